Context: an optimization exercise on an open-source flow, tuned for a short achievable clock period and few clock cycles. The choices shown serve that exercise and are no tape-out recipe.
Only simulation tests tie the RTL to the original design; equivalence was not proved.
Order is by start time. A run may have started before the one above it ended, and the first run may already hold edits.
Some runs may be left out. An edit can pass the tests and still lose a function that they never use.
Power and IR drop assume default switching activity.

===== flow/design.v =====
package proc_pkg;
   typedef struct packed {
      logic [4:0] op;
      logic [2:0] rs;
      logic [2:0] rt;
      logic [2:0] rd;
      logic [1:0] fn;
   } instr_fmt_r_t;
   typedef struct packed {
      logic [4:0]        op;
      logic [2:0]        rs;
      logic [2:0]        rd;
      logic signed [4:0] imm;
   } instr_fmt_i_t;
   typedef union packed {
      instr_fmt_r_t r;
      instr_fmt_i_t i;
   } instr_u;
endpackage
`timescale 1ns/1ps
module fetch (
   input  logic                     clk_i,
   input  logic                     rst_i,
   input  logic                     load_en_i,
   input  logic [6-1:0] load_addr_i,
   input  logic [15:0]              load_instr_i,
   input  logic                     stall_id_i,
   input  logic                     redirect_i,
   input  logic [15:0]              redirect_pc_i,
   input  logic                     halt_id_i,
   output logic                     id_valid_o,
   output proc_pkg::instr_u         id_instr_o,
   output logic [15:0]              id_pc_inc_o
);
   logic [15:0] imem [0:(1 << 6)-1];
   logic [15:0] pc;
   logic        halted;
   always_ff @(posedge clk_i) begin
      if (rst_i && load_en_i) begin
         imem[load_addr_i] <= load_instr_i;
      end
   end
   always_ff @(posedge clk_i) begin
      if (rst_i) begin
         pc         <= 16'd0;
         halted     <= 1'b0;
         id_valid_o <= 1'b0;
      end else if (halted || halt_id_i) begin
         halted     <= 1'b1;
         id_valid_o <= 1'b0;
      end else if (redirect_i) begin
         pc         <= redirect_pc_i;
         id_valid_o <= 1'b0;
      end else if (!stall_id_i) begin
         pc         <= pc + 16'd1;
         id_valid_o <= 1'b1;
      end
   end
   always_ff @(posedge clk_i) begin
      if (!stall_id_i) begin
         id_instr_o  <= imem[pc[6-1:0]];
         id_pc_inc_o <= pc + 16'd1;
      end
   end
endmodule
`timescale 1ns/1ps
module decode (
   input  logic        clk_i,
   input  logic        rst_i,
   input  logic        id_valid_i,
   input  proc_pkg::instr_u id_instr_i,
   input  logic [15:0] id_pc_inc_i,
   input  logic        wb_en_i,
   input  logic [2:0]  wb_reg_i,
   input  logic [15:0] wb_data_i,
   input  logic        mem_wr_en_i,
   input  logic [2:0]  mem_rd_i,
   output logic        stall_id_o,
   output logic        redirect_o,
   output logic [15:0] redirect_pc_o,
   output logic        halt_id_o,
   output logic        ex_valid_o,
   output logic [1:0]  ex_fn_o,
   output logic        ex_use_imm_o,
   output logic [15:0] ex_a_o,
   output logic [15:0] ex_b_o,
   output logic [4:0]  ex_imm_o,
   output logic [2:0]  ex_rd_o,
   output logic        ex_wr_en_o,
   output logic        ex_ld_o,
   output logic        ex_st_o,
   output logic        ex_halt_o,
   output logic        ex_illegal_o
);
   logic [15:0] regs [0:7];
   logic [4:0]  op;
   logic        is_rtype;
   logic        is_addi;
   logic        is_ld;
   logic        is_st;
   logic        is_beqz;
   logic        is_bnez;
   logic        is_j;
   logic        is_halt;
   logic        is_nop;
   logic        is_illegal;
   logic [2:0]  src_a;
   logic [2:0]  src_b;
   logic [2:0]  dst;
   logic        use_a;
   logic        use_b;
   logic        writes;
   logic        hazard_a;
   logic        hazard_b;
   logic [15:0] val_a;
   logic [15:0] val_b;
   logic        taken;
   logic        issue;
   assign op         = id_instr_i.r.op;
   assign is_rtype   = op == 5'b11011;
   assign is_addi    = op == 5'b01000;
   assign is_ld      = op == 5'b10001;
   assign is_st      = op == 5'b10000;
   assign is_beqz    = op == 5'b01100;
   assign is_bnez    = op == 5'b01101;
   assign is_j       = op == 5'b00100;
   assign is_halt    = op == 5'b00000;
   assign is_nop     = op == 5'b00001;
   assign is_illegal = !(is_rtype || is_addi || is_ld || is_st || is_beqz ||
                         is_bnez || is_j || is_halt || is_nop);
   assign src_a = id_instr_i.r.rs;
   assign src_b = id_instr_i.r.rt;
   assign dst = is_rtype ? id_instr_i.r.rd : id_instr_i.i.rd;
   assign use_a  = is_rtype || is_addi || is_ld || is_st || is_beqz || is_bnez;
   assign use_b  = is_rtype || is_st;
   assign writes = is_rtype || is_addi || is_ld;
   assign hazard_a = use_a && ((ex_wr_en_o && ex_rd_o == src_a) ||
                               (mem_wr_en_i && mem_rd_i == src_a));
   assign hazard_b = use_b && ((ex_wr_en_o && ex_rd_o == src_b) ||
                               (mem_wr_en_i && mem_rd_i == src_b));
   assign stall_id_o = id_valid_i && (hazard_a || hazard_b);
   assign issue      = id_valid_i && !stall_id_o;
   assign halt_id_o  = id_valid_i && is_halt;
   always_ff @(posedge clk_i) begin
      if (rst_i) begin
         for (int i = 0; i < 8; i++) begin
            regs[i] <= 16'd0;
         end
      end else if (wb_en_i) begin
         regs[wb_reg_i] <= wb_data_i;
      end
   end
   assign val_a = (wb_en_i && wb_reg_i == src_a) ? wb_data_i : regs[src_a];
   assign val_b = (wb_en_i && wb_reg_i == src_b) ? wb_data_i : regs[src_b];
   assign taken = is_j || (is_beqz && val_a == 16'd0) || (is_bnez && val_a != 16'd0);
   assign redirect_o    = issue && taken;
   assign redirect_pc_o = id_pc_inc_i + {{11{id_instr_i.i.imm[4]}}, id_instr_i.i.imm};
   always_ff @(posedge clk_i) begin
      if (rst_i) begin
         ex_valid_o   <= 1'b0;
         ex_wr_en_o   <= 1'b0;
         ex_ld_o      <= 1'b0;
         ex_st_o      <= 1'b0;
         ex_halt_o    <= 1'b0;
         ex_illegal_o <= 1'b0;
      end else begin
         ex_valid_o   <= issue;
         ex_wr_en_o   <= issue && writes;
         ex_ld_o      <= issue && is_ld;
         ex_st_o      <= issue && is_st;
         ex_halt_o    <= issue && is_halt;
         ex_illegal_o <= issue && is_illegal;
      end
   end
   always_ff @(posedge clk_i) begin
      ex_fn_o      <= is_rtype ? id_instr_i.r.fn : 2'b00;
      ex_use_imm_o <= !is_rtype;
      ex_a_o       <= val_a;
      ex_b_o       <= val_b;
      ex_imm_o     <= id_instr_i.i.imm;
      ex_rd_o      <= dst;
   end
endmodule
`timescale 1ns/1ps
module execute (
   input  logic        clk_i,
   input  logic        rst_i,
   input  logic        ex_valid_i,
   input  logic [1:0]  ex_fn_i,
   input  logic        ex_use_imm_i,
   input  logic [15:0] ex_a_i,
   input  logic [15:0] ex_b_i,
   input  logic [4:0]  ex_imm_i,
   input  logic [2:0]  ex_rd_i,
   input  logic        ex_wr_en_i,
   input  logic        ex_ld_i,
   input  logic        ex_st_i,
   input  logic        ex_halt_i,
   input  logic        ex_illegal_i,
   output logic        mem_valid_o,
   output logic [15:0] mem_result_o,
   output logic [15:0] mem_store_data_o,
   output logic [2:0]  mem_rd_o,
   output logic        mem_wr_en_o,
   output logic        mem_ld_o,
   output logic        mem_st_o,
   output logic        mem_halt_o,
   output logic        mem_illegal_o
);
   logic [15:0] op_b;
   logic [15:0] alu_res;
   assign op_b = ex_use_imm_i ? {{11{ex_imm_i[4]}}, ex_imm_i} : ex_b_i;
   always_comb begin
      case (ex_fn_i)
         2'b00: alu_res = ex_a_i + op_b;
         2'b01: alu_res = ex_a_i - op_b;
         2'b11: alu_res = ex_a_i & op_b;
         2'b10: alu_res = ex_a_i ^ op_b;
         default:      alu_res = ex_a_i + op_b;
      endcase
   end
   always_ff @(posedge clk_i) begin
      if (rst_i) begin
         mem_valid_o   <= 1'b0;
         mem_wr_en_o   <= 1'b0;
         mem_ld_o      <= 1'b0;
         mem_st_o      <= 1'b0;
         mem_halt_o    <= 1'b0;
         mem_illegal_o <= 1'b0;
      end else begin
         mem_valid_o   <= ex_valid_i;
         mem_wr_en_o   <= ex_wr_en_i;
         mem_ld_o      <= ex_ld_i;
         mem_st_o      <= ex_st_i;
         mem_halt_o    <= ex_halt_i;
         mem_illegal_o <= ex_illegal_i;
      end
   end
   always_ff @(posedge clk_i) begin
      mem_result_o     <= alu_res;
      mem_store_data_o <= ex_b_i;
      mem_rd_o         <= ex_rd_i;
   end
endmodule
`timescale 1ns/1ps
module memory (
   input  logic        clk_i,
   input  logic        rst_i,
   input  logic        mem_valid_i,
   input  logic [15:0] mem_result_i,
   input  logic [15:0] mem_store_data_i,
   input  logic [2:0]  mem_rd_i,
   input  logic        mem_wr_en_i,
   input  logic        mem_ld_i,
   input  logic        mem_st_i,
   input  logic        mem_halt_i,
   input  logic        mem_illegal_i,
   output logic        wb_en_o,
   output logic [2:0]  wb_reg_o,
   output logic [15:0] wb_data_o,
   output logic        halt_o,
   output logic        err_o
);
   logic [15:0]              dmem [0:(1 << 6)-1];
   logic [6-1:0] addr;
   assign addr = mem_result_i[6-1:0];
   always_ff @(posedge clk_i) begin
      if (mem_valid_i && mem_st_i) begin
         dmem[addr] <= mem_store_data_i;
      end
   end
   always_ff @(posedge clk_i) begin
      wb_reg_o  <= mem_rd_i;
      wb_data_o <= mem_ld_i ? dmem[addr] : mem_result_i;
   end
   always_ff @(posedge clk_i) begin
      if (rst_i) begin
         wb_en_o <= 1'b0;
         halt_o  <= 1'b0;
         err_o   <= 1'b0;
      end else begin
         wb_en_o <= mem_valid_i && mem_wr_en_i;
         halt_o  <= halt_o || (mem_valid_i && mem_halt_i);
         err_o   <= mem_valid_i && mem_illegal_i;
      end
   end
endmodule
`timescale 1ns/1ps
module proc (
   input  logic                     clk_i,
   input  logic                     rst_i,
   input  logic                     load_en_i,
   input  logic [6-1:0] load_addr_i,
   input  logic [15:0]              load_instr_i,
   output logic                     wb_en_o,
   output logic [2:0]               wb_reg_o,
   output logic [15:0]              wb_data_o,
   output logic                     halt_o,
   output logic                     err_o
);
   logic        id_valid;
   proc_pkg::instr_u id_instr;
   logic [15:0] id_pc_inc;
   logic        stall_id;
   logic        redirect;
   logic [15:0] redirect_pc;
   logic        halt_id;
   logic        ex_valid;
   logic [1:0]  ex_fn;
   logic        ex_use_imm;
   logic [15:0] ex_a;
   logic [15:0] ex_b;
   logic [4:0]  ex_imm;
   logic [2:0]  ex_rd;
   logic        ex_wr_en;
   logic        ex_ld;
   logic        ex_st;
   logic        ex_halt;
   logic        ex_illegal;
   logic        mem_valid;
   logic [15:0] mem_result;
   logic [15:0] mem_store_data;
   logic [2:0]  mem_rd;
   logic        mem_wr_en;
   logic        mem_ld;
   logic        mem_st;
   logic        mem_halt;
   logic        mem_illegal;
   fetch fetch_i (
      .clk_i(clk_i), .rst_i(rst_i), .load_en_i(load_en_i), .load_addr_i(load_addr_i),
      .load_instr_i(load_instr_i), .stall_id_i(stall_id), .redirect_i(redirect),
      .redirect_pc_i(redirect_pc), .halt_id_i(halt_id), .id_valid_o(id_valid),
      .id_instr_o(id_instr), .id_pc_inc_o(id_pc_inc));
   decode decode_i (
      .clk_i(clk_i), .rst_i(rst_i), .id_valid_i(id_valid), .id_instr_i(id_instr),
      .id_pc_inc_i(id_pc_inc), .wb_en_i(wb_en_o), .wb_reg_i(wb_reg_o), .wb_data_i(wb_data_o),
      .mem_wr_en_i(mem_wr_en), .mem_rd_i(mem_rd), .stall_id_o(stall_id),
      .redirect_o(redirect), .redirect_pc_o(redirect_pc), .halt_id_o(halt_id),
      .ex_valid_o(ex_valid), .ex_fn_o(ex_fn), .ex_use_imm_o(ex_use_imm), .ex_a_o(ex_a),
      .ex_b_o(ex_b), .ex_imm_o(ex_imm), .ex_rd_o(ex_rd), .ex_wr_en_o(ex_wr_en),
      .ex_ld_o(ex_ld), .ex_st_o(ex_st), .ex_halt_o(ex_halt), .ex_illegal_o(ex_illegal));
   execute execute_i (
      .clk_i(clk_i), .rst_i(rst_i), .ex_valid_i(ex_valid), .ex_fn_i(ex_fn),
      .ex_use_imm_i(ex_use_imm), .ex_a_i(ex_a), .ex_b_i(ex_b), .ex_imm_i(ex_imm),
      .ex_rd_i(ex_rd), .ex_wr_en_i(ex_wr_en), .ex_ld_i(ex_ld), .ex_st_i(ex_st),
      .ex_halt_i(ex_halt), .ex_illegal_i(ex_illegal), .mem_valid_o(mem_valid),
      .mem_result_o(mem_result), .mem_store_data_o(mem_store_data), .mem_rd_o(mem_rd),
      .mem_wr_en_o(mem_wr_en), .mem_ld_o(mem_ld), .mem_st_o(mem_st),
      .mem_halt_o(mem_halt), .mem_illegal_o(mem_illegal));
   memory memory_i (
      .clk_i(clk_i), .rst_i(rst_i), .mem_valid_i(mem_valid), .mem_result_i(mem_result),
      .mem_store_data_i(mem_store_data), .mem_rd_i(mem_rd), .mem_wr_en_i(mem_wr_en),
      .mem_ld_i(mem_ld), .mem_st_i(mem_st), .mem_halt_i(mem_halt),
      .mem_illegal_i(mem_illegal), .wb_en_o(wb_en_o), .wb_reg_o(wb_reg_o),
      .wb_data_o(wb_data_o), .halt_o(halt_o), .err_o(err_o));
endmodule

===== flow/run.sh =====
#!/bin/bash
# synth_recipe.tcl (not shown) runs the flow's synth.tcl, then flattens the netlist and writes it again
# the make line also repeats each setting of config.mk as NAME=value (left out here)
make -C /OpenROAD-flow-scripts/flow DESIGN_CONFIG=/design/flow/config.mk WORK_HOME=/design/flow/orfs CLKGATE_MAP_FILE= SYNTH_SCRIPT=/design/flow/synth_recipe.tcl finish

===== flow/config.mk =====
export PLATFORM = sky130hd
export DESIGN_NAME = proc
export DESIGN_NICKNAME = proc
export VERILOG_FILES = /design/flow/design.v
export SDC_FILE = /design/flow/constraint.sdc
export NUM_CORES = 4
export LEC_CHECK = 0
export CAP_MARGIN = 20
export CORE_MARGIN = 2
export CORE_UTILIZATION = 40
export SLEW_MARGIN = 20

===== flow/constraint.sdc =====
create_clock -name core_clock -period 5.0 [get_ports {clk_i}]
set_input_delay 1.0000 -clock core_clock [delete_from_list [all_inputs] [get_ports {clk_i}]]
set_output_delay 1.0000 -clock core_clock [all_outputs]
set_load 0.01 [all_outputs]

==> impl_metrics.yaml, run 1 <==
routing:
  first_pass_iters: 5
  final_antenna_net_count: 0
  met1_length_mm: 94.2
  drc_errors: 0
  wirelength_mm: 227
  drtIter0Drc: 4772
  vias: 45600
  routed_via_density: 5.72
  wire_per_inst_um: 28.6
  wl_met3_mm: 18.4
  routed-wl-met2_mm: 108
  top_layer: "met5"
yosys:
  syn-instance-count: 4518
  ys_seq_elements: 2318
  synth_area_sq_mm: 0.0890
  async_flop_share: 0
  synth_comb_area_leader: "multiplexers"
  synth_edf_count: 2198
  yosysSeqAreaShare: 0.769
  synth_fa_ha_area_frac: 0.00579
  avgSynthCellArea_sq_um: 19.7
  syn-num-nets: 4583
  synth_ff_type: "edfxtp_1"
  synth_compound_area_frac: 0.0646
  synth_cell_type_count: 65
  synth_top_cell_by_area: "edfxtp_1"
  synth.top_cell.area_share: 0.742
  yosys.area_share.simple: 0.0318
  synth_xor_area_frac: 0.00532
  synthMuxAreaShare: 0.110
  yosysWarnings: 4
  yosys-top-cells-area: "edfxtp_1 (74%), mux4_2 (9.9%), a22oi_1 (3.6%), dfxtp_1 (2.7%), and2_1 (0.93%)"
setup_path:
  crit_type: "reg2reg"
  reg2regPathDepth: 12
  crit_path_start_kind: "flip-flop"
  cp.required_ns: 5.76
  endpoint_kind: "flip-flop"
  path_max_fanout: 20
  critical_path_arrival_ns: 4.85
placement:
  port_buffers: 46
  pre_cts_ws_ns: 0.912
  place_congestion: 0.825
  dpl.hpwl_mm: 133
cts:
  cts_tree: "built"
  cts_buffers: 228
  cts-resized-gates: 0
  clkSinkCount: 2318
  root_buffer: "clkbuf_16"
  clkLatencyLatePin_ns: 0.88
  post_cts_buffers: 0
  cts_hold_buf: 0
  htreeDepth: 4
  clk_pin_slew_ns: 0.06
  cts_buffer_depth: 3
floorplan:
  dieArea_sq_mm: 0.226
  core_area_sq_mm: 0.222
  die_w_um: 476
  fp-row-count: 173
  pin_count: 47
  die_y_um: 476
  initial_core_util: 0.401
sta:
  finalSetupViolations: 0
  rsz0062_at_grt: "false"
  finalHoldViolations: 0
  worst_slew_pin_slew_ns: 1.05
  fin_crit_sh: 0.818
  fin_skew_ns: 0.0747
  setup_tns_ns: 0
  fmax_mhz: 245
  final_max_slew_viol_count: 0
  fin_crit_ns: 4.09
  slew_headroom: 0.299
  fin_ws_ns: 0.912
worst_hold_path:
  hold_depth: 0
  worstHoldPathType: "reg2reg"
pwr:
  p_seq_frac: 0.430
  switching_power_uw: 17400
  finalPower_uw: 56300
  clock_power_share: 0.312
  p_int_uw: 38900
  p_leak_uw: 0.0319
  combPwrFrac: 0.258
  peakVddDrop_uv: 377
  switching_share: 0.310
  power.density_mw_per_mm2: 551
global_route:
  grt_usage: 0.199
  antenna_found_initial: 12
  grt-ovfl-total: 0
  grt_pass1_vias: 45300
  grt_max_degree: 75
  grt_pass1_wl_mm: 327
job:
  cap_violations: 0
layout:
  final_layout_size_suffix_gt1_frac: 0.227
  areaGrowthSynthToFinish_pct: 15.0
  nNetsFinal: 4838
status:
  status: "finished clean"
==> cell usage in the layout, fill, tap and decap left out, drive strengths merged, types with 12 or more instances in the layout <==
master	synthesis	routed
and2	132	132
edfxtp	2198	2198
mux4	400	400
clkdlybuf4s50	0	29
nor4	31	31
nand2	45	45
dfxtp	120	120
a22oi	425	425
clkinv	0	103
a221oi	45	45
nor2	216	216
inv	33	39
mux2i	41	41
nor3	13	13
ha	38	38
nand3	16	16
a21oi	58	58
bufinv	0	28
o21ai	32	32
xnor2	42	42
mux2	28	28
clkbuf	194	291
a22o	44	44
diode	0	13
buf	85	275
a41oi	75	75
a31oi	47	47
xor2	12	12
nor2b	14	14
nand4	27	27
==> per-layer routing <==
layer  up-vias  global-route usage
li1      19400                   -
met1     24100               0.274
met2      1776               0.311
met3       320              0.0472
met4         4              0.0682
met5         -                   0
==> per-stage QoR <==
step	utilization	instance area, sq um	hold slack, ns	cells
2_1_floorplan	-	89000	0.330	4518
3_3_place_gp	0.426	94400	0.341	7516
3_5_place_dp	0.426	94400	0.341	7518
4_1_cts	0.461	102000	0.310	7949
5_1_grt	0.462	102000	0.323	7958
6_report	0.462	102000	0.317	7962
==> worst max-delay path, cell delays in order (launching register included) <==
cell,delay (ns)
dfxtp_1,0.75
mux2i_1,0.41
ha_1,0.23
nand2_1,0.10
a2111oi_0,0.54
nand4_1,0.19
o21ai_0,0.33
nand2_1,0.12
xnor2_1,0.14
ha_1,0.37
or3b_2,0.45
a211o_1,0.28
o311ai_0,0.10
==> area by class of cell <==
class / count / area, sq um
Multi-Input combinational cell: 1888 / 19600
Sequential cell: 2318 / 68400
Tap cell: 2975 / 3720
Clock inverter: 140 / 1620
Clock buffer: 291 / 6170
Inverter: 33 / 124
Fill cell: 18600 / 119000
Timing Repair Buffer: 304 / 2620
Antenna cell: 13 / 32.5
==> cells in the mapped netlist (38+ instances only) <==
cell,n
a22oi_1,425
a41oi_1,75
and2_1,132
clkbuf_1,194
a31oi_1,47
mux4_2,390
nor2_1,216
a22o_1,44
a21oi_1,58
nand2_1,45
ha_1,38
dfxtp_1,120
a221oi_1,45
edfxtp_1,2198
buf_1,72
xnor2_1,42
mux2i_1,41
==> sequential cells by signal (all words and copies together), names as in the netlist, 2 cells and up <==
name	flops
fetch_i.pc	6
fetch_i.id_instr_o	16
memory_i.wb_reg_o	3
fetch_i.id_pc_inc_o	6
memory_i.wb_data_o	16
decode_i.regs	128
execute_i.mem_store_data_o	16
decode_i.ex_fn_o	2
decode_i.ex_imm_o	5
execute_i.mem_rd_o	3
decode_i.ex_b_o	16
decode_i.ex_rd_o	3
fetch_i.imem	1024
memory_i.dmem	1024
decode_i.ex_a_o	16
execute_i.mem_result_o	16
==> cells by family (layout without fill, tap and decap cells) <==
group | after synthesis | after routing
flops | 2318 | 2318
compound gates | 772 | 772
simple gates | 553 | 553
mux | 469 | 469
buf+inv | 312 | 768
xor+xnor | 54 | 54
fa+ha+maj | 40 | 40
other cells | 0 | 13
==> power groups by stage <==
stage                     Sequential, uW  Clock [uW]  Combinational, uW
after floorplan                    24300           0               8590
after global placement             24600           0              14400
after detailed placement           24600           0              14500
after CTS                          24200       17900              14600
after global routing               24300       18600              15500
final                              24200       17600              14500
==> final timing paths <==
kind | slack [ns] | from | to
max reg2reg | 0.91 | decode_i.ex_use_imm_o | execute_i.mem_result_o[14]
max | 0.91 | decode_i.ex_use_imm_o | execute_i.mem_result_o[14]
min reg2reg | 0.32 | decode_i.ex_b_o[15] | execute_i.mem_store_data_o[15]
min | 0.32 | decode_i.ex_b_o[15] | execute_i.mem_store_data_o[15]
Testbench counts, summed over its fixed seeds: cycles 39,895.
==> run 2: changes to the inputs <==
==> flow/design.v (replaced) <==
package proc_pkg;
   typedef struct packed {
      logic [4:0] op;
      logic [2:0] rs;
      logic [2:0] rt;
      logic [2:0] rd;
      logic [1:0] fn;
   } instr_fmt_r_t;
   typedef struct packed {
      logic [4:0]        op;
      logic [2:0]        rs;
      logic [2:0]        rd;
      logic signed [4:0] imm;
   } instr_fmt_i_t;
   typedef union packed {
      instr_fmt_r_t r;
      instr_fmt_i_t i;
   } instr_u;
endpackage
`timescale 1ns/1ps
module proc (
   input  logic                     clk_i,
   input  logic                     rst_i,
   input  logic                     load_en_i,
   input  logic [6-1:0] load_addr_i,
   input  logic [15:0]              load_instr_i,
   output logic                     wb_en_o,
   output logic [2:0]               wb_reg_o,
   output logic [15:0]              wb_data_o,
   output logic                     halt_o,
   output logic                     err_o
);
   logic [15:0] imem [0:63];
   logic [5:0]  itgt [0:63];
   logic [5:0]  load_tgt;
   assign load_tgt = load_addr_i + 6'd1 + {load_instr_i[4], load_instr_i[4:0]};
   always_ff @(posedge clk_i) begin
      if (rst_i && load_en_i) begin
         imem[load_addr_i] <= load_instr_i;
         itgt[load_addr_i] <= load_tgt;
      end
   end
   logic [15:0] ir;
   logic [5:0]  ir_tgt;
   logic [5:0]  seq_pc;
   logic        ir_valid;
   logic [4:0]  op;
   logic        is_r, is_addi, is_ld, is_st, is_beqz, is_bnez, is_j, is_halt, is_nop;
   logic        is_illegal;
   logic        writes;
   logic [15:0] a, b, imm, op_b, sum, res, ld_data, wdata;
   logic [5:0]  addr;
   logic [2:0]  wreg;
   logic        a_zero, taken;
   assign op        = ir[15:11];
   assign is_r      = op == 5'b11011;
   assign is_addi   = op == 5'b01000;
   assign is_ld     = op == 5'b10001;
   assign is_st     = op == 5'b10000;
   assign is_beqz   = op == 5'b01100;
   assign is_bnez   = op == 5'b01101;
   assign is_j      = op == 5'b00100;
   assign is_halt   = op == 5'b00000;
   assign is_nop    = op == 5'b00001;
   assign is_illegal = !(is_r || is_addi || is_ld || is_st || is_beqz || is_bnez ||
                         is_j || is_halt || is_nop);
   assign writes    = is_r || is_addi || is_ld;
   logic [15:0] regs [0:7];
   assign a   = regs[ir[10:8]];
   assign b   = regs[ir[7:5]];
   assign imm = {{11{ir[4]}}, ir[4:0]};
   assign op_b = is_r ? ((ir[1:0] == 2'b01) ? ~b : b) : imm;
   assign sum  = a + op_b + {15'd0, is_r && ir[1:0] == 2'b01};
   always_comb begin
      case ({is_r, ir[1:0]})
         {1'b1, 2'b10}: res = a ^ b;
         {1'b1, 2'b11}: res = a & b;
         default:              res = sum;
      endcase
   end
   logic [15:0] dmem [0:63];
   assign addr    = a[5:0] + {ir[4], ir[4:0]};
   assign ld_data = dmem[addr];
   assign wdata   = is_ld ? ld_data : res;
   assign wreg    = is_r ? ir[4:2] : ir[7:5];
   always_ff @(posedge clk_i) begin
      if (ir_valid && !rst_i && is_st) begin
         dmem[addr] <= b;
      end
   end
   always_ff @(posedge clk_i) begin
      if (rst_i) begin
         for (int i = 0; i < 8; i++) begin
            regs[i] <= 16'd0;
         end
      end else if (ir_valid && writes) begin
         regs[wreg] <= wdata;
      end
   end
   assign a_zero = a == 16'd0;
   assign taken  = is_j || (is_beqz && a_zero) || (is_bnez && !a_zero);
   always_ff @(posedge clk_i) begin
      if (rst_i) begin
         ir_valid <= 1'b1;
         seq_pc   <= 6'd1;
         if (load_en_i && load_addr_i == 6'd0) begin
            ir     <= load_instr_i;
            ir_tgt <= load_tgt;
         end else begin
            ir     <= imem[0];
            ir_tgt <= itgt[0];
         end
      end else if (ir_valid) begin
         if (is_halt) begin
            ir_valid <= 1'b0;
         end else if (taken) begin
            ir     <= imem[ir_tgt];
            ir_tgt <= itgt[ir_tgt];
            seq_pc <= ir_tgt + 6'd1;
         end else begin
            ir     <= imem[seq_pc];
            ir_tgt <= itgt[seq_pc];
            seq_pc <= seq_pc + 6'd1;
         end
      end
   end
   always_ff @(posedge clk_i) begin
      if (rst_i) begin
         wb_en_o <= 1'b0;
         halt_o  <= 1'b0;
         err_o   <= 1'b0;
      end else begin
         wb_en_o <= ir_valid && writes;
         halt_o  <= halt_o || (ir_valid && is_halt);
         err_o   <= ir_valid && is_illegal;
      end
   end
   always_ff @(posedge clk_i) begin
      wb_reg_o  <= wreg;
      wb_data_o <= wdata;
   end
endmodule
--- a/flow/config.mk
+++ b/flow/config.mk
@@ -8,4 +8,6 @@
 export CAP_MARGIN = 20
 export CORE_MARGIN = 2
 export CORE_UTILIZATION = 40
+export SETUP_SLACK_MARGIN = 1.0
 export SLEW_MARGIN = 20
+export TNS_END_PERCENT = 10
==> impl_metrics.yaml, run 2 <==
setup_path:
  cp_slowest_cell: "fa_4"
  critical_path_arrival_ns: 5.59
  crit_chain: "mux4_2, mux2_4, ha_4, inv_2, fa_4, buf_12, buf_12, buf_12, buf_12, mux2_2, a221oi_2, a21oi_2, a221oi_2, buf_4, o22ai_1, buf_4, nor4_4, buf_12, buf_12, nor3_1"
  crit_top_cell: "buf_12"
  rrSetupSlack_ns: -0.003
  critPathMaxStageDelay_ns: 0.69
  cp.required_ns: 5.59
  path_max_fanout: 9
  endpoint_kind: "flip-flop"
  crit_type: "reg2reg"
  crit_path_start_kind: "flip-flop"
placement:
  dpl.hpwl_mm: 219
  pre_cts_ws_ns: -0.503
  dp.cells: 9867
  place_congestion: 0.911
  port_buffers: 46
cts:
  cts_tree: "built"
  cts_buffer_depth: 4
  clk_pin_slew_ns: 0.06
  htreeDepth: 5
  cts_buffers: 283
  clkSinkCount: 2629
  clkLatencyLatePin_ns: 0.86
  root_buffer: "clkbuf_16"
layout:
  reg_top3: "dmem (1024), imem (1024), itgt (384)"
  layout_common_cells: "edfxtp_1 (2,582), mux4_2 (1,004), buf_4 (507)"
  final_common_cell: "edfxtp_1"
  areaGrowthSynthToFinish_pct: 19.9
  final_layout_size_suffix_gt1_frac: 0.388
  nNetsFinal: 6590
  fin_cells: 10500
status:
  failed_checks: "setup timing"
  status: "complete, but fails checks"
sta:
  hold_slack_ns: 0.494
  finalHoldViolations: 0
  setup_tns_ns: -0.00325
  fmax_mhz: 200
  fin_skew_ns: 0.0407
  fin_crit_sh: 1.00
  finalSetupViolations: 2
  fin_crit_ns: 5.00
  final_max_slew_viol_count: 0
  worst_slew_pin_slew_ns: 1.08
  slew_headroom: 0.279
  fin_ws_ns: -0.00304
  rsz0062_at_grt: "true"
yosys:
  synth_most_common_cell: "edfxtp_1"
  syn-num-nets: 5966
  synthTopCellsByCount: "edfxtp_1 (2,582), mux4_2 (1,004), nor2_1 (270)"
  yosys-top-cells-area: "edfxtp_1 (67%), mux4_2 (20%), a22oi_1 (1.4%), mux2i_1 (1.0%), nor2_1 (0.88%)"
  syn-instance-count: 5896
  yosysSeqAreaShare: 0.682
  ys_seq_elements: 2629
  synth_area_sq_mm: 0.115
  synth_top_cell_by_area: "edfxtp_1"
  synth_edf_count: 2582
  synth.top_cell.area_share: 0.674
  avgSynthCellArea_sq_um: 19.5
  async_flop_share: 0
  synth_ff_type: "edfxtp_1"
  yosysWarnings: 1
  synth_cell_type_count: 84
routing:
  routed_via_density: 6.33
  first_pass_iters: 8
  final_antenna_net_count: 0
  vias: 66500
  drc_errors: 0
  wire_per_inst_um: 34.2
  drtIter0Drc: 9352
  wirelength_mm: 359
global_route:
  grt_usage: 0.240
  grt_pass1_wl_mm: 502
  grt_max_degree: 66
  antenna_found_initial: 17
  grt-ovfl-total: 0
  grt_pass1_vias: 65900
job:
  cap_violations: 0
worst_hold_path:
  worstHoldPathType: "in2reg"
floorplan:
  core_area_sq_mm: 0.285
  die_y_um: 540
  fp-row-count: 196
  initial_core_util: 0.403
  die_w_um: 540
  dieArea_sq_mm: 0.292
  pin_count: 47
==> run 2: cell types whose count changed in the layout (fill, tap and decap cells not counted), sizes merged, moves of 79 or more <==
cell	change
mux4	+604
and2	-126
clkbuf	+86
mux2i	+79
nor3	+85
buf	+448
a22oi	-214
nand2	+172
nand3	+91
edfxtp	+384
==> run 2: final timing paths <==
check | endpoint | from | cells after the start
worst min-delay path | imem[0][7] | load_instr_i[7] | 1
worst min register to register | flip-flop | seq_pc[1] | 2
worst max register to register | regs[5][6] | regs[6][0] | 20
worst max-delay path | regs[5][6] | regs[6][0] | 20
==> run 2: timing repair <==
item,in CTS,in global routing
gates cloned,8,16
hold buffers,0,0
pin swaps,64,118
setup endpoints to repair,1205,1208
setup buffers,54,52
resized for setup,135,265
==> run 2: area by class of cell <==
cell class	count	area (sq um)
inverters	27	104
repair buffers	770	8340
diodes	3	7.51
clock buffers	362	7650
fillers	23300	148000
well taps	3762	4710
clock inverters	138	1270
flip-flops and latches	2629	78500
multi-input cells	2809	37200
==> run 2: critical path, delay by kind of cell, from the launching register on <==
family	cells	cell delay, ns
buf+inv	9	1.31
mux	3	1.12
fa+ha+maj	2	0.86
compound gates	4	0.64
flops	1	0.40
simple gates	2	0.36
==> run 2: per-stage QoR <==
| stage | instance area, sq um | util |
|---|---|---|
| final | 138000 | 0.483 |
| after global routing | 138000 | 0.483 |
| after CTS | 136000 | 0.475 |
| after detailed placement | 125000 | 0.440 |
| after global placement | 125000 | 0.440 |
| after floorplan | 116000 | - |
==> run 2: kinds of logic after synthesis <==
| family | synth area share |
|---|---|
| AO/OA/AOI/OAI | 0.0439 |
| XOR/XNOR | 0.00372 |
| adder cells (fa/ha/maj) | 0.00516 |
| buffers and inverters | 0.0163 |
| flip-flops | 0.682 |
| multiplexers | 0.215 |
| AND/OR/NAND/NOR | 0.0339 |
==> run 2: routing by layer <==
metal	global-route usage	share of wire
met5	0	0.000078
met4	0.0806	0.038
met3	0.0476	0.097
met2	0.377	0.47
met1	0.336	0.39
Testbench counts for the RTL of run 2, summed over its fixed seeds: cycles 20,275.
Power of run 2 is not shown: the default activity estimate is doubtful for this run.
==> run 3: changes to the inputs <==
==> flow/design.v: back to that of run 1 <==
==> flow/config.mk (replaced) <==
export PLATFORM = sky130hd
export DESIGN_NAME = proc
export DESIGN_NICKNAME = proc
export VERILOG_FILES = /design/flow/design.v
export SDC_FILE = /design/flow/constraint.sdc
export NUM_CORES = 4
export LEC_CHECK = 0
export ABC_CLOCK_PERIOD_IN_PS = 2000
export CAP_MARGIN = 20
export CORE_MARGIN = 2
export CORE_UTILIZATION = 40
export SETUP_SLACK_MARGIN = 2.0
export SLEW_MARGIN = 20
export SYNTH_HIERARCHICAL = 1
export SYNTH_MINIMUM_KEEP_SIZE = 0
export TNS_END_PERCENT = 20
==> impl_metrics.yaml, run 3 <==
sta:
  worst_slew_pin_slew_ns: 1.08
  fin_crit_ns: 3.34
  final_max_slew_viol_count: 0
  fmax_mhz: 299
  finalSetupViolations: 0
  setup_tns_ns: 0
  rsz0062_at_grt: "true"
  fin_skew_ns: 0.0848
  fin_crit_sh: 0.668
  slew_headroom: 0.278
  fin_ws_ns: 1.66
  finalHoldViolations: 0
cts:
  clk_pin_slew_ns: 0.06
  cts_hold_buf: 0
  cts_buffer_depth: 3
  root_buffer: "clkbuf_16"
  htreeDepth: 4
  clkLatencyLatePin_ns: 0.88
  cts_tree: "built"
  clkSinkCount: 2318
  cts_buffers: 230
global_route:
  grt-ovfl-total: 0
  grt_usage: 0.212
  grt_max_degree: 65
  grt_pass1_wl_mm: 361
  grt_pass1_vias: 49100
  antenna_found_initial: 7
setup_path:
  rrSetupSlack_ns: 1.66
  reg2reg_from: "fetch_i.id_instr_o[8]"
  critPathMaxStageDelay_ns: 0.41
  critical_path.startpoint: "fetch_i.id_instr_o[8]"
  reg2regPathDepth: 18
  critical_path_arrival_ns: 4.07
  path_max_fanout: 8
  cp_slowest_cell: "edfxtp_1"
  crit_chain: "buf_12, buf_4, xnor2_1, nand4_1, buf_6, buf_6, clkbuf_16, a21oi_1, nor4_4, a41oi_2, xnor2_1, and4_1, buf_6, inv_2, a21boi_4, buf_6, nor2_2, a211oi_2"
  crit_type: "reg2reg"
  crit_top_cell: "buf_6"
  endpoint_kind: "flip-flop"
  cp.required_ns: 5.73
  crit_path_start_kind: "flip-flop"
worst_hold_path:
  worstHoldPathType: "reg2reg"
  hold_depth: 0
  min_from: "decode_i.ex_b_o[15]"
yosys:
  yosysWarnings: 10
  syn-instance-count: 4978
  avgSynthCellArea_sq_um: 18.5
  syn-num-nets: 5044
  synth_area_sq_mm: 0.0920
routing:
  top_layer: "met5"
  drc_errors: 0
  drtIter0Drc: 5997
  wire_per_inst_um: 29.6
  wirelength_mm: 254
  routed-wl-met2_mm: 119
  final_antenna_net_count: 0
  met1_length_mm: 103
  wl_met3_mm: 22.1
  vias: 49900
  first_pass_iters: 6
  routed_via_density: 5.82
layout:
  areaGrowthSynthToFinish_pct: 15.4
  nNetsFinal: 5398
  final_layout_size_suffix_gt1_frac: 0.242
  fillers: 19300
  layout_common_cells: "edfxtp_1 (2,198), mux4_2 (377), buf_4 (326)"
  reg_top3: "fetch_i.imem (1024), memory_i.dmem (1024), decode_i.regs (128)"
  fin_area_sq_mm: 0.106
  fin_util: 0.463
  final_common_cell: "edfxtp_1"
placement:
  place_area_sq_mm: 0.0972
  port_buffers: 46
  place_congestion: 0.867
  pre_cts_ws_ns: 0.302
  dpl.hpwl_mm: 151
floorplan:
  die_y_um: 484
  die_w_um: 484
  pin_count: 47
  core_area_sq_mm: 0.229
  dieArea_sq_mm: 0.234
  initial_core_util: 0.401
  fp-row-count: 176
pwr:
  switching_power_uw: 20200
  p_seq_frac: 0.400
  combPwrFrac: 0.314
  switching_share: 0.336
  finalPower_uw: 60000
  power.density_mw_per_mm2: 565
  clock_power_share: 0.286
  p_leak_uw: 0.0346
  p_int_uw: 39900
  peakVddDrop_uv: 428
status:
  status: "finished clean"
job:
  cap_violations: 0
-- run 3: cell types whose count changed in the layout (fill, tap and decap cells not counted), sizes merged, moves of 73 or more --
cell	delta
mux2i	+172
clkbuf	-81
a22oi	-125
edfxtp	-384
and2	+139
mux4	-626
buf	-326
dfxtp	+73
nand2	-109
nor3	-86
-- run 3: critical path: cells and delay by family, from the launching register on --
family,cells,cell delay (ns)
buffers and inverters,8,1.07
AO/OA/AOI/OAI,4,0.98
AND/OR/NAND/NOR,4,0.48
flip-flops,1,0.41
XOR/XNOR,2,0.30
-- run 3: power by group through the flow --
stage          registers, uW  logic, uW  clock network [uW]
2_1_floorplan          24400      10600                   0
3_3_place_gp           24700      16900                   0
3_5_place_dp           24800      17000                   0
4_1_cts                24100      18300               17400
5_1_grt                24100      19800               18200
6_report               24000      18800               17200
-- run 3: final cells by class --
| cell class | count | area [sq um] | share of cell area |
|---|---|---|---|
| Antenna cell | 2 | 5.00 | 0.0000471 |
| Clock buffer | 292 | 6210 | 0.0584 |
| Clock inverter | 144 | 1350 | 0.0127 |
| Inverter | 33 | 124 | 0.00117 |
| Multi-Input combinational cell | 2317 | 22400 | 0.210 |
| Sequential cell | 2318 | 68500 | 0.645 |
| Tap cell | 3026 | 3790 | 0.0357 |
| Timing Repair Buffer | 432 | 3900 | 0.0367 |
-- run 3: final timing paths --
path	to
worst max register to register	fetch_i.pc[1]
worst max-delay path	fetch_i.pc[1]
worst min register to register	execute_i.mem_store_data_o[15]
worst min-delay path	execute_i.mem_store_data_o[15]
-- run 3: repair_timing --
action,in CTS,in global routing
gates resized for setup,99,67
pin swaps,28,23
endpoints found under the setup margin,679,349
setup buffers,52,12
cloned,1,4
-- run 3: layer usage --
metal  vias up  track usage
met3       456       0.0402
met4         2       0.0773
met5         -            0
met2      2313        0.335
met1     26200        0.295
li1      20900            -
-- run 3: per-stage QoR --
step | hold WS (ns) | instances
after floorplan | 0.331 | 4978
after global placement | 0.341 | 8057
after detailed placement | 0.355 | 8057
after CTS | 0.361 | 8546
after global routing | 0.367 | 8563
final | 0.357 | 8564
Testbench counts for the RTL of run 3, summed over its fixed seeds: cycles 39,895.
==> run 4: changes to the inputs <==
--- a/flow/design.v
+++ b/flow/design.v
@@ -74,7 +74,9 @@
    input  logic [2:0]  wb_reg_i,
    input  logic [15:0] wb_data_i,
    input  logic        mem_wr_en_i,
+   input  logic        mem_ld_i,
    input  logic [2:0]  mem_rd_i,
+   input  logic [15:0] mem_result_i,
    output logic        stall_id_o,
    output logic        redirect_o,
    output logic [15:0] redirect_pc_o,
@@ -90,7 +92,11 @@
    output logic        ex_ld_o,
    output logic        ex_st_o,
    output logic        ex_halt_o,
-   output logic        ex_illegal_o
+   output logic        ex_illegal_o,
+   output logic        ex_fwd_a_m_o,
+   output logic        ex_fwd_a_w_o,
+   output logic        ex_fwd_b_m_o,
+   output logic        ex_fwd_b_w_o
 );
    logic [15:0] regs [0:7];
    logic [4:0]  op;
@@ -134,10 +140,17 @@
    assign use_a  = is_rtype || is_addi || is_ld || is_st || is_beqz || is_bnez;
    assign use_b  = is_rtype || is_st;
    assign writes = is_rtype || is_addi || is_ld;
-   assign hazard_a = use_a && ((ex_wr_en_o && ex_rd_o == src_a) ||
-                               (mem_wr_en_i && mem_rd_i == src_a));
-   assign hazard_b = use_b && ((ex_wr_en_o && ex_rd_o == src_b) ||
-                               (mem_wr_en_i && mem_rd_i == src_b));
+   logic is_br;
+   logic fwd_a_m, fwd_a_w, fwd_b_m, fwd_b_w;
+   assign is_br    = is_beqz || is_bnez;
+   assign hazard_a = use_a && ((ex_ld_o && ex_rd_o == src_a) ||
+                               (is_br && ex_wr_en_o && ex_rd_o == src_a) ||
+                               (is_br && mem_ld_i && mem_rd_i == src_a));
+   assign hazard_b = use_b && ex_ld_o && ex_rd_o == src_b;
+   assign fwd_a_m = ex_wr_en_o && !ex_ld_o && ex_rd_o == src_a;
+   assign fwd_a_w = !fwd_a_m && mem_wr_en_i && mem_rd_i == src_a;
+   assign fwd_b_m = ex_wr_en_o && !ex_ld_o && ex_rd_o == src_b;
+   assign fwd_b_w = !fwd_b_m && mem_wr_en_i && mem_rd_i == src_b;
    assign stall_id_o = id_valid_i && (hazard_a || hazard_b);
    assign issue      = id_valid_i && !stall_id_o;
    assign halt_id_o  = id_valid_i && is_halt;
@@ -152,7 +165,9 @@
    end
    assign val_a = (wb_en_i && wb_reg_i == src_a) ? wb_data_i : regs[src_a];
    assign val_b = (wb_en_i && wb_reg_i == src_b) ? wb_data_i : regs[src_b];
-   assign taken = is_j || (is_beqz && val_a == 16'd0) || (is_bnez && val_a != 16'd0);
+   logic [15:0] br_a;
+   assign br_a  = (mem_wr_en_i && !mem_ld_i && mem_rd_i == src_a) ? mem_result_i : val_a;
+   assign taken = is_j || (is_beqz && br_a == 16'd0) || (is_bnez && br_a != 16'd0);
    assign redirect_o    = issue && taken;
    assign redirect_pc_o = id_pc_inc_i + {{11{id_instr_i.i.imm[4]}}, id_instr_i.i.imm};
    always_ff @(posedge clk_i) begin
@@ -173,6 +188,10 @@
       end
    end
    always_ff @(posedge clk_i) begin
+      ex_fwd_a_m_o <= fwd_a_m;
+      ex_fwd_a_w_o <= fwd_a_w;
+      ex_fwd_b_m_o <= fwd_b_m;
+      ex_fwd_b_w_o <= fwd_b_w;
       ex_fn_o      <= is_rtype ? id_instr_i.r.fn : 2'b00;
       ex_use_imm_o <= !is_rtype;
       ex_a_o       <= val_a;
@@ -197,6 +216,11 @@
    input  logic        ex_st_i,
    input  logic        ex_halt_i,
    input  logic        ex_illegal_i,
+   input  logic        ex_fwd_a_m_i,
+   input  logic        ex_fwd_a_w_i,
+   input  logic        ex_fwd_b_m_i,
+   input  logic        ex_fwd_b_w_i,
+   input  logic [15:0] wb_data_i,
    output logic        mem_valid_o,
    output logic [15:0] mem_result_o,
    output logic [15:0] mem_store_data_o,
@@ -207,16 +231,19 @@
    output logic        mem_halt_o,
    output logic        mem_illegal_o
 );
+   logic [15:0] a, b;
    logic [15:0] op_b;
    logic [15:0] alu_res;
-   assign op_b = ex_use_imm_i ? {{11{ex_imm_i[4]}}, ex_imm_i} : ex_b_i;
+   assign a = ex_fwd_a_m_i ? mem_result_o : (ex_fwd_a_w_i ? wb_data_i : ex_a_i);
+   assign b = ex_fwd_b_m_i ? mem_result_o : (ex_fwd_b_w_i ? wb_data_i : ex_b_i);
+   assign op_b = ex_use_imm_i ? {{11{ex_imm_i[4]}}, ex_imm_i} : b;
    always_comb begin
       case (ex_fn_i)
-         2'b00: alu_res = ex_a_i + op_b;
-         2'b01: alu_res = ex_a_i - op_b;
-         2'b11: alu_res = ex_a_i & op_b;
-         2'b10: alu_res = ex_a_i ^ op_b;
-         default:      alu_res = ex_a_i + op_b;
+         2'b00: alu_res = a + op_b;
+         2'b01: alu_res = a - op_b;
+         2'b11: alu_res = a & op_b;
+         2'b10: alu_res = a ^ op_b;
+         default:      alu_res = a + op_b;
       endcase
    end
    always_ff @(posedge clk_i) begin
@@ -238,7 +265,7 @@
    end
    always_ff @(posedge clk_i) begin
       mem_result_o     <= alu_res;
-      mem_store_data_o <= ex_b_i;
+      mem_store_data_o <= b;
       mem_rd_o         <= ex_rd_i;
    end
 endmodule
@@ -317,6 +344,7 @@
    logic        ex_st;
    logic        ex_halt;
    logic        ex_illegal;
+   logic        ex_fwd_a_m, ex_fwd_a_w, ex_fwd_b_m, ex_fwd_b_w;
    logic        mem_valid;
    logic [15:0] mem_result;
    logic [15:0] mem_store_data;
@@ -334,16 +362,21 @@
    decode decode_i (
       .clk_i(clk_i), .rst_i(rst_i), .id_valid_i(id_valid), .id_instr_i(id_instr),
       .id_pc_inc_i(id_pc_inc), .wb_en_i(wb_en_o), .wb_reg_i(wb_reg_o), .wb_data_i(wb_data_o),
-      .mem_wr_en_i(mem_wr_en), .mem_rd_i(mem_rd), .stall_id_o(stall_id),
+      .mem_wr_en_i(mem_wr_en), .mem_ld_i(mem_valid && mem_ld), .mem_rd_i(mem_rd),
+      .mem_result_i(mem_result), .stall_id_o(stall_id),
       .redirect_o(redirect), .redirect_pc_o(redirect_pc), .halt_id_o(halt_id),
       .ex_valid_o(ex_valid), .ex_fn_o(ex_fn), .ex_use_imm_o(ex_use_imm), .ex_a_o(ex_a),
       .ex_b_o(ex_b), .ex_imm_o(ex_imm), .ex_rd_o(ex_rd), .ex_wr_en_o(ex_wr_en),
-      .ex_ld_o(ex_ld), .ex_st_o(ex_st), .ex_halt_o(ex_halt), .ex_illegal_o(ex_illegal));
+      .ex_ld_o(ex_ld), .ex_st_o(ex_st), .ex_halt_o(ex_halt), .ex_illegal_o(ex_illegal),
+      .ex_fwd_a_m_o(ex_fwd_a_m), .ex_fwd_a_w_o(ex_fwd_a_w), .ex_fwd_b_m_o(ex_fwd_b_m),
+      .ex_fwd_b_w_o(ex_fwd_b_w));
    execute execute_i (
       .clk_i(clk_i), .rst_i(rst_i), .ex_valid_i(ex_valid), .ex_fn_i(ex_fn),
       .ex_use_imm_i(ex_use_imm), .ex_a_i(ex_a), .ex_b_i(ex_b), .ex_imm_i(ex_imm),
       .ex_rd_i(ex_rd), .ex_wr_en_i(ex_wr_en), .ex_ld_i(ex_ld), .ex_st_i(ex_st),
-      .ex_halt_i(ex_halt), .ex_illegal_i(ex_illegal), .mem_valid_o(mem_valid),
+      .ex_halt_i(ex_halt), .ex_illegal_i(ex_illegal), .ex_fwd_a_m_i(ex_fwd_a_m),
+      .ex_fwd_a_w_i(ex_fwd_a_w), .ex_fwd_b_m_i(ex_fwd_b_m), .ex_fwd_b_w_i(ex_fwd_b_w),
+      .wb_data_i(wb_data_o), .mem_valid_o(mem_valid),
       .mem_result_o(mem_result), .mem_store_data_o(mem_store_data), .mem_rd_o(mem_rd),
       .mem_wr_en_o(mem_wr_en), .mem_ld_o(mem_ld), .mem_st_o(mem_st),
       .mem_halt_o(mem_halt), .mem_illegal_o(mem_illegal));
==> impl_metrics.yaml, run 4 <==
status:
  status: "finished clean"
cts:
  htreeDepth: 4
  clk_pin_slew_ns: 0.06
  clkSinkCount: 2322
  cts_buffer_depth: 3
  clkLatencyLatePin_ns: 0.88
  cts_tree: "built"
  cts_buffers: 226
  root_buffer: "clkbuf_16"
layout:
  final_layout_size_suffix_gt1_frac: 0.237
  reg_top3: "fetch_i.imem (1024), memory_i.dmem (1024), decode_i.regs (128)"
  fin_cells: 8640
  fillers: 19300
  areaGrowthSynthToFinish_pct: 15.2
  nNetsFinal: 5485
  layout_common_cells: "edfxtp_1 (2,198), mux4_2 (373), buf_4 (326)"
  final_common_cell: "edfxtp_1"
floorplan:
  pin_count: 47
  core_area_sq_mm: 0.231
  fp-row-count: 176
  initial_core_util: 0.403
  die_y_um: 486
  die_w_um: 486
  dieArea_sq_mm: 0.236
sta:
  fmax_mhz: 259
  slew_headroom: 0.253
  hold_slack_ns: 0.406
  finalSetupViolations: 0
  finalHoldViolations: 0
  worst_slew_pin_slew_ns: 1.12
  fin_crit_ns: 3.85
  fin_crit_sh: 0.771
  final_max_slew_viol_count: 0
  fin_skew_ns: 0.0738
  setup_tns_ns: 0
  rsz0062_at_grt: "true"
placement:
  port_buffers: 46
  place_congestion: 0.886
  dp.cells: 8136
  dpl.hpwl_mm: 151
pwr:
  p_leak_uw: 0.0348
  power.density_mw_per_mm2: 568
  peakVddDrop_uv: 410
routing:
  vias: 50800
  drtIter0Drc: 6076
  drc_errors: 0
  final_antenna_net_count: 0
  wire_per_inst_um: 29.8
  routed_via_density: 5.88
  first_pass_iters: 6
  wirelength_mm: 258
global_route:
  grt_pass1_vias: 50000
  grt-ovfl-total: 0
  antenna_found_initial: 9
  grt_pass1_wl_mm: 369
  grt_max_degree: 65
  grt_usage: 0.215
setup_path:
  cp.required_ns: 5.75
  reg2reg_from: "fetch_i.id_instr_o[8]"
  path_max_fanout: 6
  cp_top_family: "simple AND/OR/NAND/NOR gates"
  crit_type: "reg2reg"
  crit_chain: "buf_6, buf_12, buf_4, mux4_2, mux2_4, mux2_4, or4_4, nor4_4, mux2i_1, nand2_1, buf_6, buf_12, nor3b_2, a21oi_1, nor2_1, a21oi_1, nor2_1"
  path_buf_inv: 5
  cp_slowest_cell: "or4_4"
  endpoint_kind: "flip-flop"
  critical_path_arrival_ns: 4.61
  crit_path_start_kind: "flip-flop"
  critPathMaxStageDelay_ns: 0.58
  critical_path.startpoint: "fetch_i.id_instr_o[8]"
yosys:
  synth_area_sq_mm: 0.0929
  syn-num-nets: 5156
  syn-instance-count: 5090
  yosysWarnings: 10
  avgSynthCellArea_sq_um: 18.3
worst_hold_path:
  min_from: "decode_i.ex_rd_o[0]"
  worstHoldPathType: "reg2reg"
job:
  cap_violations: 0
==> run 4: where the power goes <==
group / internal (uW) / switching, uW / total [uW]
Sequential: 23200 / 932 / 24100
Clock: 9970 / 7400 / 17400
Combinational: 7310 / 12000 / 19300
==> run 4: metal layers <==
| layer | vias up | global-route usage | part of all wire |
|---|---|---|---|
| met1 | 26700 | 0.306 | 0.42 |
| met5 | - | 0 | 0.00027 |
| met2 | 2309 | 0.327 | 0.45 |
| met4 | 10 | 0.0731 | 0.035 |
| met3 | 470 | 0.0493 | 0.091 |
| li1 | 21300 | - | - |
==> run 4: stage by stage <==
stage	total power [uW]	util	cell area [sq um]	setup slack, ns
floorplan	35200	-	93000	1.65
global placement	41900	0.425	98000	0.482
detailed placement	42000	0.425	98000	0.515
CTS	60800	0.464	107000	1.16
global route	62800	0.464	107000	1.04
finish	60800	0.464	107000	1.15
==> run 4: path summary, 6_finish.rpt <==
kind | to | slack, ns | cells after the start
worst min register to register | execute_i.mem_rd_o[0] | 0.41 | 0
worst max-delay path | fetch_i.pc[2] | 1.15 | 17
worst min-delay path | execute_i.mem_rd_o[0] | 0.41 | 0
worst max register to register | fetch_i.pc[2] | 1.15 | 17
==> run 4: cell type report <==
| type | count | area (sq um) | area share |
|---|---|---|---|
| Multi-Input combinational cell | 2407 | 23100 | 0.216 |
| Clock inverter | 121 | 1480 | 0.0138 |
| Clock buffer | 299 | 6090 | 0.0569 |
| Timing Repair inverter | 1 | 7.51 | 0.0000702 |
| Timing Repair Buffer | 421 | 3790 | 0.0354 |
| Antenna cell | 3 | 7.51 | 0.0000702 |
| Inverter | 40 | 160 | 0.00150 |
| Sequential cell | 2322 | 68600 | 0.641 |
| Tap cell | 3026 | 3790 | 0.0354 |
==> run 4: worst register-to-register path, stage by stage, from the launching register on <==
cell and delay (ns):
edfxtp_1 0.41, buf_6 0.15, buf_12 0.13, buf_4 0.15, mux4_2 0.41, mux2_4 0.29, mux2_4 0.27, or4_4 0.58
nor4_4 0.33, mux2i_1 0.23, nand2_1 0.09, buf_6 0.14, buf_12 0.13, nor3b_2 0.15, a21oi_1 0.06, nor2_1 0.10
a21oi_1 0.06, nor2_1 0.10
==> run 4: timing repair <==
item	CTS	global route
resized for setup	137	17
endpoints found under the setup margin	579	94
gates cloned	7	0
pin swaps	41	11
setup buffers	67	7
hold buffers	0	0
Testbench counts for the RTL of run 4, summed over its fixed seeds: cycles 27,375.
==> run 5: changes to the inputs <==
--- a/flow/design.v
+++ b/flow/design.v
@@ -28,22 +28,46 @@
    input  logic                     redirect_i,
    input  logic [15:0]              redirect_pc_i,
    input  logic                     halt_id_i,
+   input  logic                     ex_redirect_i,
+   input  logic [15:0]              ex_redirect_pc_i,
    output logic                     id_valid_o,
    output proc_pkg::instr_u         id_instr_o,
-   output logic [15:0]              id_pc_inc_o
+   output logic [15:0]              id_pc_inc_o,
+   output logic                     id_pred_o      
 );
    logic [15:0] imem [0:(1 << 6)-1];
    logic [15:0] pc;
    logic        halted;
+   logic        ipt [0:(1 << 6)-1];
+   logic [5:0]  itg [0:(1 << 6)-1];
    always_ff @(posedge clk_i) begin
       if (rst_i && load_en_i) begin
          imem[load_addr_i] <= load_instr_i;
+         ipt[load_addr_i]  <= load_instr_i[15:11] == 5'b00100 ||
+                              load_instr_i[15:11] == 5'b01101;
+         itg[load_addr_i]  <= load_addr_i + 6'd1 + {load_instr_i[4], load_instr_i[4:0]};
       end
    end
+   logic       w_pt;
+   logic [5:0] w_tg;
+   assign w_pt = ipt[pc[6-1:0]];
+   assign w_tg = itg[pc[6-1:0]];
+   logic        ld0;
+   logic [15:0] w0;
+   logic        w0_pt;
+   logic [5:0]  w0_tg;
+   assign ld0   = load_en_i && load_addr_i == 6'd0;
+   assign w0    = ld0 ? load_instr_i : imem[0];
+   assign w0_pt = ld0 ? (load_instr_i[15:11] == 5'b00100 ||
+                         load_instr_i[15:11] == 5'b01101) : ipt[0];
+   assign w0_tg = ld0 ? 6'd1 + {load_instr_i[4], load_instr_i[4:0]} : itg[0];
    always_ff @(posedge clk_i) begin
       if (rst_i) begin
-         pc         <= 16'd0;
+         pc         <= w0_pt ? {10'd0, w0_tg} : 16'd1;
          halted     <= 1'b0;
+         id_valid_o <= 1'b1;
+      end else if (ex_redirect_i) begin
+         pc         <= ex_redirect_pc_i;
          id_valid_o <= 1'b0;
       end else if (halted || halt_id_i) begin
          halted     <= 1'b1;
@@ -52,14 +76,19 @@
          pc         <= redirect_pc_i;
          id_valid_o <= 1'b0;
       end else if (!stall_id_i) begin
-         pc         <= pc + 16'd1;
+         pc         <= w_pt ? {10'd0, w_tg} : pc + 16'd1;
          id_valid_o <= 1'b1;
       end
    end
    always_ff @(posedge clk_i) begin
-      if (!stall_id_i) begin
+      if (rst_i) begin
+         id_instr_o  <= w0;
+         id_pc_inc_o <= 16'd1;
+         id_pred_o   <= w0_pt;
+      end else if (!stall_id_i) begin
          id_instr_o  <= imem[pc[6-1:0]];
          id_pc_inc_o <= pc + 16'd1;
+         id_pred_o   <= w_pt;
       end
    end
 endmodule
@@ -70,6 +99,8 @@
    input  logic        id_valid_i,
    input  proc_pkg::instr_u id_instr_i,
    input  logic [15:0] id_pc_inc_i,
+   input  logic        id_pred_i,     
+   input  logic        ex_redirect_i,  
    input  logic        wb_en_i,
    input  logic [2:0]  wb_reg_i,
    input  logic [15:0] wb_data_i,
@@ -96,7 +127,13 @@
    output logic        ex_fwd_a_m_o,
    output logic        ex_fwd_a_w_o,
    output logic        ex_fwd_b_m_o,
-   output logic        ex_fwd_b_w_o
+   output logic        ex_fwd_b_w_o,
+   output logic        ex_chk_o,
+   output logic        ex_a_zero_o,    
+   output logic        ex_pred_o,
+   output logic        ex_beqz_o,
+   output logic [15:0] ex_tgt_o,
+   output logic [15:0] ex_fall_o
 );
    logic [15:0] regs [0:7];
    logic [4:0]  op;
@@ -142,18 +179,19 @@
    assign writes = is_rtype || is_addi || is_ld;
    logic is_br;
    logic fwd_a_m, fwd_a_w, fwd_b_m, fwd_b_w;
+   logic br_dep;
    assign is_br    = is_beqz || is_bnez;
-   assign hazard_a = use_a && ((ex_ld_o && ex_rd_o == src_a) ||
-                               (is_br && ex_wr_en_o && ex_rd_o == src_a) ||
-                               (is_br && mem_ld_i && mem_rd_i == src_a));
+   assign br_dep   = is_br && ((ex_wr_en_o && ex_rd_o == src_a) ||
+                               (mem_ld_i && mem_rd_i == src_a));
+   assign hazard_a = use_a && ex_ld_o && ex_rd_o == src_a;
    assign hazard_b = use_b && ex_ld_o && ex_rd_o == src_b;
    assign fwd_a_m = ex_wr_en_o && !ex_ld_o && ex_rd_o == src_a;
    assign fwd_a_w = !fwd_a_m && mem_wr_en_i && mem_rd_i == src_a;
    assign fwd_b_m = ex_wr_en_o && !ex_ld_o && ex_rd_o == src_b;
    assign fwd_b_w = !fwd_b_m && mem_wr_en_i && mem_rd_i == src_b;
    assign stall_id_o = id_valid_i && (hazard_a || hazard_b);
-   assign issue      = id_valid_i && !stall_id_o;
-   assign halt_id_o  = id_valid_i && is_halt;
+   assign issue      = id_valid_i && !stall_id_o && !ex_redirect_i;
+   assign halt_id_o  = id_valid_i && is_halt && !ex_redirect_i;
    always_ff @(posedge clk_i) begin
       if (rst_i) begin
          for (int i = 0; i < 8; i++) begin
@@ -165,11 +203,24 @@
    end
    assign val_a = (wb_en_i && wb_reg_i == src_a) ? wb_data_i : regs[src_a];
    assign val_b = (wb_en_i && wb_reg_i == src_b) ? wb_data_i : regs[src_b];
-   logic [15:0] br_a;
-   assign br_a  = (mem_wr_en_i && !mem_ld_i && mem_rd_i == src_a) ? mem_result_i : val_a;
-   assign taken = is_j || (is_beqz && br_a == 16'd0) || (is_bnez && br_a != 16'd0);
-   assign redirect_o    = issue && taken;
-   assign redirect_pc_o = id_pc_inc_i + {{11{id_instr_i.i.imm[4]}}, id_instr_i.i.imm};
+   logic [7:0] rzero;
+   logic       br_zero;
+   always_ff @(posedge clk_i) begin
+      if (rst_i) begin
+         rzero <= 8'hff;
+      end else if (wb_en_i) begin
+         rzero[wb_reg_i] <= wb_data_i == 16'd0;
+      end
+   end
+   always_comb begin
+      if (mem_wr_en_i && !mem_ld_i && mem_rd_i == src_a) br_zero = mem_result_i == 16'd0;
+      else if (wb_en_i && wb_reg_i == src_a)             br_zero = wb_data_i == 16'd0;
+      else                                              br_zero = rzero[src_a];
+   end
+   assign taken = is_j || (is_beqz && br_zero) || (is_bnez && !br_zero);
+   assign redirect_o    = issue && !br_dep && (taken != id_pred_i);
+   assign redirect_pc_o = taken ? id_pc_inc_i + {{11{id_instr_i.i.imm[4]}}, id_instr_i.i.imm} :
+                                  id_pc_inc_i;
    always_ff @(posedge clk_i) begin
       if (rst_i) begin
          ex_valid_o   <= 1'b0;
@@ -188,6 +239,12 @@
       end
    end
    always_ff @(posedge clk_i) begin
+      ex_chk_o     <= issue && br_dep;
+      ex_a_zero_o  <= br_zero;
+      ex_pred_o    <= id_pred_i;
+      ex_beqz_o    <= is_beqz;
+      ex_tgt_o     <= id_pc_inc_i + {{11{id_instr_i.i.imm[4]}}, id_instr_i.i.imm};
+      ex_fall_o    <= id_pc_inc_i;
       ex_fwd_a_m_o <= fwd_a_m;
       ex_fwd_a_w_o <= fwd_a_w;
       ex_fwd_b_m_o <= fwd_b_m;
@@ -221,6 +278,14 @@
    input  logic        ex_fwd_b_m_i,
    input  logic        ex_fwd_b_w_i,
    input  logic [15:0] wb_data_i,
+   input  logic        ex_chk_i,
+   input  logic        ex_a_zero_i,
+   input  logic        ex_pred_i,
+   input  logic        ex_beqz_i,
+   input  logic [15:0] ex_tgt_i,
+   input  logic [15:0] ex_fall_i,
+   output logic        ex_redirect_o,
+   output logic [15:0] ex_redirect_pc_o,
    output logic        mem_valid_o,
    output logic [15:0] mem_result_o,
    output logic [15:0] mem_store_data_o,
@@ -236,14 +301,23 @@
    logic [15:0] alu_res;
    assign a = ex_fwd_a_m_i ? mem_result_o : (ex_fwd_a_w_i ? wb_data_i : ex_a_i);
    assign b = ex_fwd_b_m_i ? mem_result_o : (ex_fwd_b_w_i ? wb_data_i : ex_b_i);
+   logic br_taken;
+   logic a_zero;
+   assign a_zero   = ex_fwd_a_m_i ? mem_result_o == 16'd0 :
+                     (ex_fwd_a_w_i ? wb_data_i == 16'd0 : ex_a_zero_i);
+   assign br_taken = ex_beqz_i ? a_zero : !a_zero;
+   assign ex_redirect_o    = ex_valid_i && ex_chk_i && br_taken != ex_pred_i;
+   assign ex_redirect_pc_o = br_taken ? ex_tgt_i : ex_fall_i;
    assign op_b = ex_use_imm_i ? {{11{ex_imm_i[4]}}, ex_imm_i} : b;
+   logic [15:0] sum;
+   logic        is_sub;
+   assign is_sub = ex_fn_i == 2'b01;
+   ex_add add_i (.a_i(a), .b_i(op_b ^ {16{is_sub}}), .cin_i(is_sub), .s_o(sum));
    always_comb begin
       case (ex_fn_i)
-         2'b00: alu_res = a + op_b;
-         2'b01: alu_res = a - op_b;
          2'b11: alu_res = a & op_b;
          2'b10: alu_res = a ^ op_b;
-         default:      alu_res = a + op_b;
+         default:      alu_res = sum;
       endcase
    end
    always_ff @(posedge clk_i) begin
@@ -269,6 +343,35 @@
       mem_rd_o         <= ex_rd_i;
    end
 endmodule
+module ex_add (
+   input  logic [15:0] a_i,
+   input  logic [15:0] b_i,
+   input  logic        cin_i,
+   output logic [15:0] s_o
+);
+   logic [15:0] pg_g [0:4];
+   logic [15:0] pg_p [0:4];
+   logic [15:0] carry;
+   always_comb begin
+      pg_g[0] = a_i & b_i;
+      pg_p[0] = a_i ^ b_i;
+      pg_g[0][0] = (a_i[0] & b_i[0]) | ((a_i[0] ^ b_i[0]) & cin_i);
+      for (int l = 0; l < 4; l++) begin
+         for (int i = 0; i < 16; i++) begin
+            if (i >= (1 << l)) begin
+               pg_g[l+1][i] = pg_g[l][i] | (pg_p[l][i] & pg_g[l][i - (1 << l)]);
+               pg_p[l+1][i] = pg_p[l][i] & pg_p[l][i - (1 << l)];
+            end else begin
+               pg_g[l+1][i] = pg_g[l][i];
+               pg_p[l+1][i] = pg_p[l][i];
+            end
+         end
+      end
+      carry[0] = cin_i;
+      for (int i = 1; i < 16; i++) carry[i] = pg_g[4][i-1];
+   end
+   assign s_o = (a_i ^ b_i) ^ carry;
+endmodule
 `timescale 1ns/1ps
 module memory (
    input  logic        clk_i,
@@ -328,6 +431,7 @@
    logic        id_valid;
    proc_pkg::instr_u id_instr;
    logic [15:0] id_pc_inc;
+   logic        id_pred;
    logic        stall_id;
    logic        redirect;
    logic [15:0] redirect_pc;
@@ -345,6 +449,8 @@
    logic        ex_halt;
    logic        ex_illegal;
    logic        ex_fwd_a_m, ex_fwd_a_w, ex_fwd_b_m, ex_fwd_b_w;
+   logic        ex_chk, ex_a_zero, ex_pred, ex_beqz, ex_redirect;
+   logic [15:0] ex_tgt, ex_fall, ex_redirect_pc;
    logic        mem_valid;
    logic [15:0] mem_result;
    logic [15:0] mem_store_data;
@@ -357,11 +463,12 @@
    fetch fetch_i (
       .clk_i(clk_i), .rst_i(rst_i), .load_en_i(load_en_i), .load_addr_i(load_addr_i),
       .load_instr_i(load_instr_i), .stall_id_i(stall_id), .redirect_i(redirect),
-      .redirect_pc_i(redirect_pc), .halt_id_i(halt_id), .id_valid_o(id_valid),
-      .id_instr_o(id_instr), .id_pc_inc_o(id_pc_inc));
+      .redirect_pc_i(redirect_pc), .halt_id_i(halt_id), .ex_redirect_i(ex_redirect),
+      .ex_redirect_pc_i(ex_redirect_pc), .id_valid_o(id_valid),
+      .id_instr_o(id_instr), .id_pc_inc_o(id_pc_inc), .id_pred_o(id_pred));
    decode decode_i (
       .clk_i(clk_i), .rst_i(rst_i), .id_valid_i(id_valid), .id_instr_i(id_instr),
-      .id_pc_inc_i(id_pc_inc), .wb_en_i(wb_en_o), .wb_reg_i(wb_reg_o), .wb_data_i(wb_data_o),
+      .id_pc_inc_i(id_pc_inc), .id_pred_i(id_pred), .ex_redirect_i(ex_redirect), .wb_en_i(wb_en_o), .wb_reg_i(wb_reg_o), .wb_data_i(wb_data_o),
       .mem_wr_en_i(mem_wr_en), .mem_ld_i(mem_valid && mem_ld), .mem_rd_i(mem_rd),
       .mem_result_i(mem_result), .stall_id_o(stall_id),
       .redirect_o(redirect), .redirect_pc_o(redirect_pc), .halt_id_o(halt_id),
@@ -369,14 +476,17 @@
       .ex_b_o(ex_b), .ex_imm_o(ex_imm), .ex_rd_o(ex_rd), .ex_wr_en_o(ex_wr_en),
       .ex_ld_o(ex_ld), .ex_st_o(ex_st), .ex_halt_o(ex_halt), .ex_illegal_o(ex_illegal),
       .ex_fwd_a_m_o(ex_fwd_a_m), .ex_fwd_a_w_o(ex_fwd_a_w), .ex_fwd_b_m_o(ex_fwd_b_m),
-      .ex_fwd_b_w_o(ex_fwd_b_w));
+      .ex_fwd_b_w_o(ex_fwd_b_w), .ex_chk_o(ex_chk), .ex_a_zero_o(ex_a_zero), .ex_pred_o(ex_pred), .ex_beqz_o(ex_beqz),
+      .ex_tgt_o(ex_tgt), .ex_fall_o(ex_fall));
    execute execute_i (
       .clk_i(clk_i), .rst_i(rst_i), .ex_valid_i(ex_valid), .ex_fn_i(ex_fn),
       .ex_use_imm_i(ex_use_imm), .ex_a_i(ex_a), .ex_b_i(ex_b), .ex_imm_i(ex_imm),
       .ex_rd_i(ex_rd), .ex_wr_en_i(ex_wr_en), .ex_ld_i(ex_ld), .ex_st_i(ex_st),
       .ex_halt_i(ex_halt), .ex_illegal_i(ex_illegal), .ex_fwd_a_m_i(ex_fwd_a_m),
       .ex_fwd_a_w_i(ex_fwd_a_w), .ex_fwd_b_m_i(ex_fwd_b_m), .ex_fwd_b_w_i(ex_fwd_b_w),
-      .wb_data_i(wb_data_o), .mem_valid_o(mem_valid),
+      .wb_data_i(wb_data_o), .ex_chk_i(ex_chk), .ex_a_zero_i(ex_a_zero), .ex_pred_i(ex_pred), .ex_beqz_i(ex_beqz),
+      .ex_tgt_i(ex_tgt), .ex_fall_i(ex_fall), .ex_redirect_o(ex_redirect),
+      .ex_redirect_pc_o(ex_redirect_pc), .mem_valid_o(mem_valid),
       .mem_result_o(mem_result), .mem_store_data_o(mem_store_data), .mem_rd_o(mem_rd),
       .mem_wr_en_o(mem_wr_en), .mem_ld_o(mem_ld), .mem_st_o(mem_st),
       .mem_halt_o(mem_halt), .mem_illegal_o(mem_illegal));
==> impl_metrics.yaml, run 5 <==
sta:
  setup_tns_ns: 0
  fmax_mhz: 289
  hold_slack_ns: 0.394
  slew_headroom: 0.243
  finalHoldViolations: 0
  final_max_slew_viol_count: 0
  finalSetupViolations: 0
  fin_crit_sh: 0.693
  fin_crit_ns: 3.47
  worst_slew_pin_slew_ns: 1.13
  fin_skew_ns: 0.107
  rsz0062_at_grt: "true"
layout:
  layout_common_cells: "edfxtp_1 (2,647), mux4_2 (582), buf_4 (412)"
  final_common_cell: "edfxtp_1"
  nNetsFinal: 6460
  reg_top3: "fetch_i.imem (1024), memory_i.dmem (1024), fetch_i.itg (384)"
  areaGrowthSynthToFinish_pct: 18.1
  fillers: 22900
  final_layout_size_suffix_gt1_frac: 0.294
global_route:
  grt_pass1_wl_mm: 463
  grt-ovfl-total: 0
  grt_usage: 0.227
  antenna_found_initial: 18
  grt_pass1_vias: 60800
  grt_max_degree: 70
yosys:
  synth_area_sq_mm: 0.112
  avgSynthCellArea_sq_um: 19.1
  syn-num-nets: 5928
  yosysWarnings: 13
  syn-instance-count: 5853
job:
  cap_violations: 0
setup_path:
  rrSetupSlack_ns: 1.53
  endpoint_kind: "flip-flop"
  r2r-end: "execute_i.mem_result_o[14]"
  crit_top_cell: "fa_2"
  crit_type: "reg2reg"
  critical_path.startpoint: "decode_i.ex_fwd_b_w_o"
  crit_path_start_kind: "flip-flop"
  cp.required_ns: 5.81
  cp_top_family: "compound AO/OA/AOI/OAI gates"
  endpoint: "execute_i.mem_result_o[14]"
  critPathMaxStageDelay_ns: 0.37
  worst-path-stages: 14
  path_max_fanout: 3
  cp_slowest_cell: "fa_2"
  reg2reg_from: "decode_i.ex_fwd_b_w_o"
  reg2regPathDepth: 14
  path_buf_inv: 0
  critical_path_arrival_ns: 4.28
  crit_chain: "mux2i_1, o21ai_1, mux2_4, xor2_2, fa_2, fa_2, a21o_1, a221oi_4, o21ai_2, a22o_1, o41ai_2, xnor2_1, nor2_1, a21oi_1"
cts:
  htreeDepth: 5
  cts_buffer_depth: 4
  clk_pin_slew_ns: 0.06
  cts_hold_buf: 0
  cts_buffers: 299
  clkLatencyLatePin_ns: 0.93
  root_buffer: "clkbuf_16"
  cts_tree: "built"
  clkSinkCount: 2801
placement:
  place_congestion: 0.876
  port_buffers: 46
  dpl.hpwl_mm: 191
floorplan:
  die_y_um: 533
  die_w_um: 533
  fp-row-count: 194
  core_area_sq_mm: 0.279
  pin_count: 47
  dieArea_sq_mm: 0.284
  initial_core_util: 0.402
pwr:
  finalPower_uw: 78600
  p_leak_uw: 0.0431
  peakVddDrop_uv: 492
  power.density_mw_per_mm2: 594
routing:
  wire_per_inst_um: 31.7
  final_antenna_net_count: 0
  wirelength_mm: 328
  first_pass_iters: 6
  routed_via_density: 5.91
  drtIter0Drc: 8457
  vias: 61300
  drc_errors: 0
worst_hold_path:
  min_from: "fetch_i.id_pc_inc_o[0]"
  worstHoldPathType: "reg2reg"
status:
  status: "finished clean"
[run 5: report_power, final]
group / leakage [uW] / switching (uW) / internal (uW) / total, uW
sequential: 0.0253 / 1060 / 27900 / 29000
combinational: 0.0132 / 16200 / 11600 / 27800
clock: 0.00469 / 9350 / 12500 / 21900
total: 0.0431 / 26600 / 52100 / 78600
[run 5: stage by stage]
step / util / setup WS, ns / instances / area (sq um)
6_report: 0.474 / 1.53 / 10400 / 132000
5_1_grt: 0.474 / 1.45 / 10400 / 132000
4_1_cts: 0.473 / 1.55 / 10300 / 132000
3_5_place_dp: 0.426 / 0.904 / 9628 / 119000
3_3_place_gp: 0.426 / 0.916 / 9628 / 119000
2_1_floorplan: - / 1.71 / 5853 / 112000
[run 5: layout make-up]
type	instances	area, sq um	area share
Clock buffer	375	7890	0.0596
Clock inverter	173	1780	0.0135
Tap cell	3724	4660	0.0352
Sequential cell	2801	82700	0.625
Inverter	29	123	0.000927
Multi-Input combinational cell	2654	28900	0.218
Timing Repair Buffer	600	6310	0.0477
Antenna cell	6	15.0	0.000113
[run 5: per-layer routing]
layer	GRT usage	vias up	wire, um	part of all wire
li1	-	25100	-	-
met1	0.316	32500	132000	0.40
met2	0.360	3160	155000	0.47
met3	0.0357	598	28200	0.086
met4	0.0849	2	13300	0.041
met5	0	-	15	0.000046
[run 5: repair_timing]
| item | CTS | global route |
|---|---|---|
| pin swaps | 79 | 31 |
| setup endpoints to repair | 625 | 193 |
| setup buffers | 137 | 16 |
| gates cloned | 25 | 2 |
| gates resized for setup | 355 | 33 |
[run 5: worst min-delay path by stage]
stage	end	cells past startpoint	slack (ns)
floorplan	decode_i.ex_fall_o[0]	0	0.36
global placement	decode_i.ex_fall_o[5]	0	0.38
detailed placement	decode_i.ex_fall_o[5]	0	0.38
CTS	decode_i.ex_fall_o[0]	0	0.39
global route	memory_i.wb_reg_o[1]	0	0.40
finish	decode_i.ex_fall_o[0]	0	0.39
Testbench counts for the RTL of run 5, summed over its fixed seeds: cycles 23,611.
==> run 6: changes to the inputs <==
--- a/flow/design.v
+++ b/flow/design.v
@@ -181,13 +181,12 @@
    logic fwd_a_m, fwd_a_w, fwd_b_m, fwd_b_w;
    logic br_dep;
    assign is_br    = is_beqz || is_bnez;
-   assign br_dep   = is_br && ((ex_wr_en_o && ex_rd_o == src_a) ||
-                               (mem_ld_i && mem_rd_i == src_a));
-   assign hazard_a = use_a && ex_ld_o && ex_rd_o == src_a;
-   assign hazard_b = use_b && ex_ld_o && ex_rd_o == src_b;
-   assign fwd_a_m = ex_wr_en_o && !ex_ld_o && ex_rd_o == src_a;
+   assign br_dep   = is_br && ex_wr_en_o && ex_rd_o == src_a;
+   assign hazard_a = 1'b0;
+   assign hazard_b = 1'b0;
+   assign fwd_a_m = ex_wr_en_o && ex_rd_o == src_a;
    assign fwd_a_w = !fwd_a_m && mem_wr_en_i && mem_rd_i == src_a;
-   assign fwd_b_m = ex_wr_en_o && !ex_ld_o && ex_rd_o == src_b;
+   assign fwd_b_m = ex_wr_en_o && ex_rd_o == src_b;
    assign fwd_b_w = !fwd_b_m && mem_wr_en_i && mem_rd_i == src_b;
    assign stall_id_o = id_valid_i && (hazard_a || hazard_b);
    assign issue      = id_valid_i && !stall_id_o && !ex_redirect_i;
@@ -213,7 +212,7 @@
       end
    end
    always_comb begin
-      if (mem_wr_en_i && !mem_ld_i && mem_rd_i == src_a) br_zero = mem_result_i == 16'd0;
+      if (mem_wr_en_i && mem_rd_i == src_a)              br_zero = mem_result_i == 16'd0;
       else if (wb_en_i && wb_reg_i == src_a)             br_zero = wb_data_i == 16'd0;
       else                                              br_zero = rzero[src_a];
    end
@@ -311,6 +310,19 @@
    assign op_b = ex_use_imm_i ? {{11{ex_imm_i[4]}}, ex_imm_i} : b;
    logic [15:0] sum;
    logic        is_sub;
+   logic [15:0] dmem [0:(1 << 6)-1];
+   logic [63:0] row;
+   logic [15:0] ld_data;
+   ex_sam sam_i (.x_i(a[5:0]), .imm_i(ex_imm_i), .row_o(row));
+   always_comb begin
+      ld_data = 16'd0;
+      for (int k = 0; k < 64; k++) ld_data = ld_data | (row[k] ? dmem[k] : 16'd0);
+   end
+   always_ff @(posedge clk_i) begin
+      for (int k = 0; k < 64; k++) begin
+         if (ex_valid_i && ex_st_i && row[k]) dmem[k] <= b;
+      end
+   end
    assign is_sub = ex_fn_i == 2'b01;
    ex_add add_i (.a_i(a), .b_i(op_b ^ {16{is_sub}}), .cin_i(is_sub), .s_o(sum));
    always_comb begin
@@ -338,7 +350,7 @@
       end
    end
    always_ff @(posedge clk_i) begin
-      mem_result_o     <= alu_res;
+      mem_result_o     <= ex_ld_i ? ld_data : alu_res;
       mem_store_data_o <= b;
       mem_rd_o         <= ex_rd_i;
    end
@@ -372,6 +384,29 @@
    end
    assign s_o = (a_i ^ b_i) ^ carry;
 endmodule
+module ex_sam (
+   input  logic [5:0]  x_i,
+   input  logic [4:0]  imm_i,
+   output logic [63:0] row_o
+);
+   logic [5:0] y;
+   assign y = {imm_i[4], imm_i};
+   always_comb begin
+      for (int k = 0; k < 64; k++) begin
+         logic [5:0] kk;
+         logic       mt;
+         logic       c;
+         kk = 6'(k);
+         mt = 1'b1;
+         for (int i = 0; i < 6; i++) begin
+            if (i == 0) c = 1'b0;
+            else c = kk[i-1] ? (x_i[i-1] & y[i-1]) : (x_i[i-1] | y[i-1]);
+            mt = mt & ((x_i[i] ^ y[i] ^ kk[i]) == c);
+         end
+         row_o[k] = mt;
+      end
+   end
+endmodule
 `timescale 1ns/1ps
 module memory (
    input  logic        clk_i,
@@ -391,17 +426,9 @@
    output logic        halt_o,
    output logic        err_o
 );
-   logic [15:0]              dmem [0:(1 << 6)-1];
-   logic [6-1:0] addr;
-   assign addr = mem_result_i[6-1:0];
-   always_ff @(posedge clk_i) begin
-      if (mem_valid_i && mem_st_i) begin
-         dmem[addr] <= mem_store_data_i;
-      end
-   end
    always_ff @(posedge clk_i) begin
       wb_reg_o  <= mem_rd_i;
-      wb_data_o <= mem_ld_i ? dmem[addr] : mem_result_i;
+      wb_data_o <= mem_result_i;
    end
    always_ff @(posedge clk_i) begin
       if (rst_i) begin
==> impl_metrics.yaml, run 6 <==
sta:
  fin_crit_sh: 0.779
  worst_slew_pin_slew_ns: 1.11
  finalHoldViolations: 0
  fin_ws_ns: 1.10
  final_max_slew_viol_count: 0
  hold_slack_ns: 0.380
  fin_crit_ns: 3.90
  rsz0062_at_grt: "true"
  finalSetupViolations: 0
  setup_tns_ns: 0
  fmax_mhz: 257
  slew_headroom: 0.260
  fin_skew_ns: 0.0892
routing:
  final_antenna_net_count: 0
  first_pass_iters: 6
  vias: 64200
  wire_per_inst_um: 36.3
  drtIter0Drc: 10700
  wirelength_mm: 370
  drc_errors: 0
  routed_via_density: 6.30
yosys:
  syn-num-nets: 5813
  avgSynthCellArea_sq_um: 19.1
  syn-instance-count: 5728
  yosysWarnings: 15
  synth_area_sq_mm: 0.109
layout:
  final_common_cell: "edfxtp_1"
  layout_common_cells: "edfxtp_1 (2,647), mux4_2 (515), buf_4 (477)"
  multiInputGateArea_sq_mm: 0.0282
  reg_top3: "execute_i.dmem (1024), fetch_i.imem (1024), fetch_i.itg (384)"
  areaGrowthSynthToFinish_pct: 20.3
  regArea_sq_mm: 0.0823
  nNetsFinal: 6465
  final_layout_size_suffix_gt1_frac: 0.317
  fillers: 22200
setup_path:
  path_max_fanout: 17
  crit_type: "reg2reg"
  critical_path_arrival_ns: 4.64
  crit_path_start_kind: "flip-flop"
  endpoint_kind: "flip-flop"
  cp.required_ns: 5.74
floorplan:
  initial_core_util: 0.403
  core_area_sq_mm: 0.271
  fp-row-count: 191
  dieArea_sq_mm: 0.278
  pin_count: 47
  die_w_um: 527
  die_y_um: 527
global_route:
  grt-ovfl-total: 0
  grt_pass1_vias: 60900
  grt_pass1_wl_mm: 499
  grt_max_degree: 70
  grt_usage: 0.258
  antenna_found_initial: 22
pwr:
  power.density_mw_per_mm2: 591
  p_leak_uw: 0.0426
  peakVddDrop_uv: 434
cts:
  htreeDepth: 5
  cts_tree: "built"
  cts_buffer_depth: 4
  clk_pin_slew_ns: 0.06
  clkSinkCount: 2783
  clkLatencyLatePin_ns: 0.88
  cts_hold_buf: 0
  cts_buffers: 299
  root_buffer: "clkbuf_16"
status:
  status: "finished clean"
placement:
  place_congestion: 0.982
  port_buffers: 46
  dpl.hpwl_mm: 222
  pre_cts_ws_ns: -0.111
job:
  cap_violations: 0
worst_hold_path:
  worstHoldPathType: "reg2reg"
## run 6: cell count changes in the layout (fill, tap and decap cells not counted), moves of 67 or more
cell,previous run,this run
o21ai_0,99,26
a22o_1,25,125
mux2i_1,292,102
a22oi_1,86,222
mux4_2,582,515
## run 6: worst max-delay path: stages (launching register included)
cell	delay [ns]
dfxtp_4	0.39
mux2i_2	0.17
o21ai_2	0.23
ha_2	0.23
buf_4	0.11
xor3_1	0.33
nand2_4	0.22
nor2_1	0.08
buf_6	0.22
a22oi_2	0.22
nand4_1	0.65
nor4_4	0.67
buf_4	0.19
a21oi_1	0.06
## run 6: per-layer routing
metal / up-vias / global-route usage / wire (um)
met4: 12 / 0.103 / 17700
met1: 33700 / 0.367 / 144000
met3: 889 / 0.0681 / 47100
met5: - / 0 / 63
met2: 4607 / 0.376 / 161000
li1: 25000 / - / -
## run 6: path summary, 6_finish.rpt
| check | slack [ns] | cells after the start | to | from |
|---|---|---|---|---|
| setup reg to reg | 1.10 | 13 | execute_i.mem_result_o[11] | decode_i.ex_fwd_a_w_o |
| hold / removal | 0.38 | 0 | decode_i.ex_fall_o[3] | fetch_i.id_pc_inc_o[3] |
| hold reg to reg | 0.38 | 0 | decode_i.ex_fall_o[3] | fetch_i.id_pc_inc_o[3] |
| setup / recovery | 1.10 | 13 | execute_i.mem_result_o[11] | decode_i.ex_fwd_a_w_o |
## run 6: area by class of cell
type | count | share of cell area
well taps | 3570 | 0.0339
clock buffers | 379 | 0.0609
repair buffers | 722 | 0.0563
multi-input cells | 2536 | 0.214
inverters | 38 | 0.00111
flip-flops and latches | 2783 | 0.625
clock inverters | 144 | 0.00868
diodes | 10 | 0.000190
## run 6: timing repair
action                      CTS  global route
setup buffers               110           165
resized for setup           270           304
gates cloned                  0            14
setup endpoints to repair  1166          1354
pin swaps                    86            81
## run 6: stage by stage
step           cells  utilization  total power [uW]  cell area (sq um)
5_1_grt        10200        0.485             79500             132000
2_1_floorplan   5728            -             41900             110000
3_5_place_dp    9360        0.431             52500             117000
3_3_place_gp    9359        0.430             52300             117000
4_1_cts         9993        0.473             75300             128000
6_report       10200        0.485             77800             132000
## run 6: power breakdown
group / internal, uW / switching (uW) / leakage, uW
Clock: 12100 / 9090 / 0.00448
Combinational: 10800 / 17400 / 0.0131
Sequential: 27600 / 898 / 0.0251
Total: 50400 / 27400 / 0.0426
Testbench counts for the RTL of run 6, summed over its fixed seeds: cycles 22,194.
==> run 7: changes to the inputs <==
--- a/flow/design.v
+++ b/flow/design.v
@@ -101,6 +101,7 @@
    input  logic [15:0] id_pc_inc_i,
    input  logic        id_pred_i,     
    input  logic        ex_redirect_i,  
+   input  logic        ex_res_zero_i,  
    input  logic        wb_en_i,
    input  logic [2:0]  wb_reg_i,
    input  logic [15:0] wb_data_i,
@@ -180,8 +181,10 @@
    logic is_br;
    logic fwd_a_m, fwd_a_w, fwd_b_m, fwd_b_w;
    logic br_dep;
-   assign is_br    = is_beqz || is_bnez;
-   assign br_dep   = is_br && ex_wr_en_o && ex_rd_o == src_a;
+   logic br_ex_alu;
+   assign is_br     = is_beqz || is_bnez;
+   assign br_ex_alu = ex_wr_en_o && !ex_ld_o && ex_rd_o == src_a;
+   assign br_dep    = is_br && ex_ld_o && ex_rd_o == src_a;
    assign hazard_a = 1'b0;
    assign hazard_b = 1'b0;
    assign fwd_a_m = ex_wr_en_o && ex_rd_o == src_a;
@@ -212,7 +215,8 @@
       end
    end
    always_comb begin
-      if (mem_wr_en_i && mem_rd_i == src_a)              br_zero = mem_result_i == 16'd0;
+      if (br_ex_alu)                                    br_zero = ex_res_zero_i;
+      else if (mem_wr_en_i && mem_rd_i == src_a)         br_zero = mem_result_i == 16'd0;
       else if (wb_en_i && wb_reg_i == src_a)             br_zero = wb_data_i == 16'd0;
       else                                              br_zero = rzero[src_a];
    end
@@ -284,6 +288,7 @@
    input  logic [15:0] ex_tgt_i,
    input  logic [15:0] ex_fall_i,
    output logic        ex_redirect_o,
+   output logic        ex_res_zero_o,    
    output logic [15:0] ex_redirect_pc_o,
    output logic        mem_valid_o,
    output logic [15:0] mem_result_o,
@@ -325,6 +330,7 @@
    end
    assign is_sub = ex_fn_i == 2'b01;
    ex_add add_i (.a_i(a), .b_i(op_b ^ {16{is_sub}}), .cin_i(is_sub), .s_o(sum));
+   ex_zt zt_i (.a_i(a), .b_i(op_b), .fn_i(ex_fn_i), .zero_o(ex_res_zero_o));
    always_comb begin
       case (ex_fn_i)
          2'b11: alu_res = a & op_b;
@@ -407,6 +413,31 @@
       end
    end
 endmodule
+module ex_zt (
+   input  logic [15:0] a_i,
+   input  logic [15:0] b_i,
+   input  logic [1:0]  fn_i,
+   output logic        zero_o
+);
+   logic        sub;
+   logic [15:0] opb, px, po;
+   logic        zsum;
+   assign sub = fn_i == 2'b01;
+   assign opb = b_i ^ {16{sub}};
+   assign px  = a_i ^ opb;
+   assign po  = a_i | opb;
+   always_comb begin
+      zsum = px[0] == sub;
+      for (int i = 1; i < 16; i++) zsum = zsum && (px[i] == po[i-1]);
+   end
+   always_comb begin
+      case (fn_i)
+         2'b11: zero_o = (a_i & b_i) == 16'd0;
+         2'b10: zero_o = a_i == b_i;
+         default:      zero_o = zsum;
+      endcase
+   end
+endmodule
 `timescale 1ns/1ps
 module memory (
    input  logic        clk_i,
@@ -476,7 +507,7 @@
    logic        ex_halt;
    logic        ex_illegal;
    logic        ex_fwd_a_m, ex_fwd_a_w, ex_fwd_b_m, ex_fwd_b_w;
-   logic        ex_chk, ex_a_zero, ex_pred, ex_beqz, ex_redirect;
+   logic        ex_chk, ex_a_zero, ex_pred, ex_beqz, ex_redirect, ex_res_zero;
    logic [15:0] ex_tgt, ex_fall, ex_redirect_pc;
    logic        mem_valid;
    logic [15:0] mem_result;
@@ -495,7 +526,8 @@
       .id_instr_o(id_instr), .id_pc_inc_o(id_pc_inc), .id_pred_o(id_pred));
    decode decode_i (
       .clk_i(clk_i), .rst_i(rst_i), .id_valid_i(id_valid), .id_instr_i(id_instr),
-      .id_pc_inc_i(id_pc_inc), .id_pred_i(id_pred), .ex_redirect_i(ex_redirect), .wb_en_i(wb_en_o), .wb_reg_i(wb_reg_o), .wb_data_i(wb_data_o),
+      .id_pc_inc_i(id_pc_inc), .id_pred_i(id_pred), .ex_redirect_i(ex_redirect),
+      .ex_res_zero_i(ex_res_zero), .wb_en_i(wb_en_o), .wb_reg_i(wb_reg_o), .wb_data_i(wb_data_o),
       .mem_wr_en_i(mem_wr_en), .mem_ld_i(mem_valid && mem_ld), .mem_rd_i(mem_rd),
       .mem_result_i(mem_result), .stall_id_o(stall_id),
       .redirect_o(redirect), .redirect_pc_o(redirect_pc), .halt_id_o(halt_id),
@@ -513,7 +545,7 @@
       .ex_fwd_a_w_i(ex_fwd_a_w), .ex_fwd_b_m_i(ex_fwd_b_m), .ex_fwd_b_w_i(ex_fwd_b_w),
       .wb_data_i(wb_data_o), .ex_chk_i(ex_chk), .ex_a_zero_i(ex_a_zero), .ex_pred_i(ex_pred), .ex_beqz_i(ex_beqz),
       .ex_tgt_i(ex_tgt), .ex_fall_i(ex_fall), .ex_redirect_o(ex_redirect),
-      .ex_redirect_pc_o(ex_redirect_pc), .mem_valid_o(mem_valid),
+      .ex_redirect_pc_o(ex_redirect_pc), .ex_res_zero_o(ex_res_zero), .mem_valid_o(mem_valid),
       .mem_result_o(mem_result), .mem_store_data_o(mem_store_data), .mem_rd_o(mem_rd),
       .mem_wr_en_o(mem_wr_en), .mem_ld_o(mem_ld), .mem_st_o(mem_st),
       .mem_halt_o(mem_halt), .mem_illegal_o(mem_illegal));
==> impl_metrics.yaml, run 7 <==
sta:
  slew_headroom: 0.282
  fmax_mhz: 215
  worst_slew_pin_slew_ns: 1.05
  final_max_slew_viol_count: 0
  setup_tns_ns: 0
  fin_skew_ns: 0.0673
  fin_crit_ns: 4.64
  finalHoldViolations: 0
  rsz0062_at_grt: "true"
  fin_crit_sh: 0.929
  finalSetupViolations: 0
yosys:
  syn-instance-count: 5847
  avgSynthCellArea_sq_um: 18.9
  syn-num-nets: 5962
  synth_area_sq_mm: 0.110
  yosysWarnings: 16
setup_path:
  critical_path_arrival_ns: 5.37
  path_max_fanout: 7
  crit_type: "reg2reg"
  endpoint_kind: "flip-flop"
  crit_path_start_kind: "flip-flop"
  cp.required_ns: 5.73
layout:
  nNetsFinal: 6782
  final_common_cell: "edfxtp_1"
  fin_util: 0.493
  final_layout_size_suffix_gt1_frac: 0.332
  areaGrowthSynthToFinish_pct: 22.6
  reg_top3: "execute_i.dmem (1024), fetch_i.imem (1024), fetch_i.itg (384)"
  layout_common_cells: "edfxtp_1 (2,647), buf_4 (563), mux4_2 (515)"
cts:
  htreeDepth: 5
  cts_hold_buf: 0
  clk_pin_slew_ns: 0.06
  clkSinkCount: 2783
  root_buffer: "clkbuf_16"
  cts_buffers: 298
  cts_tree: "built"
  cts_buffer_depth: 4
  clkLatencyLatePin_ns: 0.86
routing:
  first_pass_iters: 8
  drc_errors: 0
  drtIter0Drc: 10000
  wirelength_mm: 371
  vias: 65400
  final_antenna_net_count: 0
  routed_via_density: 6.18
  wire_per_inst_um: 35.1
pwr:
  peakVddDrop_uv: 630
  power.density_mw_per_mm2: 597
  p_leak_uw: 0.0445
job:
  cap_violations: 0
global_route:
  grt.busiest_layer: "met2"
  use_met1: 0.353
  grt_max_degree: 70
  grt_pass1_wl_mm: 497
  grt.met2_usage: 0.374
  use_met3: 0.0666
  grt_pass1_vias: 62100
  grt_usage: 0.254
  grt-ovfl-total: 0
  antenna_found_initial: 22
floorplan:
  pin_count: 47
  die_y_um: 529
  fp-row-count: 192
  die_w_um: 529
  dieArea_sq_mm: 0.280
  core_area_sq_mm: 0.274
  initial_core_util: 0.403
placement:
  dpl.hpwl_mm: 216
  place_congestion: 0.940
  port_buffers: 46
worst_hold_path:
  worstHoldPathType: "reg2reg"
status:
  status: "finished clean"
run 7: worst max-delay path, cell delays in order, from the launching register on:
cell      delay, ns
dfxtp_4        0.39
buf_12         0.17
mux2i_4        0.26
o21ai_4        0.07
mux2_4         0.30
xnor2_2        0.19
ha_4           0.24
or2_4          0.25
a211oi_2       0.17
a21o_1         0.12
a21oi_2        0.04
o41ai_2        0.32
buf_4          0.20
nor2_4         0.04
or2_4          0.25
a21oi_4        0.21
nand2_4        0.07
mux2_2         0.28
o21a_1         0.22
and2_1         0.15
nand4_1        0.06
o311a_1        0.18
a221oi_2       0.07
mux2_4         0.27
run 7: path summary, 6_finish.rpt:
kind,start,end,slack [ns],cells after the start
setup / recovery,decode_i.ex_fwd_b_w_o,flip-flop,0.36,23
hold / removal,decode_i.ex_rd_o[1],execute_i.mem_rd_o[1],0.39,0
setup reg to reg,decode_i.ex_fwd_b_w_o,flip-flop,0.36,23
hold reg to reg,decode_i.ex_rd_o[1],execute_i.mem_rd_o[1],0.39,0
run 7: routing by layer:
metal	vias up	part of all wire
li1	25700	-
met2	4479	0.44
met5	-	0.00034
met3	924	0.13
met1	34200	0.38
met4	18	0.052
run 7: per-stage QoR:
step | instances | power [uW] | hold slack, ns | setup WS (ns) | cell area, sq um
after global placement | 9692 | 54200 | 0.374 | 0.0446 | 119000
after floorplan | 5847 | 42800 | 0.362 | 0.176 | 111000
after detailed placement | 9692 | 54300 | 0.382 | 0.0316 | 119000
after CTS | 10400 | 78300 | 0.386 | 0.354 | 132000
final | 10600 | 80800 | 0.389 | 0.356 | 135000
after global routing | 10600 | 82800 | 0.390 | 0.121 | 135000
run 7: cell type report:
class                   instances  area, sq um
multi-input cells            2640        29400
well taps                    3686         4610
fillers                     22000       139000
repair buffers                890         9650
flip-flops and latches       2783        82200
inverters                      54          208
clock inverters               141         1190
clock buffers                 368         7970
diodes                         14         35.0
run 7: timing repair:
action,CTS,global route
gates cloned,11,22
setup endpoints to repair,1159,1274
pin swaps,141,112
setup buffers,174,153
gates resized for setup,379,258
run 7: power breakdown:
group / switching [uW] / internal [uW] / total (uW) / leakage, uW
Combinational: 18700 / 12500 / 31100 / 0.0149
Clock: 9040 / 12200 / 21200 / 0.00451
Sequential: 815 / 27600 / 28400 / 0.0251
Testbench counts for the RTL of run 7, summed over its fixed seeds: cycles 21,638.
==> run 8: changes to the inputs <==
--- a/flow/design.v
+++ b/flow/design.v
@@ -101,7 +101,6 @@
    input  logic [15:0] id_pc_inc_i,
    input  logic        id_pred_i,     
    input  logic        ex_redirect_i,  
-   input  logic        ex_res_zero_i,  
    input  logic        wb_en_i,
    input  logic [2:0]  wb_reg_i,
    input  logic [15:0] wb_data_i,
@@ -129,6 +128,7 @@
    output logic        ex_fwd_a_w_o,
    output logic        ex_fwd_b_m_o,
    output logic        ex_fwd_b_w_o,
+   output logic        ex_sub_o,       
    output logic        ex_chk_o,
    output logic        ex_a_zero_o,    
    output logic        ex_pred_o,
@@ -181,15 +181,14 @@
    logic is_br;
    logic fwd_a_m, fwd_a_w, fwd_b_m, fwd_b_w;
    logic br_dep;
-   logic br_ex_alu;
-   assign is_br     = is_beqz || is_bnez;
-   assign br_ex_alu = ex_wr_en_o && !ex_ld_o && ex_rd_o == src_a;
-   assign br_dep    = is_br && ex_ld_o && ex_rd_o == src_a;
-   assign hazard_a = 1'b0;
-   assign hazard_b = 1'b0;
-   assign fwd_a_m = ex_wr_en_o && ex_rd_o == src_a;
+   assign is_br    = is_beqz || is_bnez;
+   assign br_dep   = is_br && ((ex_wr_en_o && ex_rd_o == src_a) ||
+                               (mem_ld_i && mem_rd_i == src_a));
+   assign hazard_a = use_a && ex_ld_o && ex_rd_o == src_a;
+   assign hazard_b = use_b && ex_ld_o && ex_rd_o == src_b;
+   assign fwd_a_m = ex_wr_en_o && !ex_ld_o && ex_rd_o == src_a;
    assign fwd_a_w = !fwd_a_m && mem_wr_en_i && mem_rd_i == src_a;
-   assign fwd_b_m = ex_wr_en_o && ex_rd_o == src_b;
+   assign fwd_b_m = ex_wr_en_o && !ex_ld_o && ex_rd_o == src_b;
    assign fwd_b_w = !fwd_b_m && mem_wr_en_i && mem_rd_i == src_b;
    assign stall_id_o = id_valid_i && (hazard_a || hazard_b);
    assign issue      = id_valid_i && !stall_id_o && !ex_redirect_i;
@@ -215,8 +214,7 @@
       end
    end
    always_comb begin
-      if (br_ex_alu)                                    br_zero = ex_res_zero_i;
-      else if (mem_wr_en_i && mem_rd_i == src_a)         br_zero = mem_result_i == 16'd0;
+      if (mem_wr_en_i && !mem_ld_i && mem_rd_i == src_a) br_zero = mem_result_i == 16'd0;
       else if (wb_en_i && wb_reg_i == src_a)             br_zero = wb_data_i == 16'd0;
       else                                              br_zero = rzero[src_a];
    end
@@ -243,6 +241,7 @@
    end
    always_ff @(posedge clk_i) begin
       ex_chk_o     <= issue && br_dep;
+      ex_sub_o     <= is_rtype && id_instr_i.r.fn == 2'b01;
       ex_a_zero_o  <= br_zero;
       ex_pred_o    <= id_pred_i;
       ex_beqz_o    <= is_beqz;
@@ -281,6 +280,7 @@
    input  logic        ex_fwd_b_m_i,
    input  logic        ex_fwd_b_w_i,
    input  logic [15:0] wb_data_i,
+   input  logic        ex_sub_i,
    input  logic        ex_chk_i,
    input  logic        ex_a_zero_i,
    input  logic        ex_pred_i,
@@ -288,7 +288,6 @@
    input  logic [15:0] ex_tgt_i,
    input  logic [15:0] ex_fall_i,
    output logic        ex_redirect_o,
-   output logic        ex_res_zero_o,    
    output logic [15:0] ex_redirect_pc_o,
    output logic        mem_valid_o,
    output logic [15:0] mem_result_o,
@@ -315,22 +314,8 @@
    assign op_b = ex_use_imm_i ? {{11{ex_imm_i[4]}}, ex_imm_i} : b;
    logic [15:0] sum;
    logic        is_sub;
-   logic [15:0] dmem [0:(1 << 6)-1];
-   logic [63:0] row;
-   logic [15:0] ld_data;
-   ex_sam sam_i (.x_i(a[5:0]), .imm_i(ex_imm_i), .row_o(row));
-   always_comb begin
-      ld_data = 16'd0;
-      for (int k = 0; k < 64; k++) ld_data = ld_data | (row[k] ? dmem[k] : 16'd0);
-   end
-   always_ff @(posedge clk_i) begin
-      for (int k = 0; k < 64; k++) begin
-         if (ex_valid_i && ex_st_i && row[k]) dmem[k] <= b;
-      end
-   end
-   assign is_sub = ex_fn_i == 2'b01;
+   assign is_sub = ex_sub_i;
    ex_add add_i (.a_i(a), .b_i(op_b ^ {16{is_sub}}), .cin_i(is_sub), .s_o(sum));
-   ex_zt zt_i (.a_i(a), .b_i(op_b), .fn_i(ex_fn_i), .zero_o(ex_res_zero_o));
    always_comb begin
       case (ex_fn_i)
          2'b11: alu_res = a & op_b;
@@ -356,7 +341,7 @@
       end
    end
    always_ff @(posedge clk_i) begin
-      mem_result_o     <= ex_ld_i ? ld_data : alu_res;
+      mem_result_o     <= alu_res;
       mem_store_data_o <= b;
       mem_rd_o         <= ex_rd_i;
    end
@@ -373,7 +358,6 @@
    always_comb begin
       pg_g[0] = a_i & b_i;
       pg_p[0] = a_i ^ b_i;
-      pg_g[0][0] = (a_i[0] & b_i[0]) | ((a_i[0] ^ b_i[0]) & cin_i);
       for (int l = 0; l < 4; l++) begin
          for (int i = 0; i < 16; i++) begin
             if (i >= (1 << l)) begin
@@ -386,58 +370,10 @@
          end
       end
       carry[0] = cin_i;
-      for (int i = 1; i < 16; i++) carry[i] = pg_g[4][i-1];
+      for (int i = 1; i < 16; i++) carry[i] = pg_g[4][i-1] | (pg_p[4][i-1] & cin_i);
    end
    assign s_o = (a_i ^ b_i) ^ carry;
 endmodule
-module ex_sam (
-   input  logic [5:0]  x_i,
-   input  logic [4:0]  imm_i,
-   output logic [63:0] row_o
-);
-   logic [5:0] y;
-   assign y = {imm_i[4], imm_i};
-   always_comb begin
-      for (int k = 0; k < 64; k++) begin
-         logic [5:0] kk;
-         logic       mt;
-         logic       c;
-         kk = 6'(k);
-         mt = 1'b1;
-         for (int i = 0; i < 6; i++) begin
-            if (i == 0) c = 1'b0;
-            else c = kk[i-1] ? (x_i[i-1] & y[i-1]) : (x_i[i-1] | y[i-1]);
-            mt = mt & ((x_i[i] ^ y[i] ^ kk[i]) == c);
-         end
-         row_o[k] = mt;
-      end
-   end
-endmodule
-module ex_zt (
-   input  logic [15:0] a_i,
-   input  logic [15:0] b_i,
-   input  logic [1:0]  fn_i,
-   output logic        zero_o
-);
-   logic        sub;
-   logic [15:0] opb, px, po;
-   logic        zsum;
-   assign sub = fn_i == 2'b01;
-   assign opb = b_i ^ {16{sub}};
-   assign px  = a_i ^ opb;
-   assign po  = a_i | opb;
-   always_comb begin
-      zsum = px[0] == sub;
-      for (int i = 1; i < 16; i++) zsum = zsum && (px[i] == po[i-1]);
-   end
-   always_comb begin
-      case (fn_i)
-         2'b11: zero_o = (a_i & b_i) == 16'd0;
-         2'b10: zero_o = a_i == b_i;
-         default:      zero_o = zsum;
-      endcase
-   end
-endmodule
 `timescale 1ns/1ps
 module memory (
    input  logic        clk_i,
@@ -457,9 +393,17 @@
    output logic        halt_o,
    output logic        err_o
 );
+   logic [15:0]              dmem [0:(1 << 6)-1];
+   logic [6-1:0] addr;
+   assign addr = mem_result_i[6-1:0];
+   always_ff @(posedge clk_i) begin
+      if (mem_valid_i && mem_st_i) begin
+         dmem[addr] <= mem_store_data_i;
+      end
+   end
    always_ff @(posedge clk_i) begin
       wb_reg_o  <= mem_rd_i;
-      wb_data_o <= mem_result_i;
+      wb_data_o <= mem_ld_i ? dmem[addr] : mem_result_i;
    end
    always_ff @(posedge clk_i) begin
       if (rst_i) begin
@@ -507,7 +451,7 @@
    logic        ex_halt;
    logic        ex_illegal;
    logic        ex_fwd_a_m, ex_fwd_a_w, ex_fwd_b_m, ex_fwd_b_w;
-   logic        ex_chk, ex_a_zero, ex_pred, ex_beqz, ex_redirect, ex_res_zero;
+   logic        ex_chk, ex_a_zero, ex_pred, ex_beqz, ex_redirect, ex_sub;
    logic [15:0] ex_tgt, ex_fall, ex_redirect_pc;
    logic        mem_valid;
    logic [15:0] mem_result;
@@ -526,8 +470,7 @@
       .id_instr_o(id_instr), .id_pc_inc_o(id_pc_inc), .id_pred_o(id_pred));
    decode decode_i (
       .clk_i(clk_i), .rst_i(rst_i), .id_valid_i(id_valid), .id_instr_i(id_instr),
-      .id_pc_inc_i(id_pc_inc), .id_pred_i(id_pred), .ex_redirect_i(ex_redirect),
-      .ex_res_zero_i(ex_res_zero), .wb_en_i(wb_en_o), .wb_reg_i(wb_reg_o), .wb_data_i(wb_data_o),
+      .id_pc_inc_i(id_pc_inc), .id_pred_i(id_pred), .ex_redirect_i(ex_redirect), .wb_en_i(wb_en_o), .wb_reg_i(wb_reg_o), .wb_data_i(wb_data_o),
       .mem_wr_en_i(mem_wr_en), .mem_ld_i(mem_valid && mem_ld), .mem_rd_i(mem_rd),
       .mem_result_i(mem_result), .stall_id_o(stall_id),
       .redirect_o(redirect), .redirect_pc_o(redirect_pc), .halt_id_o(halt_id),
@@ -535,7 +478,7 @@
       .ex_b_o(ex_b), .ex_imm_o(ex_imm), .ex_rd_o(ex_rd), .ex_wr_en_o(ex_wr_en),
       .ex_ld_o(ex_ld), .ex_st_o(ex_st), .ex_halt_o(ex_halt), .ex_illegal_o(ex_illegal),
       .ex_fwd_a_m_o(ex_fwd_a_m), .ex_fwd_a_w_o(ex_fwd_a_w), .ex_fwd_b_m_o(ex_fwd_b_m),
-      .ex_fwd_b_w_o(ex_fwd_b_w), .ex_chk_o(ex_chk), .ex_a_zero_o(ex_a_zero), .ex_pred_o(ex_pred), .ex_beqz_o(ex_beqz),
+      .ex_fwd_b_w_o(ex_fwd_b_w), .ex_sub_o(ex_sub), .ex_chk_o(ex_chk), .ex_a_zero_o(ex_a_zero), .ex_pred_o(ex_pred), .ex_beqz_o(ex_beqz),
       .ex_tgt_o(ex_tgt), .ex_fall_o(ex_fall));
    execute execute_i (
       .clk_i(clk_i), .rst_i(rst_i), .ex_valid_i(ex_valid), .ex_fn_i(ex_fn),
@@ -543,9 +486,9 @@
       .ex_rd_i(ex_rd), .ex_wr_en_i(ex_wr_en), .ex_ld_i(ex_ld), .ex_st_i(ex_st),
       .ex_halt_i(ex_halt), .ex_illegal_i(ex_illegal), .ex_fwd_a_m_i(ex_fwd_a_m),
       .ex_fwd_a_w_i(ex_fwd_a_w), .ex_fwd_b_m_i(ex_fwd_b_m), .ex_fwd_b_w_i(ex_fwd_b_w),
-      .wb_data_i(wb_data_o), .ex_chk_i(ex_chk), .ex_a_zero_i(ex_a_zero), .ex_pred_i(ex_pred), .ex_beqz_i(ex_beqz),
+      .wb_data_i(wb_data_o), .ex_sub_i(ex_sub), .ex_chk_i(ex_chk), .ex_a_zero_i(ex_a_zero), .ex_pred_i(ex_pred), .ex_beqz_i(ex_beqz),
       .ex_tgt_i(ex_tgt), .ex_fall_i(ex_fall), .ex_redirect_o(ex_redirect),
-      .ex_redirect_pc_o(ex_redirect_pc), .ex_res_zero_o(ex_res_zero), .mem_valid_o(mem_valid),
+      .ex_redirect_pc_o(ex_redirect_pc), .mem_valid_o(mem_valid),
       .mem_result_o(mem_result), .mem_store_data_o(mem_store_data), .mem_rd_o(mem_rd),
       .mem_wr_en_o(mem_wr_en), .mem_ld_o(mem_ld), .mem_st_o(mem_st),
       .mem_halt_o(mem_halt), .mem_illegal_o(mem_illegal));
==> impl_metrics.yaml, run 8 <==
cts:
  root_buffer: "clkbuf_16"
  htreeDepth: 5
  clk_pin_slew_ns: 0.06
  cts_buffers: 300
  clkSinkCount: 2802
  clkLatencyLatePin_ns: 0.94
  cts_hold_buf: 0
  cts_buffer_depth: 4
  cts_tree: "built"
setup_path:
  r2r-end: "fetch_i.id_instr_o[11]"
  crit_path_start_kind: "flip-flop"
  path_max_fanout: 7
  cp.required_ns: 5.58
  reg2regPathDepth: 10
  endpoint_kind: "flip-flop"
  crit_type: "reg2reg"
  critical_path_arrival_ns: 3.89
  rrSetupSlack_ns: 1.69
placement:
  place_congestion: 0.886
  dpl.hpwl_mm: 191
  port_buffers: 46
floorplan:
  dieArea_sq_mm: 0.285
  core_area_sq_mm: 0.279
  pin_count: 47
  initial_core_util: 0.402
  fp-row-count: 194
  die_w_um: 533
  die_y_um: 533
layout:
  areaGrowthSynthToFinish_pct: 17.3
  final_common_cell: "edfxtp_1"
  fillers: 23200
  fin_util: 0.471
  nNetsFinal: 6413
  layout_common_cells: "edfxtp_1 (2,647), mux4_2 (580), buf_4 (379)"
  reg_top3: "fetch_i.imem (1024), memory_i.dmem (1024), fetch_i.itg (384)"
  final_layout_size_suffix_gt1_frac: 0.287
routing:
  vias: 61000
  drc_errors: 0
  first_pass_iters: 6
  wirelength_mm: 324
  wire_per_inst_um: 31.5
  routed_via_density: 5.92
  final_antenna_net_count: 0
  drtIter0Drc: 7496
pwr:
  combPwrFrac: 0.343
  power.density_mw_per_mm2: 593
  p_leak_uw: 0.0428
  switching_share: 0.339
  peakVddDrop_uv: 481
  clock_power_share: 0.284
  switching_power_uw: 26400
  p_int_uw: 51600
  p_seq_frac: 0.373
global_route:
  grt_usage: 0.223
  grt_pass1_vias: 59800
  grt_pass1_wl_mm: 456
  grt_max_degree: 66
  antenna_found_initial: 16
  grt-ovfl-total: 0
sta:
  setup_tns_ns: 0
  fin_crit_sh: 0.662
  finalSetupViolations: 0
  fmax_mhz: 302
  slew_headroom: 0.240
  fin_skew_ns: 0.0904
  worst_slew_pin_slew_ns: 1.14
  rsz0062_at_grt: "true"
  final_max_slew_viol_count: 0
  fin_crit_ns: 3.31
  finalHoldViolations: 0
worst_hold_path:
  hold_depth: 0
  min_from: "execute_i.mem_rd_o[2]"
  worstHoldPathType: "reg2reg"
  min_to: "memory_i.wb_reg_o[2]"
yosys:
  avgSynthCellArea_sq_um: 19.1
  syn-instance-count: 5868
  synth_area_sq_mm: 0.112
  yosysWarnings: 13
  syn-num-nets: 5943
job:
  cap_violations: 0
status:
  status: "finished clean"
[run 8: timing repair]
item | in CTS | in global routing
cloned | 23 | 2
pin swaps | 45 | 33
gates resized for setup | 220 | 79
setup buffers | 105 | 12
setup endpoints to repair | 809 | 241
[run 8: layout make-up]
class,instances,area (sq um),share of cell area
diodes,5,12.5,0.0000951
clock buffers,362,7890,0.0600
clock inverters,181,1950,0.0148
inverters,30,123,0.000932
multi-input cells,2664,28700,0.218
flip-flops and latches,2802,82700,0.629
well taps,3724,4660,0.0354
repair buffers,539,5500,0.0418
repair inverters,1,8.76,0.0000666
[run 8: critical path: stages (launching register included)]
cell and delay (ns):
dfxtp_4 0.38, buf_12 0.15, buf_16 0.18, buf_12 0.13
buf_8 0.10, buf_16 0.11, mux4_2 0.53, mux4_2 0.63
mux4_2 0.59, nor2_1 0.13, a31oi_1 0.05
[run 8: per-layer routing]
layer,share of wire,GRT usage,wire length (um)
met5,0.00023,0,74
met4,0.040,0.0831,13100
met2,0.47,0.355,153000
met1,0.40,0.312,131000
met3,0.083,0.0345,26900
[run 8: worst max path at each step]
stage	to	slack (ns)	depth (start not counted)
finish	fetch_i.id_instr_o[11]	1.69	10
global route	fetch_i.pc[0]	1.64	12
CTS	fetch_i.id_instr_o[8]	1.72	10
detailed placement	fetch_i.itg[39][5]	0.91	8
global placement	fetch_i.itg[58][5]	1.0	8
floorplan	flip-flop	1.69	13
[run 8: power by group through the flow]
stage          registers, uW  logic, uW  clock network, uW
2_1_floorplan          29300      14500                  0
3_3_place_gp           29800      23100                  0
3_5_place_dp           29800      23300                  0
6_report               29100      26700              22200
4_1_cts                29100      26100              22400
5_1_grt                29200      27700              23300
[run 8: stage by stage]
stage	total power [uW]	instance area (sq um)	instances	hold slack, ns	setup slack (ns)
final	78000	132000	10300	0.370	1.69
after floorplan	43800	112000	5868	0.361	1.69
after CTS	77600	131000	10300	0.368	1.72
after detailed placement	53100	119000	9618	0.383	0.914
after global routing	80300	132000	10300	0.380	1.64
after global placement	52800	119000	9618	0.386	1.00
Testbench counts for the RTL of run 8, summed over its fixed seeds: cycles 23,611.
==> run 9: changes to the inputs <==
--- a/flow/config.mk
+++ b/flow/config.mk
@@ -8,9 +8,9 @@
 export ABC_CLOCK_PERIOD_IN_PS = 2000
 export CAP_MARGIN = 20
 export CORE_MARGIN = 2
-export CORE_UTILIZATION = 40
-export SETUP_SLACK_MARGIN = 2.0
+export CORE_UTILIZATION = 45
+export SETUP_SLACK_MARGIN = 2.5
 export SLEW_MARGIN = 20
 export SYNTH_HIERARCHICAL = 1
 export SYNTH_MINIMUM_KEEP_SIZE = 0
-export TNS_END_PERCENT = 20
+export TNS_END_PERCENT = 40
==> impl_metrics.yaml, run 9 <==
cts:
  clkLatencyLatePin_ns: 0.97
  clk_pin_slew_ns: 0.06
  htreeDepth: 5
  cts_buffers: 307
  root_buffer: "clkbuf_16"
  cts_tree: "built"
  cts_buffer_depth: 4
  clkSinkCount: 2802
pwr:
  power.density_mw_per_mm2: 605
  p_leak_uw: 0.0449
  finalPower_uw: 82400
  peakVddDrop_uv: 386
yosys:
  syn-instance-count: 5868
  yosysWarnings: 13
  syn-num-nets: 5943
  avgSynthCellArea_sq_um: 19.1
  synth_area_sq_mm: 0.112
setup_path:
  critical_path_arrival_ns: 4.12
  endpoint_kind: "flip-flop"
  cp_top_family: "multiplexers"
  critPathMaxStageDelay_ns: 0.52
  crit_chain: "mux4_2, mux2_4, and2_4, o41ai_4, mux2i_4, mux2i_4, buf_6, buf_6, nor2b_4, a21oi_2, o31ai_1, a21oi_1"
  crit_path_start_kind: "flip-flop"
  path_buf_inv: 2
  worst-path-stages: 12
  reg2regPathDepth: 12
  path_max_fanout: 7
  crit_type: "reg2reg"
  cp.required_ns: 5.81
  cp_slowest_cell: "mux4_2"
sta:
  fin_crit_ns: 3.32
  fmax_mhz: 302
  fin_crit_sh: 0.663
  slew_headroom: 0.275
  rsz0062_at_grt: "true"
  worst_slew_pin_slew_ns: 1.08
  fin_skew_ns: 0.0920
  finalHoldViolations: 0
  setup_tns_ns: 0
  finalSetupViolations: 0
  final_max_slew_viol_count: 0
routing:
  drc_errors: 0
  wirelength_mm: 343
  wire_per_inst_um: 33.7
  drtIter0Drc: 8423
  routed_via_density: 6.20
  final_antenna_net_count: 0
  first_pass_iters: 6
  vias: 63100
global_route:
  grt_pass1_wl_mm: 473
  grt_usage: 0.265
  grt_max_degree: 68
  grt_pass1_vias: 61400
  antenna_found_initial: 23
  grt-ovfl-total: 0
layout:
  nNetsFinal: 6685
  layout_common_cells: "edfxtp_1 (2,647), mux4_2 (582), buf_4 (441)"
  final_common_cell: "edfxtp_1"
  reg_top3: "fetch_i.imem (1024), memory_i.dmem (1024), fetch_i.itg (384)"
  fin_area_sq_mm: 0.136
  final_layout_size_suffix_gt1_frac: 0.344
  fillers: 19000
  areaGrowthSynthToFinish_pct: 21.4
  fin_cells: 10200
floorplan:
  pin_count: 47
  dieArea_sq_mm: 0.253
  fp-row-count: 183
  initial_core_util: 0.452
  core_area_sq_mm: 0.248
  die_w_um: 503
  die_y_um: 503
worst_hold_path:
  worstHoldPathType: "reg2reg"
  hold_depth: 0
placement:
  place_congestion: 0.899
  port_buffers: 46
  dpl.hpwl_mm: 188
  place_area_sq_mm: 0.118
  dp.cells: 9212
job:
  cap_violations: 0
status:
  status: "finished clean"
run 9: cell count changes in the layout (fill, tap and decap cells not counted), moves of 21 or more:
cell | before | now
buf_12 | 42 | 86
buf_16 | 25 | 56
nor2_1 | 234 | 195
buf_8 | 6 | 29
nor2_4 | 39 | 88
buf_6 | 32 | 139
o21ai_0 | 99 | 74
buf_4 | 379 | 441
a221oi_1 | 81 | 60
clkbuf_16 | 303 | 324
run 9: worst paths after layout:
check                                           start                    to  slack (ns)
worst min register to register  execute_i.mem_rd_o[2]  memory_i.wb_reg_o[2]        0.37
worst min-delay path            execute_i.mem_rd_o[2]  memory_i.wb_reg_o[2]        0.37
worst max-delay path            fetch_i.id_instr_o[9]             flip-flop        1.68
worst max register to register  fetch_i.id_instr_o[9]             flip-flop        1.68
run 9: final cells by class:
cell class,count,area (sq um),share of cell area
antenna,4,10.0,0.0000736
clock buffer,381,8210,0.0603
clock inverter,148,1390,0.0102
inverter,30,155,0.00114
multi-input combinational,2672,30200,0.222
sequential,2802,82700,0.608
tap,3330,4170,0.0306
timing repair buffer,796,9260,0.0680
timing repair inverter,1,6.26,0.0000460
run 9: timing repair:
action | CTS | global route
endpoints found under the setup margin | 2424 | 1328
gates resized for setup | 665 | 277
pin swaps | 135 | 113
hold buffers | 0 | 0
setup buffers | 257 | 77
gates cloned | 57 | 27
run 9: per-layer routing:
layer | global-route usage | routed length, um
met1 | 0.364 | 133000
met2 | 0.410 | 158000
met3 | 0.0575 | 34500
met4 | 0.116 | 17300
met5 | 0 | 151
run 9: power by group:
group	leakage, uW	switching, uW	total [uW]	internal (uW)
Combinational	0.0149	18100	31700	13600
Sequential	0.0253	820	28700	27900
Clock	0.00472	9030	21900	12900
Total	0.0449	28000	82400	54400
run 9: per-stage QoR:
step,util,setup slack [ns],hold WS (ns)
floorplan,-,1.69,0.361
global placement,0.477,0.941,0.385
detailed placement,0.477,0.894,0.386
CTS,0.539,1.67,0.357
global route,0.548,1.59,0.374
finish,0.548,1.68,0.366
run 9: worst reg2reg max path: stages (launching register included):
cell and delay [ns]:
edfxtp_1 0.41, mux4_2 0.52, mux2_4 0.28, and2_4 0.18
o41ai_4 0.33, mux2i_4 0.45, mux2i_4 0.33, buf_6 0.17
buf_6 0.13, nor2b_4 0.17, a21oi_2 0.08, o31ai_1 0.08
a21oi_1 0.10

[port drivers added, routing unchanged]
The flow's constraints put no driver on any port. The routed layouts listed below were extracted and timed again, unchanged, in two steps.
Step 1 assumes that a clkbuf_16 drives the clock port and a buf_2 every other input.
Step 2 adds t to the input delays and takes it off the output delays; t is the mean of the earliest and latest rising clock arrival at the registers after step 1. Input paths then give back, and output paths get back, about the clock's delay inside the block.
Three values: ideal, step 1, step 2; two values: the first two.
run	shift t [ns]	slack for setup (ns)	pins driven straight from the clock port
run 1	0.929	0.912 / 0.912 / 0.912	1
run 2	0.942	-0.003 / -0.003 / -0.003	1
run 3	0.929	1.658 / 1.658 / 0.972	1
run 4	0.931	1.146 / 1.146 / 1.146	1
run 5	0.976	1.534 / 1.534 / 0.974	1
run 6	0.927	1.103 / 1.103 / 0.701	1
run 7	0.926	0.356 / 0.356 / 0.356	1
run 8	0.982	1.691 / 1.691 / 1.014	1
run 9	1.010	1.685 / 1.685 / 0.829	1
The setup slack of run 9, which loses most, moves by 0.000 ns with the drivers and by -0.856 ns with both steps.
